Source: an optimization exercise on an open RTL-to-GDS flow (aim: small area, a short achievable clock period and few clock cycles per item). Production flows keep margins and buffers that such runs may drop.
Only simulation tests tie the RTL to the original design; equivalence was not proved.
Runs are listed by start time; runs that overlapped did not see each other's results, and the first one shown may already differ from the original design.
Not every run is shown, and edits may drop behaviour that the tests do not exercise.

[run.sh]
#!/bin/bash
# synth_recipe.tcl (not shown) runs the flow's synth.tcl, then flattens the netlist and writes it again
# the make line also repeats each setting of config.mk as NAME=value (left out here)
make -C /OpenROAD-flow-scripts/flow DESIGN_CONFIG=/design/flow/config.mk WORK_HOME=/design/flow/orfs CLKGATE_MAP_FILE= SYNTH_SCRIPT=/design/flow/synth_recipe.tcl finish
[config.mk]
export PLATFORM = sky130hd
export DESIGN_NAME = card_shoe
export DESIGN_NICKNAME = card_shoe
export VERILOG_FILES = /design/flow/design.v
export SDC_FILE = /design/flow/constraint.sdc
export NUM_CORES = 4
export LEC_CHECK = 0
export CAP_MARGIN = 20
export CORE_MARGIN = 2
export CORE_UTILIZATION = 40
export SLEW_MARGIN = 20
[constraint.sdc]
create_clock -name core_clock -period 10.0 [get_ports {clk}]
set_input_delay 2.0000 -clock core_clock [delete_from_list [all_inputs] [get_ports {clk}]]
set_output_delay 2.0000 -clock core_clock [all_outputs]
set_load 0.01 [all_outputs]
[design.v]
package csd_pkg;
	localparam int MAX_DECKS   = 8;
	localparam int DECK_CARDS  = 52;
	localparam int SUIT_COUNT  = 4;
	localparam int RANK_COUNT  = 13;
	localparam int STORE_DEPTH = MAX_DECKS * DECK_CARDS;
	localparam int ADDR_W      = 9;
	localparam int RND_W       = 31;
	localparam int CFG_W       = 9;
	localparam logic [1:0] OP_DEAL    = 2'd0;
	localparam logic [1:0] OP_LOAD    = 2'd1;
	localparam logic [1:0] OP_ARM     = 2'd2;
	localparam logic [1:0] OP_STEP    = 2'd3;
	localparam logic REG_DECK_COUNT   = 1'b0;
	localparam logic REG_CUT_POSITION = 1'b1;
	typedef struct packed {
		logic [1:0]       op;
		logic [RND_W-1:0] random_value;
	} req_t;
	typedef struct packed {
		logic              card_valid;
		logic [3:0]        card_rank;
		logic [1:0]        card_suit;
		logic [ADDR_W-1:0] cards_left;
		logic              reshuffle_needed;
		logic              shuffle_busy;
	} rsp_t;
	typedef struct packed {
		logic [1:0] suit;
		logic [3:0] rank;
	} card_t;
	typedef struct packed {
		logic              we;
		logic [ADDR_W-1:0] addr;
		card_t             data;
	} ram_wr_t;
	typedef struct packed {
		logic              re;
		logic [ADDR_W-1:0] addr;
	} ram_rd_t;
endpackage
import csd_pkg::*;
module csd_mod_unit (
	input  logic              clk,
	input  logic              arst_n,
	input  logic              start,
	input  logic [csd_pkg::RND_W-1:0]  dividend,
	input  logic [csd_pkg::ADDR_W-1:0] divisor,
	output logic              done,
	output logic [csd_pkg::ADDR_W-1:0] remainder
);
	logic [RND_W:0]    dividend_q;
	logic [ADDR_W-1:0] div_q;
	logic [ADDR_W-1:0] rem_q;
	logic [2:0]        cnt_q;
	logic              run_q;
	logic              done_q;
	logic [ADDR_W-1:0] rem_next;
	always_comb begin
		logic [ADDR_W:0] t;
		logic [ADDR_W-1:0] r;
		r = rem_q;
		for (int k = 0; k < 4; k++) begin
			t = {r, dividend_q[RND_W-k]};
			if (t >= {1'b0, div_q}) begin
				t = t - {1'b0, div_q};
			end
			r = t[ADDR_W-1:0];
		end
		rem_next = r;
	end
	always_ff @(posedge clk or negedge arst_n) begin
		if (!arst_n) begin
			dividend_q <= '0;
			div_q      <= '0;
			rem_q      <= '0;
			cnt_q      <= '0;
			run_q      <= 1'b0;
			done_q     <= 1'b0;
		end else begin
			done_q <= 1'b0;
			if (start) begin
				dividend_q <= {1'b0, dividend};
				div_q      <= divisor;
				rem_q      <= '0;
				cnt_q      <= '0;
				run_q      <= 1'b1;
			end else if (run_q) begin
				rem_q      <= rem_next;
				dividend_q <= dividend_q << 4;
				cnt_q      <= cnt_q + 3'd1;
				if (cnt_q == 3'd7) begin
					run_q  <= 1'b0;
					done_q <= 1'b1;
				end
			end
		end
	end
	assign done      = done_q;
	assign remainder = rem_q;
endmodule
import csd_pkg::*;
module csd_card_ram (
	input  logic    clk,
	input  csd_pkg::ram_wr_t wr,
	input  csd_pkg::ram_rd_t rd,
	output csd_pkg::card_t   rdata
);
	logic [5:0] mem [0:STORE_DEPTH-1];
	always_ff @(posedge clk) begin
		if (wr.we) begin
			mem[wr.addr] <= wr.data;
		end
	end
	always_ff @(posedge clk) begin
		if (rd.re) begin
			rdata <= mem[rd.addr];
		end
	end
endmodule
import csd_pkg::*;
module card_shoe_shuffle_deal (
	input  logic             clk,
	input  logic             arst_n,
	input  logic             start,
	output logic             busy,
	input  csd_pkg::req_t    req,
	output logic             done,
	output csd_pkg::rsp_t    rsp,
	input  logic             cfg_we,
	input  logic             cfg_index,
	input  logic [csd_pkg::CFG_W-1:0] cfg_data
);
	localparam logic [2:0] S_IDLE = 3'd0;
	localparam logic [2:0] S_FILL = 3'd1;
	localparam logic [2:0] S_MOD  = 3'd2;
	localparam logic [2:0] S_RJ   = 3'd3;
	localparam logic [2:0] S_WI   = 3'd4;
	localparam logic [2:0] S_WJ   = 3'd5;
	localparam logic [2:0] S_DONE = 3'd6;
	logic [2:0]        state_q;
	logic [3:0]        deck_count_q;
	logic [ADDR_W-1:0] cut_position_q;
	logic [ADDR_W-1:0] shoe_size_q;
	logic [ADDR_W-1:0] deal_position_q;
	logic [ADDR_W-1:0] shuffle_index_q;
	logic              shuffle_active_q;
	logic [ADDR_W-1:0] fill_addr_q;
	logic [3:0]        fill_rank_q;
	logic [1:0]        fill_suit_q;
	logic              card_valid_q;
	logic [ADDR_W-1:0] swap_j_q;
	csd_pkg::card_t    card_i_q;
	csd_pkg::ram_wr_t  ram_wr;
	csd_pkg::ram_rd_t  ram_rd;
	csd_pkg::card_t    ram_rdata;
	logic              mod_start;
	logic              mod_done;
	logic [ADDR_W-1:0] mod_rem;
	logic              accept;
	logic              stop_reached;
	logic              deal_ok;
	logic              step_ok;
	logic [3:0]        decks_sat;
	logic [ADDR_W-1:0] shoe_of_decks;
	csd_card_ram u_ram (
		.clk   (clk),
		.wr    (ram_wr),
		.rd    (ram_rd),
		.rdata (ram_rdata)
	);
	csd_mod_unit u_mod (
		.clk       (clk),
		.arst_n    (arst_n),
		.start     (mod_start),
		.dividend  (req.random_value),
		.divisor   (ADDR_W'(shuffle_index_q + 9'd1)),
		.done      (mod_done),
		.remainder (mod_rem)
	);
	assign accept       = start && !busy;
	assign stop_reached = (deal_position_q >= cut_position_q) ||
		(deal_position_q >= shoe_size_q);
	assign deal_ok      = !shuffle_active_q && !stop_reached &&
		(deal_position_q < ADDR_W'(STORE_DEPTH));
	assign step_ok      = shuffle_active_q && (shuffle_index_q != '0) &&
		(shuffle_index_q < ADDR_W'(STORE_DEPTH));
	assign decks_sat    = (deck_count_q > 4'(MAX_DECKS)) ? 4'(MAX_DECKS) : deck_count_q;
	assign shoe_of_decks = ADDR_W'(decks_sat) * ADDR_W'(DECK_CARDS);
	assign mod_start    = accept && (req.op == OP_STEP) && step_ok;
	always_comb begin
		ram_wr = '0;
		ram_rd = '0;
		unique case (state_q)
			S_IDLE: begin
				if (accept && (req.op == OP_DEAL) && deal_ok) begin
					ram_rd.re   = 1'b1;
					ram_rd.addr = deal_position_q;
				end else if (mod_start) begin
					ram_rd.re   = 1'b1;
					ram_rd.addr = shuffle_index_q;
				end
			end
			S_FILL: begin
				ram_wr.we        = (fill_addr_q != shoe_size_q);
				ram_wr.addr      = fill_addr_q;
				ram_wr.data.suit = fill_suit_q;
				ram_wr.data.rank = fill_rank_q;
			end
			S_RJ: begin
				ram_rd.re   = 1'b1;
				ram_rd.addr = swap_j_q;
			end
			S_WI: begin
				ram_wr.we   = 1'b1;
				ram_wr.addr = shuffle_index_q;
				ram_wr.data = ram_rdata;
			end
			S_WJ: begin
				ram_wr.we   = 1'b1;
				ram_wr.addr = swap_j_q;
				ram_wr.data = card_i_q;
			end
			S_MOD, S_DONE: begin
			end
			default: begin
			end
		endcase
	end
	always_ff @(posedge clk or negedge arst_n) begin
		if (!arst_n) begin
			deck_count_q   <= 4'd6;
			cut_position_q <= 9'd234;
		end else if (cfg_we) begin
			unique case (cfg_index)
				REG_DECK_COUNT:   deck_count_q   <= cfg_data[3:0];
				REG_CUT_POSITION: cut_position_q <= cfg_data;
				default: begin
				end
			endcase
		end
	end
	always_ff @(posedge clk or negedge arst_n) begin
		if (!arst_n) begin
			state_q          <= S_IDLE;
			shoe_size_q      <= '0;
			deal_position_q  <= '0;
			shuffle_index_q  <= '0;
			shuffle_active_q <= 1'b0;
			fill_addr_q      <= '0;
			fill_rank_q      <= 4'd1;
			fill_suit_q      <= '0;
			card_valid_q     <= 1'b0;
			swap_j_q         <= '0;
			card_i_q         <= '0;
		end else begin
			unique case (state_q)
				S_IDLE: begin
					if (accept) begin
						card_valid_q <= 1'b0;
						state_q      <= S_DONE;
						case (req.op)
							OP_DEAL: begin
								if (deal_ok) begin
									card_valid_q    <= 1'b1;
									deal_position_q <= deal_position_q + 9'd1;
								end
							end
							OP_LOAD: begin
								shoe_size_q     <= shoe_of_decks;
								deal_position_q <= '0;
								fill_addr_q     <= '0;
								fill_rank_q     <= 4'd1;
								fill_suit_q     <= '0;
								state_q         <= S_FILL;
							end
							OP_ARM: begin
								if (shoe_size_q > 9'd1) begin
									shuffle_index_q  <= shoe_size_q - 9'd1;
									shuffle_active_q <= 1'b1;
								end else begin
									shuffle_index_q  <= '0;
									shuffle_active_q <= 1'b0;
									deal_position_q  <= '0;
								end
							end
							default: begin
								if (step_ok) begin
									state_q <= S_MOD;
								end else begin
									shuffle_active_q <= 1'b0;
								end
							end
						endcase
					end
				end
				S_FILL: begin
					if (fill_addr_q == shoe_size_q) begin
						if (shoe_size_q > 9'd1) begin
							shuffle_index_q  <= shoe_size_q - 9'd1;
							shuffle_active_q <= 1'b1;
						end else begin
							shuffle_index_q  <= '0;
							shuffle_active_q <= 1'b0;
						end
						state_q <= S_DONE;
					end else begin
						fill_addr_q <= fill_addr_q + 9'd1;
						if (fill_rank_q == 4'(RANK_COUNT)) begin
							fill_rank_q <= 4'd1;
							fill_suit_q <= fill_suit_q + 2'd1;
						end else begin
							fill_rank_q <= fill_rank_q + 4'd1;
						end
					end
				end
				S_MOD: begin
					card_i_q <= ram_rdata;
					if (mod_done) begin
						swap_j_q <= mod_rem;
						state_q  <= S_RJ;
					end
				end
				S_RJ: begin
					state_q <= S_WI;
				end
				S_WI: begin
					state_q <= S_WJ;
				end
				S_WJ: begin
					shuffle_index_q <= shuffle_index_q - 9'd1;
					if (shuffle_index_q == 9'd1) begin
						shuffle_active_q <= 1'b0;
						deal_position_q  <= '0;
					end
					state_q <= S_DONE;
				end
				S_DONE: begin
					state_q <= S_IDLE;
				end
				default: begin
					state_q <= S_IDLE;
				end
			endcase
		end
	end
	assign busy = (state_q != S_IDLE);
	assign done = (state_q == S_DONE);
	always_comb begin
		rsp.card_valid       = card_valid_q;
		rsp.card_rank        = card_valid_q ? ram_rdata.rank : 4'd0;
		rsp.card_suit        = card_valid_q ? ram_rdata.suit : 2'd0;
		rsp.cards_left       = shoe_size_q - deal_position_q;
		rsp.reshuffle_needed = stop_reached;
		rsp.shuffle_busy     = shuffle_active_q;
	end
endmodule
module card_shoe (
	input  logic       clk,
	input  logic       arst_n,
	input  logic       start,
	output logic       busy,
	input  logic [1:0] req_op,
	input  logic [30:0] req_random,
	output logic       done,
	output logic       rsp_card_valid,
	output logic [3:0] rsp_card_rank,
	output logic [1:0] rsp_card_suit,
	output logic [8:0] rsp_cards_left,
	output logic       rsp_reshuffle_needed,
	output logic       rsp_shuffle_busy,
	input  logic       cfg_we,
	input  logic       cfg_index,
	input  logic [8:0] cfg_data
);
	csd_pkg::req_t req;
	csd_pkg::rsp_t rsp;
	assign req.op           = req_op;
	assign req.random_value = req_random;
	card_shoe_shuffle_deal u_core (
		.clk       (clk),
		.arst_n    (arst_n),
		.start     (start),
		.busy      (busy),
		.req       (req),
		.done      (done),
		.rsp       (rsp),
		.cfg_we    (cfg_we),
		.cfg_index (cfg_index),
		.cfg_data  (cfg_data)
	);
	assign rsp_card_valid       = rsp.card_valid;
	assign rsp_card_rank        = rsp.card_rank;
	assign rsp_card_suit        = rsp.card_suit;
	assign rsp_cards_left       = rsp.cards_left;
	assign rsp_reshuffle_needed = rsp.reshuffle_needed;
	assign rsp_shuffle_busy     = rsp.shuffle_busy;
endmodule
==> results of run 1 <==
layout make-up:
| class | instances | area share, % |
|---|---|---|
| antenna | 8 | 0.0164 |
| clock buffer | 358 | 6.25 |
| clock inverter | 128 | 0.812 |
| inverter | 62 | 0.191 |
| multi-input combinational | 4666 | 23.0 |
| sequential | 2630 | 64.3 |
| tap | 3570 | 3.67 |
| timing repair buffer | 222 | 1.79 |
metrics by stage:
| step | cell area [sq um] | setup WS [ps] | TNS, ps | instances |
|---|---|---|---|---|
| floorplan | 109000 | -3300 | -2636850 | 7864 |
| global route | 122000 | -12.0 | -12.0 | 11600 |
| CTS | 122000 | 390 | 0 | 11600 |
| detailed placement | 113000 | 482 | 0 | 11200 |
| finish | 122000 | 799 | 0 | 11600 |
| global placement | 113000 | 485 | 0 | 11100 |
logic make-up after synthesis:
logic type | share of synthesized area, %
XOR/XNOR | 0.516
buffers and inverters | 2.49
adder cells (fa/ha/maj) | 1.01
multiplexers | 5.40
flip-flops | 72.1
AO/OA/AOI/OAI | 6.17
AND/OR/NAND/NOR | 12.3
cells in the final DEF (no fill, tap or decap), drive strengths merged, types with 9 or more instances in the layout:
| master | Yosys | final |
|---|---|---|
| inv | 62 | 69 |
| nor2 | 530 | 530 |
| or3 | 13 | 13 |
| nor4 | 19 | 19 |
| a21oi | 261 | 261 |
| o21ai | 133 | 133 |
| o22ai | 29 | 29 |
| nor3 | 37 | 37 |
| ha | 80 | 80 |
| a21boi | 9 | 9 |
| and2 | 15 | 15 |
| clkinv | 0 | 97 |
| mux2i | 129 | 129 |
| mux2 | 51 | 51 |
| a22o | 15 | 15 |
| a22oi | 124 | 124 |
| nor2b | 19 | 19 |
| nand2b | 11 | 11 |
| mux4 | 178 | 178 |
| xnor2 | 39 | 39 |
| a32oi | 88 | 88 |
| xor2 | 25 | 25 |
| dfrtp | 120 | 120 |
| clkinvlp | 0 | 10 |
| nand3 | 647 | 647 |
| a311oi | 27 | 27 |
| a21o | 28 | 28 |
| clkdlybuf4s50 | 0 | 65 |
| clkbuf | 232 | 358 |
| nand4 | 49 | 49 |
| o211ai | 10 | 10 |
| a221oi | 20 | 20 |
| and3 | 97 | 97 |
| nand2 | 1683 | 1683 |
| or4 | 11 | 11 |
| a31oi | 137 | 137 |
| a211oi | 51 | 51 |
| buf | 274 | 157 |
| bufinv | 0 | 14 |
| edfxtp | 2502 | 2502 |
registers in the layout, indices dropped and copies added (netlist names), 6 cells and up:
name and count:
u_core.card_i_q 6, u_core.cut_position_q 9, u_core.deal_position_q 9, u_core.fill_addr_q 9
u_core.shoe_size_q 7, u_core.shuffle_index_q 9, u_core.swap_j_q 9, u_core.u_mod.div_q 9
u_core.u_mod.dividend_q 32, u_core.u_mod.rem_q 9, u_core.u_ram.mem 2496, u_core.u_ram.rdata 6
how the worst max path moves through the flow:
stage	startpoint	to	slack, ps	cells past startpoint
4_1_cts	u_core.u_mod.div_q[0]	u_core.u_mod.rem_q[6]	390	39
3_3_place_gp	u_core.u_mod.div_q[0]	u_core.u_mod.rem_q[8]	480	39
6_report	u_core.u_mod.div_q[0]	u_core.u_mod.rem_q[6]	800	39
2_1_floorplan	u_core.state_q[2]	u_core.u_ram.mem[0][1]	-3300	8
5_1_grt	u_core.u_mod.div_q[0]	u_core.u_mod.rem_q[8]	-10	39
3_5_place_dp	u_core.u_mod.div_q[0]	u_core.u_mod.rem_q[4]	480	39
Yosys cell counts, drive strengths merged (8+ instances only):
library cell  instances  share of area, %
mux2i               129               1.2
dfrtp               120               2.8
xnor2                39              0.31
nand4                49              0.28
mux4                178               3.7
ha                   80              0.92
a211oi               51              0.36
buf                 274               1.5
a32oi                88              0.71
or4                  11             0.076
mux2                 51              0.53
nor4                 19              0.12
o22ai                29              0.17
xor2                 25              0.20
nand3               647               3.0
o21ai               133              0.61
a21o                 28              0.19
a31oi               137              0.79
a21boi                9             0.062
o211ai               10             0.074
nand2b               11             0.063
or3                  13             0.075
and2                 15             0.086
nor3                 37              0.17
edfxtp             2502                69
a221oi               20              0.18
dfstp                 8              0.19
a21oi               261               1.2
a22oi               124              0.86
a22o                 15              0.12
clkbuf              232              0.80
nor2                530               1.8
and3                 97              0.56
a311oi               27              0.22
nand2              1683               5.8
nor2b                19              0.11
inv                  62              0.21
critical path, delay by kind of cell, from the launching register on:
kind / cells / cell delay, ps
multiplexers: 4 / 1140
flip-flops: 1 / 430
buffers and inverters: 2 / 410
AND/OR/NAND/NOR: 11 / 1860
adder cells (fa/ha/maj): 5 / 1610
AO/OA/AOI/OAI: 17 / 3550
per-layer routing:
layer	share of wire (%)	track usage, %	up-vias
li1	-	-	29500
met5	0	0	-
met3	9.1	4.07	555
met1	41	30.6	34300
met2	46	34.0	3335
met4	3.5	7.72	0
timing repair:
action	in CTS	in global routing
resized for setup	0	7
endpoints found under the hold margin	0	0
setup endpoints to repair	0	9
==> results.cfg, run 1 <==
[detailed_routing]
ant_nets = 0
wl_per_cell_um = 26.5
drcViolationCount = 0
firstDrtPassIters = 7
routed_wl_um = 309000
drt_iter0_markers = 8733
viasPerCell = 5.81
num_vias = 67700

[synth]
synth_area_per_cell_sq_um = 13.8
ys_ff_latch = 2630
syn_inst = 7864
synth_fp_nets = 7996
syn_area_sq_mm = 0.109
yosysUniqueCellTypes = 87
ys.flop_type = edfxtp_1
async_flop_share_pct = 4.87
synth_edf_count = 2502
ys_warn_count = 3
ys_seq_area_share_pct = 72.1

[cts]
cts_htree_levels = 5
cts_sinks = 2630
root_buffer = clkbuf_16
numCtsBuffers = 285
cts-hold-fix-buffers = 0
postCtsSetupRepairBufs = 0
cts_tree = done
ctsLongestPathBuffers = 4
clk_latency_ps = 950
path_clk_slew_ps = 60

[grt]
antenna_found_initial = 7
track_usage_pct = 21.8
grt_overflow = 0
grt_first_pass_wirelength_um = 449000
grt_start_max_net_pins = 223
grt_pass1_vias = 65100

[critical_path]
worst-endpoint-required_ps = 10760
reg2reg_to = u_core.u_mod.rem_q[6]
slowest_stage = dfrtp_1
path_common_cell = nor2b_1
cp_max_fo = 10
r2r_slack_ps = 800
crit_type = flop to flop
slowest_delay_ps = 430
critPathCaptureType = flop
rr_worst_depth = 39
arrival_ps = 9960
worst_setup_path_start_kind = flop
r2r-start = u_core.u_mod.div_q[0]

[timing]
min_period_ps = 9200
fmax_mhz = 109
drv_slew = 0
whs_ps = 480
finClkSkew_ps = 57.7
setup-violations-final = 0
final_hold_viol_count = 0
relSlewSlack_pct = 20.9
post-route-period-util_pct = 92.0
worst_pin_slew_ps = 1180

[placed_design]
dp_hpwl_um = 177000
io_buffers = 66
gp_congestion = 0.874

[worst_hold_path]
hp-start = u_core.u_mod.div_q[8]
hold_class = flop to flop
min_path_cells = 2
holdPathEnd = u_core.u_mod.div_q[8]

[final_layout]
drive_gt1_share_pct = 10.3
multiInputGateArea_sq_mm = 0.0280
fin_util_pct = 45.0
area_delta_synth_final_pct = 12.0
regArea_sq_mm = 0.0783
finish.net_count = 7999
fill_cells = 23800

[floorplan]
io_pins = 67
die_h_um = 525
num_rows = 191
core_area_sq_mm = 0.271
initial_utilization_pct = 40.2
die-area_sq_mm = 0.276
die_x_um = 525

[job]
drv_cap = 0

[run_status]
status = no timing/DRC/antenna violations
Testbench counts, summed over its fixed seeds: cycles 96,150, requests 10,252.
Power of run 1 is not shown: the default activity estimate is doubtful for this run.
==> inputs of run 2 (changes only) <==
==> design.v (replaced) <==
package csd_pkg;
	localparam int MAX_DECKS   = 8;
	localparam int DECK_CARDS  = 52;
	localparam int SUIT_COUNT  = 4;
	localparam int RANK_COUNT  = 13;
	localparam int STORE_DEPTH = MAX_DECKS * DECK_CARDS;
	localparam int ADDR_W      = 9;
	localparam int RND_W       = 31;
	localparam int CFG_W       = 9;
	localparam logic [1:0] OP_DEAL    = 2'd0;
	localparam logic [1:0] OP_LOAD    = 2'd1;
	localparam logic [1:0] OP_ARM     = 2'd2;
	localparam logic [1:0] OP_STEP    = 2'd3;
	localparam logic REG_DECK_COUNT   = 1'b0;
	localparam logic REG_CUT_POSITION = 1'b1;
	typedef struct packed {
		logic [1:0]       op;
		logic [RND_W-1:0] random_value;
	} req_t;
	typedef struct packed {
		logic              card_valid;
		logic [3:0]        card_rank;
		logic [1:0]        card_suit;
		logic [ADDR_W-1:0] cards_left;
		logic              reshuffle_needed;
		logic              shuffle_busy;
	} rsp_t;
	typedef struct packed {
		logic [1:0] suit;
		logic [3:0] rank;
	} card_t;
	typedef struct packed {
		logic              we;
		logic [ADDR_W-1:0] addr;
		card_t             data;
	} ram_wr_t;
	typedef struct packed {
		logic              re;
		logic [ADDR_W-1:0] addr;
	} ram_rd_t;
endpackage
import csd_pkg::*;
module csd_mod_unit (
	input  logic                       clk,
	input  logic                       arst_n,
	input  logic                       in_valid,
	input  logic [csd_pkg::RND_W-1:0]  dividend,
	input  logic [csd_pkg::ADDR_W-1:0] divisor,
	input  logic [csd_pkg::ADDR_W+1:0] divisor3,
	output logic                       any_valid,
	output logic                       out_valid,
	output logic [csd_pkg::ADDR_W-1:0] out_rem,
	output logic [csd_pkg::ADDR_W-1:0] out_div
);
	localparam int NST = RND_W / 2;      
	function automatic logic [ADDR_W-1:0] r4step(input logic [ADDR_W-1:0] r,
		input logic [1:0] v, input logic [ADDR_W-1:0] d, input logic [ADDR_W+1:0] d3);
		logic [ADDR_W+2:0] t, s1, s2, s3;
		t  = {1'b0, r, v};
		s1 = t - {3'b0, d};
		s2 = t - {2'b0, d, 1'b0};
		s3 = t - {1'b0, d3};
		if (!s3[ADDR_W+2])      r4step = s3[ADDR_W-1:0];
		else if (!s2[ADDR_W+2]) r4step = s2[ADDR_W-1:0];
		else if (!s1[ADDR_W+2]) r4step = s1[ADDR_W-1:0];
		else                    r4step = t[ADDR_W-1:0];
	endfunction
	function automatic logic [ADDR_W-1:0] r2step(input logic [ADDR_W-1:0] r,
		input logic b, input logic [ADDR_W-1:0] d);
		logic [ADDR_W+1:0] t;
		t = {2'b0, r, b} - {2'b0, d};
		r2step = t[ADDR_W+1] ? {r[ADDR_W-2:0], b} : t[ADDR_W-1:0];
	endfunction
	logic              v_q   [0:NST];
	logic [RND_W-3:0]  x_q   [0:NST];
	logic [ADDR_W-1:0] r_q   [0:NST];
	logic [ADDR_W-1:0] d_q   [0:NST];
	logic [ADDR_W+1:0] d3_q  [0:NST];
	logic [1:0]        top2;
	always_ff @(posedge clk or negedge arst_n) begin
		if (!arst_n) begin
			for (int s = 0; s <= NST; s++) v_q[s] <= 1'b0;
		end else begin
			v_q[0] <= in_valid;
			for (int s = 1; s <= NST; s++) v_q[s] <= v_q[s-1];
		end
	end
	always_comb begin
		top2 = dividend[RND_W-1:RND_W-2];
		if (divisor == 9'd2)                          top2 = {1'b0, top2[0]};
		else if (divisor == 9'd3 && top2 == 2'd3)     top2 = 2'd0;
	end
	always_ff @(posedge clk) begin
		x_q[0]  <= dividend[RND_W-3:0];
		r_q[0]  <= {7'd0, top2};
		d_q[0]  <= divisor;
		d3_q[0] <= divisor3;
	end
	for (genvar s = 1; s <= NST; s++) begin : g_st
		localparam int DONE = (2 * s + 2 > RND_W) ? RND_W : 2 * s + 2;
		logic [ADDR_W-1:0] r_n;
		always_comb begin
			if (2 * s + 2 > RND_W) r_n = r2step(r_q[s-1], x_q[s-1][RND_W-3], d_q[s-1]);
			else                   r_n = r4step(r_q[s-1], x_q[s-1][RND_W-3:RND_W-4], d_q[s-1], d3_q[s-1]);
			if (DONE < ADDR_W) r_n = r_n & ADDR_W'((1 << DONE) - 1);
		end
		always_ff @(posedge clk) begin
			x_q[s]  <= x_q[s-1] << 2;
			r_q[s]  <= r_n;
			d_q[s]  <= d_q[s-1];
			d3_q[s] <= d3_q[s-1];
		end
	end
	always_comb begin
		any_valid = 1'b0;
		for (int s = 0; s <= NST; s++) any_valid = any_valid | v_q[s];
	end
	assign out_valid = v_q[NST];
	assign out_rem   = r_q[NST];
	assign out_div   = d_q[NST];
endmodule
import csd_pkg::*;
module csd_card_ram (
	input  logic           clk,
	input  logic           shift,
	input  logic           wrap_rd,
	input  logic [7:0]     e_oh,
	input  logic           load,
	input  logic [25:0]    wr_hi,
	input  logic [15:0]    wr_lo,
	input  logic [25:0]    rd_hi,
	input  logic [15:0]    rd_lo,
	output csd_pkg::card_t rdata
);
	localparam int N = STORE_DEPTH;
	logic [N-1:0][5:0] st;
	logic [N-1:0][5:0] st_n;
	logic [5:0]        top;
	logic [5:0]        wrapv;
	always_comb begin
		logic [5:0] acc;
		acc = '0;
		for (int p = 0; p < N; p++)
			acc = acc | ({6{rd_hi[p >> 4] & rd_lo[p & 15]}} & st[p]);
		rdata = acc;
	end
	assign top   = st[N-1];
	assign wrapv = wrap_rd ? rdata : top;
	always_comb begin
		for (int p = 0; p < N; p++) begin
			logic [5:0] prev;
			logic [5:0] wv;
			logic       ws;
			if (p == 0) begin
				prev = wrapv;
			end else if ((p % 52) == 0 && e_oh[p / 52]) begin
				prev = wrapv;
			end else begin
				prev = st[p-1];
			end
			wv[3:0] = load ? 4'((p % 13) + 1) : top[3:0];
			wv[5:4] = load ? 2'((p / 13) % 4) : top[5:4];
			ws = load | (wr_hi[p >> 4] & wr_lo[p & 15]);
			st_n[p] = ({6{ws}} & wv) | ({6{shift & !ws}} & prev) |
				({6{!shift & !ws}} & st[p]);
		end
	end
	always_ff @(posedge clk) begin
		st <= st_n;
	end
endmodule
import csd_pkg::*;
module card_shoe_shuffle_deal (
	input  logic             clk,
	input  logic             arst_n,
	input  logic             start,
	output logic             busy,
	input  csd_pkg::req_t    req,
	output logic             done,
	output csd_pkg::rsp_t    rsp,
	input  logic             cfg_we,
	input  logic             cfg_index,
	input  logic [csd_pkg::CFG_W-1:0] cfg_data
);
	localparam logic [ADDR_W-1:0] TOP_SLOT = ADDR_W'(STORE_DEPTH - 1);
	logic [3:0]        deck_count_q;
	logic [ADDR_W-1:0] cut_position_q;
	logic [ADDR_W-1:0] shoe_size_q;
	logic [ADDR_W-1:0] deal_position_q;
	logic [ADDR_W-1:0] shuffle_index_q;
	logic              shuffle_active_q;
	logic              busy_q;
	logic [ADDR_W-1:0] entry_q;          
	logic [7:0]        e_oh_q;           
	logic [ADDR_W-1:0] base_q;           
	logic              aligned_q;        
	logic [ADDR_W-1:0] dslot_q;          
	logic              barrier_q;
	logic              load_pend_q;
	logic              pend_q;           
	logic              x_valid_q;
	logic [25:0]       rd_hi_q, wr_hi_q;
	logic [15:0]       rd_lo_q, wr_lo_q;
	logic              acc_q;
	logic              deal_card_q;
	logic              done_q;
	logic              card_valid_q;
	csd_pkg::card_t    card_q;
	logic [ADDR_W-1:0] cards_left_q;
	logic              reshuffle_q;
	logic              shuffle_busy_q;
	logic              accept;
	logic              deal_ok;
	logic              step_ok;
	logic              stop_reached;
	logic [3:0]        decks_sat;
	logic [ADDR_W-1:0] shoe_of_decks;
	logic              in_valid;
	logic              m_any;
	logic              m_valid;
	logic [ADDR_W-1:0] m_rem;
	logic [ADDR_W-1:0] m_div;
	logic              do_load;
	logic              idle_shift;
	logic              ring_shift;
	logic              at_top;
	logic [ADDR_W-1:0] base_inc;
	logic [ADDR_W-1:0] dslot_inc;
	logic [ADDR_W-1:0] new_entry;
	csd_pkg::card_t    rdata;
	logic [ADDR_W-1:0] shoe_size_n, deal_position_n, shuffle_index_n;
	logic              shuffle_active_n, p_zero, p_inc;
	logic              barrier_n, pend_n;
	logic [ADDR_W-1:0] base_n;
	logic [ADDR_W-1:0] rslot, wslot;
	assign decks_sat     = (deck_count_q > 4'(MAX_DECKS)) ? 4'(MAX_DECKS) : deck_count_q;
	assign shoe_of_decks = ADDR_W'(decks_sat) * ADDR_W'(DECK_CARDS);
	assign stop_reached  = (deal_position_q >= cut_position_q) ||
		(deal_position_q >= shoe_size_q);
	assign deal_ok       = !shuffle_active_q && !stop_reached &&
		(deal_position_q < ADDR_W'(STORE_DEPTH));
	assign step_ok       = shuffle_active_q && (shuffle_index_q != '0);
	assign accept   = start && !busy_q;
	assign in_valid = accept && (req.op == OP_STEP) && step_ok;
	csd_mod_unit u_mod (
		.clk       (clk),
		.arst_n    (arst_n),
		.in_valid  (in_valid),
		.dividend  (req.random_value),
		.divisor   (shuffle_index_q + 9'd1),
		.divisor3  ({2'b0, shuffle_index_q} + {1'b0, shuffle_index_q, 1'b0} + 11'd3),
		.any_valid (m_any),
		.out_valid (m_valid),
		.out_rem   (m_rem),
		.out_div   (m_div)
	);
	assign do_load    = barrier_q && load_pend_q && !pend_q;
	assign idle_shift = barrier_q && !load_pend_q && !pend_q && !aligned_q;
	assign ring_shift = x_valid_q || idle_shift;
	assign at_top     = (base_q == TOP_SLOT);
	assign base_inc   = at_top ? entry_q : base_q + 9'd1;
	assign dslot_inc  = (dslot_q == TOP_SLOT) ? entry_q : dslot_q + 9'd1;
	assign new_entry  = ADDR_W'(STORE_DEPTH) - shoe_size_q;
	csd_card_ram u_ram (
		.clk     (clk),
		.shift   (ring_shift),
		.wrap_rd (x_valid_q),
		.e_oh    (e_oh_q),
		.load    (do_load),
		.wr_hi   (wr_hi_q),
		.wr_lo   (wr_lo_q),
		.rd_hi   (rd_hi_q),
		.rd_lo   (rd_lo_q),
		.rdata   (rdata)
	);
	always_ff @(posedge clk or negedge arst_n) begin
		if (!arst_n) begin
			deck_count_q   <= 4'd6;
			cut_position_q <= 9'd234;
		end else if (cfg_we) begin
			unique case (cfg_index)
				REG_DECK_COUNT:   deck_count_q   <= cfg_data[3:0];
				REG_CUT_POSITION: cut_position_q <= cfg_data;
				default: begin
				end
			endcase
		end
	end
	always_comb begin
		shoe_size_n      = shoe_size_q;
		deal_position_n  = deal_position_q;
		shuffle_index_n  = shuffle_index_q;
		shuffle_active_n = shuffle_active_q;
		p_zero           = 1'b0;
		p_inc            = 1'b0;
		if (accept) begin
			unique case (req.op)
				OP_DEAL: begin
					if (deal_ok) begin
						deal_position_n = deal_position_q + 9'd1;
						p_inc           = 1'b1;
					end
				end
				OP_LOAD: begin
					shoe_size_n     = shoe_of_decks;
					deal_position_n = '0;
					p_zero          = 1'b1;
					if (decks_sat != 4'd0) begin
						shuffle_index_n  = shoe_of_decks - 9'd1;
						shuffle_active_n = 1'b1;
					end else begin
						shuffle_index_n  = '0;
						shuffle_active_n = 1'b0;
					end
				end
				OP_ARM: begin
					if (shoe_size_q > 9'd1) begin
						shuffle_index_n  = shoe_size_q - 9'd1;
						shuffle_active_n = 1'b1;
					end else begin
						shuffle_index_n  = '0;
						shuffle_active_n = 1'b0;
						deal_position_n  = '0;
						p_zero           = 1'b1;
					end
				end
				default: begin
					if (step_ok) begin
						shuffle_index_n = shuffle_index_q - 9'd1;
						if (shuffle_index_q == 9'd1) begin
							shuffle_active_n = 1'b0;
							deal_position_n  = '0;
							p_zero           = 1'b1;
						end
					end else begin
						shuffle_active_n = 1'b0;
					end
				end
			endcase
		end
	end
	always_comb begin
		if (accept && (req.op == OP_LOAD || req.op == OP_ARM)) barrier_n = 1'b1;
		else if (do_load) barrier_n = 1'b0;
		else if (barrier_q && !pend_q && !load_pend_q && (aligned_q || at_top)) barrier_n = 1'b0;
		else barrier_n = barrier_q;
		pend_n = in_valid || m_any;
		if (do_load)         base_n = new_entry;
		else if (ring_shift) base_n = base_inc;
		else                 base_n = base_q;
	end
	always_ff @(posedge clk or negedge arst_n) begin
		if (!arst_n) begin
			shoe_size_q      <= '0;
			deal_position_q  <= '0;
			shuffle_index_q  <= '0;
			shuffle_active_q <= 1'b0;
			busy_q           <= 1'b0;
			barrier_q        <= 1'b0;
			load_pend_q      <= 1'b0;
			pend_q           <= 1'b0;
			x_valid_q        <= 1'b0;
			entry_q          <= ADDR_W'(STORE_DEPTH);
			e_oh_q           <= '0;
			base_q           <= ADDR_W'(STORE_DEPTH);
			aligned_q        <= 1'b1;
			dslot_q          <= ADDR_W'(STORE_DEPTH);
		end else begin
			shoe_size_q      <= shoe_size_n;
			deal_position_q  <= deal_position_n;
			shuffle_index_q  <= shuffle_index_n;
			shuffle_active_q <= shuffle_active_n;
			busy_q           <= barrier_n || (pend_n && !shuffle_active_n);
			barrier_q        <= barrier_n;
			pend_q           <= pend_n;
			x_valid_q        <= m_valid;
			if (accept && req.op == OP_LOAD) load_pend_q <= 1'b1;
			else if (do_load)                load_pend_q <= 1'b0;
			base_q <= base_n;
			if (do_load) begin
				entry_q   <= new_entry;
				for (int n = 0; n < 8; n++)
					e_oh_q[n] <= (shoe_size_q == ADDR_W'(STORE_DEPTH - DECK_CARDS * n));
				aligned_q <= 1'b1;
			end else if (ring_shift) begin
				aligned_q <= at_top;
			end
			if (do_load)               dslot_q <= new_entry;
			else if (p_zero)           dslot_q <= base_n;
			else if (ring_shift || p_inc) dslot_q <= dslot_inc;
		end
	end
	assign rslot = m_valid ? ADDR_W'(STORE_DEPTH) - m_div + m_rem : dslot_q;
	assign wslot = ADDR_W'(STORE_DEPTH + 1) - m_div + m_rem;
	always_ff @(posedge clk) begin
		for (int k = 0; k < 26; k++) rd_hi_q[k] <= (rslot[8:4] == 5'(k));
		for (int k = 0; k < 16; k++) rd_lo_q[k] <= (rslot[3:0] == 4'(k));
		for (int k = 0; k < 26; k++) wr_hi_q[k] <= m_valid && (wslot[8:4] == 5'(k));
		for (int k = 0; k < 16; k++) wr_lo_q[k] <= (wslot[3:0] == 4'(k));
	end
	always_ff @(posedge clk or negedge arst_n) begin
		if (!arst_n) begin
			acc_q       <= 1'b0;
			deal_card_q <= 1'b0;
			done_q      <= 1'b0;
		end else begin
			acc_q       <= accept;
			deal_card_q <= accept && (req.op == OP_DEAL) && deal_ok;
			done_q      <= acc_q;
		end
	end
	always_ff @(posedge clk) begin
		card_valid_q   <= deal_card_q;
		card_q         <= deal_card_q ? rdata : '0;
		cards_left_q   <= shoe_size_q - deal_position_q;
		reshuffle_q    <= stop_reached;
		shuffle_busy_q <= shuffle_active_q;
	end
	assign busy = busy_q;
	assign done = done_q;
	always_comb begin
		rsp.card_valid       = card_valid_q;
		rsp.card_rank        = card_q.rank;
		rsp.card_suit        = card_q.suit;
		rsp.cards_left       = cards_left_q;
		rsp.reshuffle_needed = reshuffle_q;
		rsp.shuffle_busy     = shuffle_busy_q;
	end
endmodule
module card_shoe (
	input  logic       clk,
	input  logic       arst_n,
	input  logic       start,
	output logic       busy,
	input  logic [1:0] req_op,
	input  logic [30:0] req_random,
	output logic       done,
	output logic       rsp_card_valid,
	output logic [3:0] rsp_card_rank,
	output logic [1:0] rsp_card_suit,
	output logic [8:0] rsp_cards_left,
	output logic       rsp_reshuffle_needed,
	output logic       rsp_shuffle_busy,
	input  logic       cfg_we,
	input  logic       cfg_index,
	input  logic [8:0] cfg_data
);
	csd_pkg::req_t req;
	csd_pkg::rsp_t rsp;
	assign req.op           = req_op;
	assign req.random_value = req_random;
	card_shoe_shuffle_deal u_core (
		.clk       (clk),
		.arst_n    (arst_n),
		.start     (start),
		.busy      (busy),
		.req       (req),
		.done      (done),
		.rsp       (rsp),
		.cfg_we    (cfg_we),
		.cfg_index (cfg_index),
		.cfg_data  (cfg_data)
	);
	assign rsp_card_valid       = rsp.card_valid;
	assign rsp_card_rank        = rsp.card_rank;
	assign rsp_card_suit        = rsp.card_suit;
	assign rsp_cards_left       = rsp.cards_left;
	assign rsp_reshuffle_needed = rsp.reshuffle_needed;
	assign rsp_shuffle_busy     = rsp.shuffle_busy;
endmodule
==> results.cfg, run 2 <==
[run_status]
status = did not finish
lastStage = 5_1_grt
error_line = [ERROR GRT-0116] Global routing finished with congestion. Check the congestion regions in the DRC Viewer.

[placed_design]
io_buffers = 66
dp_hpwl_um = 1140000
placedCellCount = 26800
gp_congestion = 1.31

[synth]
ys.flop_type = dfxtp_1
syn_area_sq_mm = 0.167
yosysUniqueCellTypes = 92
synth_fp_nets = 23200
synth.most_common_cell = nand2_1
synth_top_area_share_pct = 38.8
synth_common_cells = nand2_1, dfxtp_1, nand3_1
async_flop_share_pct = 2.88
ys_ff_latch = 3331
ys_warn_count = 8
synth_area_per_cell_sq_um = 7.35
syn_inst = 22700
synth.area.top_cells = dfxtp_1, nand2_1, nand3_1
synth_top_area_cell = dfxtp_1
synth_edf_count = 0
ys_seq_area_share_pct = 40.3

[cts]
postCtsSetupRepairBufs = 0
cts_htree_levels = 5
cts_sinks = 3331
root_buffer = clkbuf_16
ctsLongestPathBuffers = 4
cts_resized = 0
cts-hold-fix-buffers = 0
numCtsBuffers = 379

[grt]
grt_start_max_net_pins = 202
grt_first_pass_wirelength_um = 2020000
grt_pass1_vias = 189000
grt_overflow = 4
track_usage_pct = 72.1

[floorplan]
io_pins = 67
die_x_um = 650
die_h_um = 650
initial_utilization_pct = 40.1
num_rows = 237
## run 2: cell families after synthesis
kind of cell,after synthesis,share of synthesized area (%)
and+or+nand+nor,11100,28.0
AOI/OAI and AO/OA,4795,19.4
DFF,3331,40.3
buffers and inverters,2567,5.98
adders and majority gates,496,3.93
xor gates and xnor gates,236,1.24
muxes,183,1.16
## run 2: per-stage QoR
| step | cell area [sq um] | worst slack (ps) |
|---|---|---|
| after floorplan | 167000 | 6160 |
| after global placement | 172000 | 4230 |
| after detailed placement | 172000 | 4610 |
| after CTS | 185000 | 4600 |
## run 2: how the worst max path moves through the flow
stage / start / end / slack [ps] / depth (start not counted)
after detailed placement: u_core.rd_lo_q[2] / u_core.u_ram.st[316] / 4610 / 12
after global placement: u_core.rd_lo_q[2] / u_core.u_ram.st[313] / 4230 / 9
after CTS: u_core.rd_lo_q[2] / u_core.u_ram.st[316] / 4600 / 12
after floorplan: req_op[1] / u_core.dslot_q[0] / 6160 / 7
## run 2: per-layer routing
| layer | GRT usage, % | GRT overflow |
|---|---|---|
| met2 | 85.3 | 2 |
| met1 | 75.1 | 0 |
| met4 | 67.9 | 2 |
| met5 | 33.7 | 0 |
| met3 | 57.8 | 0 |
Testbench counts for the RTL of run 2, summed over its fixed seeds: cycles 10,780, requests 10,252.
==> inputs of run 3 (changes only) <==
--- a/design.v
+++ b/design.v
@@ -125,3 +125,4 @@
 	input  logic           shift,
-	input  logic           wrap_rd,
+	input  logic           fix,
+	input  csd_pkg::card_t fixd,
 	input  logic [7:0]     e_oh,
@@ -138,8 +139,16 @@
 	logic [5:0]        top;
-	logic [5:0]        wrapv;
+	logic [N-1:0]      s_sh, s_h, s_nw;
+	logic [N-1:0][5:0] nwv, prevs;
+	logic [25:0][5:0] row;
 	always_comb begin
 		logic [5:0] acc;
+		for (int h = 0; h < 26; h++) begin
+			acc = '0;
+			for (int l = 0; l < 16; l++)
+				acc = acc | ({6{rd_lo[l]}} & st[16 * h + l]);
+			row[h] = acc;
+		end
 		acc = '0;
-		for (int p = 0; p < N; p++)
-			acc = acc | ({6{rd_hi[p >> 4] & rd_lo[p & 15]}} & st[p]);
+		for (int h = 0; h < 26; h++)
+			acc = acc | ({6{rd_hi[h]}} & row[h]);
 		rdata = acc;
@@ -147,3 +156,2 @@
 	assign top   = st[N-1];
-	assign wrapv = wrap_rd ? rdata : top;
 	always_comb begin
@@ -151,8 +159,8 @@
 			logic [5:0] prev;
-			logic [5:0] wv;
 			logic       ws;
+			logic [5:0] wv;
 			if (p == 0) begin
-				prev = wrapv;
+				prev = top;
 			end else if ((p % 52) == 0 && e_oh[p / 52]) begin
-				prev = wrapv;
+				prev = top;
 			end else begin
@@ -162,5 +170,21 @@
 			wv[5:4] = load ? 2'((p / 13) % 4) : top[5:4];
-			ws = load | (wr_hi[p >> 4] & wr_lo[p & 15]);
-			st_n[p] = ({6{ws}} & wv) | ({6{shift & !ws}} & prev) |
-				({6{!shift & !ws}} & st[p]);
+			nwv[p]  = ~wv;
+			prevs[p]    = prev;
+			ws      = load | (wr_hi[p >> 4] & wr_lo[p & 15]);
+			s_nw[p] = !ws;
+			s_sh[p] = shift & !ws;
+			s_h[p]  = !shift & !ws;
+		end
+	end
+	for (genvar p = 0; p < N; p++) begin : g_slot
+		for (genvar b = 0; b < 6; b++) begin : g_bit
+			csd_slot_bit u_bit (
+				.s_sh (s_sh[p]),
+				.s_h  (s_h[p]),
+				.s_nw (s_nw[p]),
+				.nwv  (nwv[p][b]),
+				.prev (prevs[p][b]),
+				.q    (st[p][b]),
+				.d    (st_n[p][b])
+			);
 		end
@@ -168,5 +192,25 @@
 	always_ff @(posedge clk) begin
-		st <= st_n;
+		for (int p = 0; p < N; p++) begin
+			if (fix && (p % 52) == 0 && e_oh[p / 52] && !shift)
+				st[p] <= fixd;
+			else if (fix && (p % 52) == 1 && e_oh[p / 52] && shift)
+				st[p] <= fixd;
+			else
+				st[p] <= st_n[p];
+		end
 	end
 endmodule
+module csd_slot_bit (
+	input  logic s_sh,
+	input  logic s_h,
+	input  logic s_nw,
+	input  logic nwv,
+	input  logic prev,
+	input  logic q,
+	output logic d
+);
+	logic x;
+	assign x = ~((s_sh & prev) | (s_h & q));
+	assign d = ~((s_nw | nwv) & x);
+endmodule
 import csd_pkg::*;
@@ -200,3 +244,9 @@
 	logic              pend_q;           
-	logic              x_valid_q;
+	logic              a_valid_q;        
+	logic [ADDR_W-1:0] a_j_q;
+	logic [ADDR_W-1:0] a_off_q;
+	logic              x_valid_q;        
+	logic              fix_q;            
+	csd_pkg::card_t    fixd_q;
+	logic              ready_q;          
 	logic [25:0]       rd_hi_q, wr_hi_q;
@@ -242,3 +292,3 @@
 	assign step_ok       = shuffle_active_q && (shuffle_index_q != '0);
-	assign accept   = start && !busy_q;
+	assign accept   = start && ready_q;
 	assign in_valid = accept && (req.op == OP_STEP) && step_ok;
@@ -266,3 +316,4 @@
 		.shift   (ring_shift),
-		.wrap_rd (x_valid_q),
+		.fix     (fix_q),
+		.fixd    (fixd_q),
 		.e_oh    (e_oh_q),
@@ -346,3 +397,3 @@
 		else barrier_n = barrier_q;
-		pend_n = in_valid || m_any;
+		pend_n = in_valid || m_any || a_valid_q || x_valid_q;
 		if (do_load)         base_n = new_entry;
@@ -358,2 +409,3 @@
 			busy_q           <= 1'b0;
+			ready_q          <= 1'b1;
 			barrier_q        <= 1'b0;
@@ -361,3 +413,5 @@
 			pend_q           <= 1'b0;
+			a_valid_q        <= 1'b0;
 			x_valid_q        <= 1'b0;
+			fix_q            <= 1'b0;
 			entry_q          <= ADDR_W'(STORE_DEPTH);
@@ -373,5 +427,8 @@
 			busy_q           <= barrier_n || (pend_n && !shuffle_active_n);
+			ready_q          <= !(barrier_n || (pend_n && !shuffle_active_n));
 			barrier_q        <= barrier_n;
 			pend_q           <= pend_n;
-			x_valid_q        <= m_valid;
+			a_valid_q        <= m_valid;
+			x_valid_q        <= a_valid_q;
+			fix_q            <= x_valid_q;
 			if (accept && req.op == OP_LOAD) load_pend_q <= 1'b1;
@@ -392,4 +449,9 @@
 	end
-	assign rslot = m_valid ? ADDR_W'(STORE_DEPTH) - m_div + m_rem : dslot_q;
-	assign wslot = ADDR_W'(STORE_DEPTH + 1) - m_div + m_rem;
+	always_ff @(posedge clk) begin
+		a_j_q   <= m_rem;
+		a_off_q <= ADDR_W'(STORE_DEPTH) - m_div;
+		fixd_q  <= rdata;
+	end
+	assign rslot = a_valid_q ? a_off_q + a_j_q : dslot_q;
+	assign wslot = a_off_q + a_j_q + 9'd1;
 	always_ff @(posedge clk) begin
@@ -397,3 +459,3 @@
 		for (int k = 0; k < 16; k++) rd_lo_q[k] <= (rslot[3:0] == 4'(k));
-		for (int k = 0; k < 26; k++) wr_hi_q[k] <= m_valid && (wslot[8:4] == 5'(k));
+		for (int k = 0; k < 26; k++) wr_hi_q[k] <= a_valid_q && (wslot[8:4] == 5'(k));
 		for (int k = 0; k < 16; k++) wr_lo_q[k] <= (wslot[3:0] == 4'(k));
--- a/config.mk
+++ b/config.mk
@@ -9,3 +9,4 @@
 export CORE_MARGIN = 2
-export CORE_UTILIZATION = 40
+export CORE_UTILIZATION = 30
 export SLEW_MARGIN = 20
+export SYNTH_HIERARCHICAL = 1
==> results.cfg, run 3 <==
[timing]
grt_setup_unrepaired = no
setup-violations-final = 0
relSlewSlack_pct = 15.5
worst_pin_slew_ps = 1270
min_period_ps = 4470
post-route-period-util_pct = 44.7
final_hold_viol_count = 0
tns_ps = 0
fmax_mhz = 224
drv_slew = 0
finClkSkew_ps = 105

[placed_design]
placed_area_sq_mm = 0.155
gp_congestion = 0.955
dp_hpwl_um = 381000
io_buffers = 66

[detailed_routing]
num_vias = 136000
viasPerCell = 6.15
firstDrtPassIters = 9
ant_nets = 0
routed_wl_um = 584000
drt_iter0_markers = 20000
wl_per_cell_um = 26.4
drcViolationCount = 0

[synth]
yosysUniqueCellTypes = 111
synth_top_area_cell = dfxtp_1
synth_area_per_cell_sq_um = 9.61
synth_fp_nets = 15900
synthMuxAreaShare_pct = 1.88
synth-adder-area-share_pct = 4.42
synth_compound_area_share_pct = 35.3
synth.area.top_cells = dfxtp_1, a22oi_1, o21ai_1
syn_inst = 15400
synth_common_cells = dfxtp_1, a22oi_1, o21ai_1
ys_ff_latch = 3373
ys_seq_area_share_pct = 46.0
async_flop_share_pct = 2.96
synth_top_area_share_pct = 44.3
synth_comb_area_leader = compound AO/OA/AOI/OAI gates
syn_area_sq_mm = 0.148
ys_warn_count = 14
ys.flop_type = dfxtp_1
yosys.area_share.simple_pct = 8.42
synth-xor-area-share_pct = 1.25
synth_edf_count = 0
synth.most_common_cell = dfxtp_1

[run_status]
status = no timing/DRC/antenna violations

[cts]
cts_resized = 0
ctsLongestPathBuffers = 4
root_buffer = clkbuf_16
cts-hold-fix-buffers = 0
clk_latency_ps = 1030
path_clk_slew_ps = 70
numCtsBuffers = 347
cts_tree = done
cts_sinks = 3373
postCtsSetupRepairBufs = 0
cts_htree_levels = 5

[grt]
grt_overflow = 0
grt_first_pass_wirelength_um = 848000
grt_start_max_net_pins = 175
track_usage_pct = 22.0
grt_pass1_vias = 126000
antenna_found_initial = 28

[worst_hold_path]
min_path_cells = 0
hold_class = flop to flop

[critical_path]
crit_start = u_core.pend_q
r2r-start = u_core.pend_q
critPathCaptureType = flop
worst-endpoint-required_ps = 10900
cp_max_fo = 59
crit_type = flop to flop
r2r_slack_ps = 5530
rr_worst_depth = 8
crit_path_end = u_core.u_ram.st[2185]
worst_setup_path_start_kind = flop
reg2reg_to = u_core.u_ram.st[2185]
arrival_ps = 5370

[floorplan]
die_x_um = 706
io_pins = 67
core_area_sq_mm = 0.490
die_h_um = 706
die-area_sq_mm = 0.498
initial_utilization_pct = 30.1
num_rows = 257

[final_layout]
final_common_cell = dfxtp_1
regArea_sq_mm = 0.0682
area_delta_synth_final_pct = 13.3
top_register = u_core.u_ram.st
final_cell_mix = dfxtp_1, a22oi_1, o21ai_1, a21oi_1, a221oi_1
finish.instance_area_sq_mm = 0.167
reg_top3 = u_core.u_ram.st x2496, u_core.u_mod.x_q x225, u_core.u_mod.d3_q x154
fill_cells = 49500
drive_gt1_share_pct = 6.59
multiInputGateArea_sq_mm = 0.0758
largest_reg_flops = 2496
finish.net_count = 15900

[job]
drv_cap = 0
## run 3: cell types whose count changed after synthesis, sizes merged, moves of 544 or more
| cell | before | now |
|---|---|---|
| clkbuf | 1817 | 375 |
| a22o | 31 | 575 |
| a221oi | 15 | 578 |
| o21ai | 1512 | 2761 |
| a22oi | 831 | 2684 |
| nand2 | 6359 | 253 |
| nand3 | 2185 | 104 |
| a311oi | 1028 | 5 |
| nor2 | 1621 | 359 |
## run 3: modules after synthesis (local to each module, per instance), a selection
module,cell area [sq um],times used,cells
card_shoe_shuffle_deal,10200,1,1060
csd_card_ram,73900,1,5988
csd_mod_unit,32500,1,3349
csd_slot_bit,12.5,2496,2
## run 3: metrics by stage
step                cells  setup slack, ps  hold slack, ps  util (%)
global placement    21500             5150             310      31.7
floorplan           15400              861             310         -
global route        22100             5430             321      34.1
detailed placement  21500             5300             312      31.7
finish              22100             5530             318      34.1
CTS                 22100             5670             320      34.1
## run 3: worst min path at each step
stage	startpoint	to	slack (ps)
after CTS	u_core.u_mod.x_q[3][25]	u_core.u_mod.x_q[4][27]	320
after detailed placement	u_core.u_mod.x_q[9][25]	u_core.u_mod.x_q[10][27]	310
after floorplan	u_core.u_mod.r_q[15][0]	u_core.a_j_q[0]	310
final	u_core.u_mod.x_q[3][25]	u_core.u_mod.x_q[4][27]	320
after global routing	u_core.u_mod.x_q[3][25]	u_core.u_mod.x_q[4][27]	320
after global placement	u_core.u_mod.x_q[5][18]	u_core.u_mod.x_q[6][20]	310
## run 3: layout make-up
type	count	share of cell area (%)
tap	6475	4.84
inverter	376	0.847
clock buffer	485	5.93
clock inverter	146	1.18
antenna	13	0.0194
sequential	3373	40.7
multi-input combinational	11000	45.3
timing repair buffer	207	1.17
## run 3: cells by family after synthesis
family          after synthesis
simple gates               2242
mux                         255
fa+ha+maj                   495
buf+inv                     984
compound gates             7831
xor+xnor                    209
flops                      3373
## run 3: worst max-delay path: stages, from the launching register on
cell and delay (ps):
dfrtp_1 400, nand3b_1 160, buf_4 230, inv_8 360, buf_4 610, nand2b_4 1040
buf_4 970, o21ai_1 160, mux2_2 290
## run 3: metal layers
layer | vias to the layer above | track usage, % | routed length, um
met5 | - | 0 | 166
met4 | 28 | 11.6 | 34700
met3 | 1761 | 4.68 | 60900
met2 | 7980 | 33.7 | 251000
met1 | 65800 | 29.0 | 238000
li1 | 60400 | - | -
Testbench counts for the RTL of run 3, summed over its fixed seeds: cycles 10,828, requests 10,252.
Power of run 3 is not shown: the default activity estimate is doubtful for this run.
==> inputs of run 4 (changes only) <==
--- a/config.mk
+++ b/config.mk
@@ -8,4 +8,9 @@
 export CAP_MARGIN = 20
+export CELL_PAD_IN_SITES_DETAIL_PLACEMENT = 1
+export CELL_PAD_IN_SITES_GLOBAL_PLACEMENT = 1
 export CORE_MARGIN = 2
 export CORE_UTILIZATION = 30
+export CTS_CLUSTER_DIAMETER = 70
+export CTS_CLUSTER_SIZE = 30
+export PLACE_DENSITY = 0.5
 export SLEW_MARGIN = 20
==> results.cfg, run 4 <==
[synth]
synth_common_cells = dfxtp_1, a22oi_1, o21ai_1
synthMuxAreaShare_pct = 1.88
synth.area.top_cells = dfxtp_1, a22oi_1, o21ai_1
synth-adder-area-share_pct = 4.42
async_flop_share_pct = 2.96
synth_top_area_share_pct = 44.3
synth_comb_area_leader = compound AO/OA/AOI/OAI gates
synth-xor-area-share_pct = 1.25
yosys.area_share.simple_pct = 8.42
synth.most_common_cell = dfxtp_1
ys_warn_count = 14
yosysUniqueCellTypes = 111
ys_ff_latch = 3373
synth_area_per_cell_sq_um = 9.61
synth_top_area_cell = dfxtp_1
synth_fp_nets = 15900
ys_seq_area_share_pct = 46.0
synth_compound_area_share_pct = 35.3
ys.flop_type = dfxtp_1
syn_area_sq_mm = 0.148
synth_edf_count = 0
syn_inst = 15400

[cts]
cts_tree = done
cts_sinks = 3373
path_clk_slew_ps = 100
numCtsBuffers = 317
ctsLongestPathBuffers = 4
cts_resized = 0
root_buffer = clkbuf_16
cts_htree_levels = 5
clk_latency_ps = 1020
postCtsSetupRepairBufs = 0
cts-hold-fix-buffers = 0

[timing]
post-route-period-util_pct = 45.9
worst_pin_slew_ps = 1310
drv_slew = 0
final_hold_viol_count = 0
setup_ws_ps = 5410
grt_setup_unrepaired = no
tns_ps = 0
fmax_mhz = 218
min_period_ps = 4590
setup-violations-final = 0
finClkSkew_ps = 51.9
relSlewSlack_pct = 12.5

[final_layout]
largest_reg_flops = 2496
final_common_cell = dfxtp_1
fill_cells = 54900
drive_gt1_share_pct = 6.98
finish.net_count = 15900
multiInputGateArea_sq_mm = 0.0759
fin_util_pct = 34.2
reg_top3 = u_core.u_ram.st x2496, u_core.u_mod.x_q x225, u_core.u_mod.d3_q x154
top_register = u_core.u_ram.st
final_cell_mix = dfxtp_1, a22oi_1, o21ai_1, a21oi_1, a221oi_1
area_delta_synth_final_pct = 13.3
regArea_sq_mm = 0.0682

[detailed_routing]
drcViolationCount = 0
routed_wl_um = 702000
viasPerCell = 6.10
wl_per_cell_um = 31.8
drt_iter0_markers = 13500
ant_nets = 0
num_vias = 135000
firstDrtPassIters = 6

[critical_path]
slowest_stage = o21ai_0
slowest_delay_ps = 930
crit_type = flop to flop
cp_max_fo = 96
crit_buf_inv = 2
arrival_ps = 5500
path_cells = buf_12, buf_4, a221oi_1, nand3_1, o21ai_0, nand4_1, or4_1, and2_1
critPathCaptureType = flop
cpLargestDelayFamily = simple AND/OR/NAND/NOR gates
worst-endpoint-required_ps = 10900
worst_setup_path_start_kind = flop

[floorplan]
io_pins = 67
core_area_sq_mm = 0.490
initial_utilization_pct = 30.1
die_x_um = 706
num_rows = 257
die-area_sq_mm = 0.498
die_h_um = 706

[grt]
grt_start_max_net_pins = 167
grt_overflow = 0
grt_pass1_vias = 133000
grt_first_pass_wirelength_um = 1000000
track_usage_pct = 26.9
antenna_found_initial = 62

[placed_design]
gp_congestion = 0.866
io_buffers = 66
dp_hpwl_um = 475000
place_ws_ps = 5210

[run_status]
status = no timing/DRC/antenna violations

[worst_hold_path]
hold_class = flop to flop

[job]
drv_cap = 0
## run 4: cell counts after synthesis
Identical to the previous run, type by type.
## run 4: cell families (layout without fill, tap and decap cells)
logic type / after synthesis / after routing
other: 0 / 12
and+or+nand+nor: 2242 / 2242
adders and majority gates: 495 / 495
DFF: 3373 / 3373
muxes: 255 / 255
AOI/OAI and AO/OA: 7831 / 7831
buffers and inverters: 984 / 1205
xor gates and xnor gates: 209 / 209
## run 4: final timing paths
path,start,to,slack (ps),cells past startpoint
worst min-delay path,u_core.u_mod.x_q[2][6],u_core.u_mod.x_q[3][8],310,0
min in group asynchronous,arst_n,u_core.cut_position_q[8],990,1
worst max-delay path,u_core.rd_lo_q[9],u_core.card_q[0],5410,8
worst max register to register,u_core.rd_lo_q[9],u_core.card_q[0],5410,8
worst min register to register,u_core.u_mod.x_q[2][6],u_core.u_mod.x_q[3][8],310,0
max in group asynchronous,arst_n,u_core.dslot_q[0],7730,2
## run 4: modules after synthesis, one instance, submodules excluded, a selection
| module | copies in the design | cells inside | cell area [sq um] |
|---|---|---|---|
| card_shoe_shuffle_deal | 1 | 1060 | 10200 |
| csd_card_ram | 1 | 5988 | 73900 |
| csd_mod_unit | 1 | 3349 | 32500 |
| csd_slot_bit | 2496 | 2 | 12.5 |
## run 4: through the flow
stage / hold WS [ps] / std cells / area, sq um
floorplan: 310 / 15400 / 148000
global placement: 310 / 21500 / 156000
detailed placement: 313 / 21500 / 156000
CTS: 309 / 22100 / 167000
global route: 302 / 22100 / 167000
finish: 309 / 22100 / 167000
## run 4: final cells by class
cell class	instances	area share, %
repair buffers	249	1.41
clock buffers	351	5.02
well taps	6475	4.84
multi-input cells	11000	45.3
inverters	376	0.847
flip-flops and latches	3373	40.7
clock inverters	229	1.87
diodes	12	0.0179
## run 4: metal layers
metal	up-vias	global-route usage [%]	routed length (um)
met5	-	0	103
li1	60500	-	-
met2	4486	41.3	305000
met1	68900	38.6	329000
met4	16	9.00	25200
met3	1026	3.66	42800
Power of run 4 is not shown: the default activity estimate is doubtful for this run.
==> inputs of run 5 (changes only) <==
--- a/design.v
+++ b/design.v
@@ -124,3 +124,3 @@
 	input  logic           clk,
-	input  logic           shift,
+	input  logic [7:0]     shift,
 	input  logic           fix,
@@ -128,3 +128,3 @@
 	input  logic [7:0]     e_oh,
-	input  logic           load,
+	input  logic [7:0]     load,
 	input  logic [25:0]    wr_hi,
@@ -132,3 +132,4 @@
 	input  logic [25:0]    rd_hi,
-	input  logic [15:0]    rd_lo,
+	input  logic [15:0]    rd_lo_a,
+	input  logic [15:0]    rd_lo_b,
 	output csd_pkg::card_t rdata
@@ -147,3 +148,3 @@
 			for (int l = 0; l < 16; l++)
-				acc = acc | ({6{rd_lo[l]}} & st[16 * h + l]);
+				acc = acc | ({6{(h < 13) ? rd_lo_a[l] : rd_lo_b[l]}} & st[16 * h + l]);
 			row[h] = acc;
@@ -168,10 +169,10 @@
 			end
-			wv[3:0] = load ? 4'((p % 13) + 1) : top[3:0];
-			wv[5:4] = load ? 2'((p / 13) % 4) : top[5:4];
+			wv[3:0] = load[p / 52] ? 4'((p % 13) + 1) : top[3:0];
+			wv[5:4] = load[p / 52] ? 2'((p / 13) % 4) : top[5:4];
 			nwv[p]  = ~wv;
 			prevs[p]    = prev;
-			ws      = load | (wr_hi[p >> 4] & wr_lo[p & 15]);
+			ws      = load[p / 52] | (wr_hi[p >> 4] & wr_lo[p & 15]);
 			s_nw[p] = !ws;
-			s_sh[p] = shift & !ws;
-			s_h[p]  = !shift & !ws;
+			s_sh[p] = shift[p / 52] & !ws;
+			s_h[p]  = !shift[p / 52] & !ws;
 		end
@@ -193,5 +194,5 @@
 		for (int p = 0; p < N; p++) begin
-			if (fix && (p % 52) == 0 && e_oh[p / 52] && !shift)
+			if (fix && (p % 52) == 0 && e_oh[p / 52] && !shift[p / 52])
 				st[p] <= fixd;
-			else if (fix && (p % 52) == 1 && e_oh[p / 52] && shift)
+			else if (fix && (p % 52) == 1 && e_oh[p / 52] && shift[p / 52])
 				st[p] <= fixd;
@@ -245,4 +246,4 @@
 	logic              a_valid_q;        
-	logic [ADDR_W-1:0] a_j_q;
-	logic [ADDR_W-1:0] a_off_q;
+	logic [ADDR_W-1:0] a_rslot_q;
+	logic [ADDR_W-1:0] a_wslot_q;
 	logic              x_valid_q;        
@@ -252,3 +253,7 @@
 	logic [25:0]       rd_hi_q, wr_hi_q;
-	logic [15:0]       rd_lo_q, wr_lo_q;
+	logic [15:0]       rd_lo_a_q, rd_lo_b_q, wr_lo_q;
+	logic              idle_q;           
+	logic              ld_any_q;         
+	logic [7:0]        sh_q;             
+	logic [7:0]        ld_q;             
 	logic              acc_q;
@@ -306,4 +311,4 @@
 	);
-	assign do_load    = barrier_q && load_pend_q && !pend_q;
-	assign idle_shift = barrier_q && !load_pend_q && !pend_q && !aligned_q;
+	assign do_load    = ld_any_q;
+	assign idle_shift = idle_q;
 	assign ring_shift = x_valid_q || idle_shift;
@@ -315,3 +320,3 @@
 		.clk     (clk),
-		.shift   (ring_shift),
+		.shift   (sh_q),
 		.fix     (fix_q),
@@ -319,3 +324,3 @@
 		.e_oh    (e_oh_q),
-		.load    (do_load),
+		.load    (ld_q),
 		.wr_hi   (wr_hi_q),
@@ -323,3 +328,4 @@
 		.rd_hi   (rd_hi_q),
-		.rd_lo   (rd_lo_q),
+		.rd_lo_a (rd_lo_a_q),
+		.rd_lo_b (rd_lo_b_q),
 		.rdata   (rdata)
@@ -402,2 +408,36 @@
 	end
+	logic       load_pend_n, aligned_n, idle_n, ld_any_n;
+	logic [7:0] e_oh_n, sh_n, ld_n;
+	always_comb begin
+		if (accept && req.op == OP_LOAD) load_pend_n = 1'b1;
+		else if (do_load)                load_pend_n = 1'b0;
+		else                             load_pend_n = load_pend_q;
+		if (do_load)         aligned_n = 1'b1;
+		else if (ring_shift) aligned_n = at_top;
+		else                 aligned_n = aligned_q;
+		for (int n = 0; n < 8; n++)
+			e_oh_n[n] = do_load ? (shoe_size_q == ADDR_W'(STORE_DEPTH - DECK_CARDS * n)) : e_oh_q[n];
+		idle_n   = barrier_n && !load_pend_n && !pend_n && !aligned_n;
+		ld_any_n = barrier_n && load_pend_n && !pend_n;
+		for (int n = 0; n < 8; n++) begin
+			logic in_ring;
+			in_ring = 1'b0;
+			for (int m = 0; m <= n; m++) in_ring = in_ring | e_oh_n[m];
+			sh_n[n] = (a_valid_q || idle_n) && in_ring;
+			ld_n[n] = ld_any_n && (shoe_size_n >= ADDR_W'(STORE_DEPTH - DECK_CARDS * n));
+		end
+	end
+	always_ff @(posedge clk or negedge arst_n) begin
+		if (!arst_n) begin
+			idle_q   <= 1'b0;
+			ld_any_q <= 1'b0;
+			sh_q     <= '0;
+			ld_q     <= '0;
+		end else begin
+			idle_q   <= idle_n;
+			ld_any_q <= ld_any_n;
+			sh_q     <= sh_n;
+			ld_q     <= ld_n;
+		end
+	end
 	always_ff @(posedge clk or negedge arst_n) begin
@@ -450,11 +490,12 @@
 	always_ff @(posedge clk) begin
-		a_j_q   <= m_rem;
-		a_off_q <= ADDR_W'(STORE_DEPTH) - m_div;
-		fixd_q  <= rdata;
+		a_rslot_q <= m_rem - m_div + ADDR_W'(STORE_DEPTH);
+		a_wslot_q <= m_rem - m_div + ADDR_W'(STORE_DEPTH + 1);
+		fixd_q    <= rdata;
 	end
-	assign rslot = a_valid_q ? a_off_q + a_j_q : dslot_q;
-	assign wslot = a_off_q + a_j_q + 9'd1;
+	assign rslot = a_valid_q ? a_rslot_q : dslot_q;
+	assign wslot = a_wslot_q;
 	always_ff @(posedge clk) begin
 		for (int k = 0; k < 26; k++) rd_hi_q[k] <= (rslot[8:4] == 5'(k));
-		for (int k = 0; k < 16; k++) rd_lo_q[k] <= (rslot[3:0] == 4'(k));
+		for (int k = 0; k < 16; k++) rd_lo_a_q[k] <= (rslot[3:0] == 4'(k)) && (rslot < 9'd208);
+		for (int k = 0; k < 16; k++) rd_lo_b_q[k] <= (rslot[3:0] == 4'(k)) && (rslot >= 9'd208);
 		for (int k = 0; k < 26; k++) wr_hi_q[k] <= a_valid_q && (wslot[8:4] == 5'(k));
==> flow/run.sh (new file) <==
#!/bin/bash
# Layout flow: the standard ORFS flow (standard.sh, standard synthesis unchanged,
# same clock period and constraints), with two changes to how the layout is made:
#  - the port buffers are plain buffers (sky130_fd_sc_hd__buf_4) instead of the delay
#    cell buffer_ports picks by default; every port still gets its buffer;
#  - repair_timing is asked for 6.2 ns of setup slack, so it sizes and buffers the
#    paths longer than 3.8 ns instead of stopping at the 10 ns clock.
# The full output of the run goes to flow_run.log in the work folder; ORFS keeps each
# step's own log under orfs/logs/.
set -euo pipefail
export BUFFER_PORTS_ARGS="-buffer_cell sky130_fd_sc_hd__buf_4"
export SETUP_SLACK_MARGIN=6.2
bash standard.sh finish > flow_run.log 2>&1
==> standard.sh (new file) <==
#!/bin/bash
# synth_recipe.tcl (not shown) runs the flow's synth.tcl, then flattens the netlist and writes it again
# the make line also repeats each setting of config.mk as NAME=value (left out here)
make -C /OpenROAD-flow-scripts/flow DESIGN_CONFIG=/design/flow/config.mk WORK_HOME=/design/flow/orfs CLKGATE_MAP_FILE= SYNTH_SCRIPT=/design/flow/synth_recipe.tcl "${@:-finish}"
removed: run.sh
==> results.cfg, run 5 <==
[run_status]
status = no timing/DRC/antenna violations

[timing]
min_period_ps = 3910
worst_pin_slew_ps = 1190
grt_setup_unrepaired = yes
post-route-period-util_pct = 39.1
fmax_mhz = 256
tns_ps = 0
relSlewSlack_pct = 20.8
finClkSkew_ps = 73.5
setup-violations-final = 0
final_hold_viol_count = 0
drv_slew = 0

[grt]
grt_pass1_vias = 133000
grt_start_max_net_pins = 89
antenna_found_initial = 59
grt_overflow = 0
grt_first_pass_wirelength_um = 1010000
track_usage_pct = 27.1

[final_layout]
top_register = u_core.u_ram.st
reg_top3 = u_core.u_ram.st x2496, u_core.u_mod.x_q x225, u_core.u_mod.d3_q x154
fill_cells = 56000
final_common_cell = dfxtp_1
final_cell_mix = dfxtp_1, a22oi_1, o21ai_1, a21oi_1, a22o_1
area_delta_synth_final_pct = 13.3
drive_gt1_share_pct = 8.56
finish.net_count = 16000
largest_reg_flops = 2496
regArea_sq_mm = 0.0692
multiInputGateArea_sq_mm = 0.0765

[floorplan]
num_rows = 259
die_h_um = 710
initial_utilization_pct = 30.1
die_x_um = 710
core_area_sq_mm = 0.497
io_pins = 67
die-area_sq_mm = 0.504

[synth]
synth-xor-area-share_pct = 1.23
synth_comb_area_leader = compound AO/OA/AOI/OAI gates
synth.most_common_cell = dfxtp_1
synthMuxAreaShare_pct = 2.10
synth_common_cells = dfxtp_1, a22oi_1, o21ai_1
synth.area.top_cells = dfxtp_1, a22oi_1, o21ai_1
synth_fp_nets = 16100
ys.flop_type = dfxtp_1
synth_top_area_cell = dfxtp_1
yosysUniqueCellTypes = 114
synth_compound_area_share_pct = 34.5
ys_ff_latch = 3411
synth_top_area_share_pct = 44.0
ys_seq_area_share_pct = 46.1
synth_area_per_cell_sq_um = 9.64
ys_warn_count = 14
synth-adder-area-share_pct = 4.38
syn_area_sq_mm = 0.150
synth_edf_count = 0
syn_inst = 15500
async_flop_share_pct = 3.58
yosys.area_share.simple_pct = 8.59

[detailed_routing]
num_vias = 136000
drt_iter0_markers = 14000
viasPerCell = 6.06
routed_wl_um = 717000
drcViolationCount = 0
ant_nets = 0
wl_per_cell_um = 32.0
firstDrtPassIters = 17

[critical_path]
r2r-start = u_core.rd_lo_b_q[14]
arrival_ps = 4800
cp.depth = 7
crit_buf_inv = 1
path_common_cell = nand4_1
worst_setup_path_start_kind = flop
cpLargestDelayFamily = simple AND/OR/NAND/NOR gates
worst-endpoint-required_ps = 10890
reg2reg_to = u_core.card_q[5]
cp_max_fo = 42
crit_type = flop to flop
critPathCaptureType = flop
rr_worst_depth = 7
slowest_stage = or4_4
crit_start = u_core.rd_lo_b_q[14]
r2r_slack_ps = 6090
path_cells = buf_8, a221oi_1, nand4_1, a22oi_2, nand4_1, or4_4, and2_1
crit_path_end = u_core.card_q[5]
slowest_delay_ps = 640

[cts]
root_buffer = clkbuf_16
path_clk_slew_ps = 100
cts_sinks = 3411
numCtsBuffers = 311
ctsLongestPathBuffers = 4
clk_latency_ps = 1030
cts_htree_levels = 5
cts_tree = done

[worst_hold_path]
hold_class = flop to flop

[placed_design]
dp_hpwl_um = 505000
io_buffers = 66
gp_congestion = 0.900

[job]
drv_cap = 0
## run 5: cell count changes in the layout (fill, tap and decap cells not counted), moves of 23 or more
cell             delta
a221oi_1           -54
a221oi_2           +23
a22o_1             -27
a22oi_1            +33
buf_4              +89
clkdlybuf4s50_1    -65
nand2_1            -41
nand2b_1           +48
nand2b_2           +29
nor2_1             +26
o21a_1             -25
## run 5: per-module statistics from Yosys (local to each module, per instance), excerpt
module	cell area, sq um	cells	times used
card_shoe_shuffle_deal	11500	1192	1
csd_mod_unit	31900	3229	1
csd_slot_bit	12.5	2	2496
csd_card_ram	74900	6110	1
## run 5: logic make-up (layout without fill, tap and decap cells)
family | after synthesis | after routing
simple gates | 2313 | 2313
fa+ha+maj | 496 | 496
xor+xnor | 210 | 210
mux | 287 | 287
flops | 3411 | 3411
other cells | 0 | 14
compound gates | 7773 | 7773
buf+inv | 1033 | 1249
## run 5: per-stage QoR
step	area (sq um)	utilization [%]	hold slack [ps]	worst slack (ps)	std cells
after floorplan	150000	-	310	6180	15500
after global placement	157000	31.7	310	5650	21800
after detailed placement	157000	31.7	313	5630	21800
after CTS	169000	34.0	291	6110	22400
after global routing	169000	34.1	294	6130	22400
final	169000	34.1	284	6090	22400
## run 5: how the worst min path moves through the flow
stage | start | to | slack, ps | depth (start not counted)
floorplan | u_core.u_mod.x_q[9][18] | u_core.u_mod.x_q[10][20] | 310 | 0
finish | u_core.u_mod.x_q[1][6] | u_core.u_mod.x_q[2][8] | 280 | 0
global placement | u_core.u_mod.x_q[4][11] | u_core.u_mod.x_q[5][13] | 310 | 0
detailed placement | u_core.u_mod.x_q[7][18] | u_core.u_mod.x_q[8][20] | 310 | 0
global route | u_core.u_mod.x_q[1][6] | u_core.u_mod.x_q[2][8] | 290 | 0
CTS | u_core.u_mod.x_q[1][6] | u_core.u_mod.x_q[2][8] | 290 | 0
## run 5: timing repair
item | CTS | global route
pin swaps | 18 | 13
endpoints found under the setup margin | 20 | 11
setup buffers | 1 | 12
gates cloned | 0 | 1
hold endpoints to repair | 0 | 0
hold buffers | 0 | 0
gates resized for setup | 30 | 41
## run 5: area by class of cell
class	instances	share of cell area, %
Multi-Input combinational cell	11100	45.2
Sequential cell	3411	40.8
Tap cell	6655	4.91
Clock buffer	351	4.90
Clock inverter	223	1.86
Timing Repair Buffer	282	1.44
Inverter	393	0.878
Antenna cell	14	0.0207
## run 5: layer usage
layer  part of all wire (%)  track usage (%)  up-vias  routed length (um)
met5                  0.018                0        -                 131
met4                    4.4             10.4       22               31400
met3                    6.7             4.22     1145               48200
met2                     44             42.4     4786              314000
met1                     45             37.5    69000              324000
li1                       -                -    60800                   -
Testbench counts for the RTL of run 5, summed over its fixed seeds: cycles 10,828, requests 10,252.
Power of run 5 is not shown: the default activity estimate is doubtful for this run.
==> inputs of run 6 (changes only) <==
--- a/design.v
+++ b/design.v
@@ -287,3 +287,3 @@
 	logic              shuffle_active_n, p_zero, p_inc;
-	logic              barrier_n, pend_n;
+	logic              barrier_n, pend_n, pend_deal_n;
 	logic [ADDR_W-1:0] base_n;
@@ -404,2 +404,3 @@
 		pend_n = in_valid || m_any || a_valid_q || x_valid_q;
+		pend_deal_n = in_valid || m_any || a_valid_q;
 		if (do_load)         base_n = new_entry;
@@ -466,4 +467,4 @@
 			shuffle_active_q <= shuffle_active_n;
-			busy_q           <= barrier_n || (pend_n && !shuffle_active_n);
-			ready_q          <= !(barrier_n || (pend_n && !shuffle_active_n));
+			busy_q           <= barrier_n || (pend_deal_n && !shuffle_active_n);
+			ready_q          <= !(barrier_n || (pend_deal_n && !shuffle_active_n));
 			barrier_q        <= barrier_n;
--- a/config.mk
+++ b/config.mk
@@ -12,4 +12,4 @@
 export CORE_UTILIZATION = 30
-export CTS_CLUSTER_DIAMETER = 70
-export CTS_CLUSTER_SIZE = 30
+export CTS_CLUSTER_DIAMETER = 100
+export CTS_CLUSTER_SIZE = 20
 export PLACE_DENSITY = 0.5
==> results.cfg, run 6 <==
[detailed_routing]
drcViolationCount = 0
num_vias = 134000
ant_nets = 0
drt_iter0_markers = 13800
viasPerCell = 6.06
wl_per_cell_um = 31.9
firstDrtPassIters = 6
routed_wl_um = 706000

[floorplan]
die-area_sq_mm = 0.504
io_pins = 67
num_rows = 259
die_h_um = 710
core_area_sq_mm = 0.497
die_x_um = 710
initial_utilization_pct = 30.1

[cts]
clk_latency_ps = 1000
cts_tree = done
numCtsBuffers = 204
postCtsSetupRepairBufs = 0
cts_sinks = 3411
ctsLongestPathBuffers = 4
cts-hold-fix-buffers = 0
root_buffer = clkbuf_16
cts_htree_levels = 4
path_clk_slew_ps = 90

[grt]
met1_usage_pct = 38.0
grt_overflow = 0
gr-usage-met2_pct = 41.8
antenna_found_initial = 50
grt_start_max_net_pins = 87
gr-usage-met3_pct = 3.95
track_usage_pct = 26.9
grt_first_pass_wirelength_um = 1000000
grt.busiest_layer = met2
grt_pass1_vias = 132000

[run_status]
status = no timing/DRC/antenna violations

[final_layout]
finish.net_count = 15900
top_register = u_core.u_ram.st
final_common_cell = dfxtp_1
final_cell_mix = dfxtp_1, a22oi_1, o21ai_1, a21oi_1, a22o_1
reg_top3 = u_core.u_ram.st x2496, u_core.u_mod.x_q x225, u_core.u_mod.d3_q x154
fill_cells = 56300
area_delta_synth_final_pct = 9.35
drive_gt1_share_pct = 6.64
largest_reg_flops = 2496

[job]
drv_cap = 0

[synth]
syn_area_sq_mm = 0.150
synth.most_common_cell = dfxtp_1
ys_warn_count = 14
ys_ff_latch = 3411
ys_seq_area_share_pct = 46.1
synth_fp_nets = 16100
synth_area_per_cell_sq_um = 9.64
synth.area.top_cells = dfxtp_1, a22oi_1, o21ai_1
syn_inst = 15500
synth_top_area_share_pct = 44.0
async_flop_share_pct = 3.58
yosysUniqueCellTypes = 112
ys.flop_type = dfxtp_1
synth_edf_count = 0
synth_top_area_cell = dfxtp_1
synth_common_cells = dfxtp_1, a22oi_1, o21ai_1

[timing]
relSlewSlack_pct = 12.0
finClkSkew_ps = 61.0
drv_slew = 0
grt_setup_unrepaired = yes
fmax_mhz = 259
setup_ws_ps = 6140
worst_pin_slew_ps = 1310
setup-violations-final = 0
min_period_ps = 3860
final_hold_viol_count = 0
tns_ps = 0
post-route-period-util_pct = 38.6

[placed_design]
dp_hpwl_um = 494000
io_buffers = 66
gp_congestion = 0.911
place_ws_ps = 5640

[critical_path]
path_cells = buf_4, a22o_1, a221oi_1, nand4_1, a22oi_1, nand4_1, or4_1, and2_1
path_common_cell = nand4_1
crit_type = flop to flop
worst_setup_path_start_kind = flop
worst-endpoint-required_ps = 10890
rr_worst_depth = 8
slowest_stage = a22oi_1
cp_max_fo = 42
critPathCaptureType = flop
slowest_delay_ps = 770
arrival_ps = 4750

[worst_hold_path]
min_path_cells = 0
hold_class = flop to flop
-- run 6: changes by cell type after synthesis, moves of 6 or more --
| cell | delta |
|---|---|
| a211o_1 | +7 |
| o21ai_0 | -9 |
| o21ai_1 | +6 |
| mux2_2 | +7 |
| a31oi_1 | -8 |
| nor2_1 | +12 |
-- run 6: logic make-up after synthesis --
family	Yosys count	share of synthesized area (%)
fa+ha+maj	496	4.38
simple gates	2321	8.60
mux	295	2.16
flops	3411	46.1
xor+xnor	211	1.24
buf+inv	1024	3.08
compound gates	7758	34.5
-- run 6: critical path, delay by kind of cell (launching register included) --
| family | cells | cell delay (ps) |
|---|---|---|
| DFF | 1 | 540 |
| and+or+nand+nor | 4 | 1360 |
| AOI/OAI and AO/OA | 3 | 1300 |
| buffers and inverters | 1 | 480 |
-- run 6: worst paths after layout --
kind,from,endpoint,slack [ps]
setup / recovery,u_core.rd_lo_a_q[2],u_core.card_q[5],6140
hold / removal,u_core.u_mod.x_q[6][24],u_core.u_mod.x_q[7][26],320
setup reg to reg,u_core.rd_lo_a_q[2],u_core.card_q[5],6140
hold reg to reg,u_core.u_mod.x_q[6][24],u_core.u_mod.x_q[7][26],320
max in group asynchronous,arst_n,u_core.done_q,7570
min in group asynchronous,arst_n,u_core.cut_position_q[8],960
-- run 6: routing by layer --
layer / vias to the layer above / part of all wire [%]
met5: - / 0.019
met4: 22 / 3.7
met3: 887 / 6.2
met2: 4329 / 44
met1: 68600 / 46
li1: 60200 / -
-- run 6: timing repair --
action | 4_1_cts | 5_1_grt
pin swaps | 3 | 16
gates resized for setup | 19 | 18
endpoints found under the setup margin | 17 | 7
-- run 6: metrics by stage --
stage	area [sq um]	instances	utilization [%]	hold slack (ps)
after floorplan	150000	15500	-	310
after global placement	157000	21800	31.6	310
after detailed placement	157000	21800	31.6	313
after CTS	163000	22100	32.9	316
after global routing	163000	22100	32.9	333
final	164000	22100	32.9	319
-- run 6: layout make-up --
type                    count  area [sq um]  share of cell area, %
inverters                 388          1460                  0.891
multi-input cells       11100         76400                   46.7
clock buffers             251          5480                   3.35
repair buffers            272          2120                   1.29
diodes                     19          47.5                 0.0291
flip-flops and latches   3411         69200                   42.3
clock inverters            37           512                  0.313
well taps                6655          8330                   5.09
-- run 6: Yosys stat by module (local to each module, per instance), excerpt --
| module | cells inside | area [sq um] | flip-flops and latches | copies in the design |
|---|---|---|---|---|
| csd_card_ram | 6110 | 74900 | 2496 | 1 |
| csd_mod_unit | 3229 | 31900 | 667 | 1 |
| card_shoe_shuffle_deal | 1185 | 11400 | 248 | 1 |
| csd_slot_bit | 2 | 12.5 | 0 | 2496 |
Testbench counts for the RTL of run 6, summed over its fixed seeds: cycles 10,804, requests 10,252.
Power of run 6 is not shown: the default activity estimate is doubtful for this run.
==> inputs of run 7 (changes only) <==
--- a/config.mk
+++ b/config.mk
@@ -11,6 +11,6 @@
 export CORE_MARGIN = 2
-export CORE_UTILIZATION = 30
+export CORE_UTILIZATION = 42
 export CTS_CLUSTER_DIAMETER = 100
 export CTS_CLUSTER_SIZE = 20
-export PLACE_DENSITY = 0.5
+export PLACE_DENSITY = 0.56
 export SLEW_MARGIN = 20
==> results.cfg, run 7 <==
[run_status]
status = no timing/DRC/antenna violations

[critical_path]
critPathCaptureType = flop
arrival_ps = 4770
reg2reg_to = u_core.card_q[4]
r2r-start = u_core.rd_lo_a_q[9]
cpLargestDelayFamily = simple AND/OR/NAND/NOR gates
path_cells = buf_4, a221oi_1, nand4_1, a22oi_2, nand4_1, or4_1, and2_1
slowest_stage = nand4_1
slowest_delay_ps = 710
path_common_cell = nand4_1
cp.depth = 7
crit_type = flop to flop
cp_max_fo = 40
worst-endpoint-required_ps = 10860
worst_setup_path_start_kind = flop
crit_buf_inv = 1
r2r_slack_ps = 6090
rr_worst_depth = 7

[detailed_routing]
wl_per_cell_um = 33.8
firstDrtPassIters = 7
num_vias = 138000
wirelength_met1_um = 286000
wl_met3_um = 55100
top_layer_used = met5
drcViolationCount = 0
ant_nets = 0
routed_wl_um = 681000
viasPerCell = 6.86
dr_wl_met2_um = 301000
drt_iter0_markers = 16000

[timing]
finClkSkew_ps = 47.1
grt_setup_unrepaired = yes
min_period_ps = 3910
final_hold_viol_count = 0
setup_ws_ps = 6090
fmax_mhz = 256
tns_ps = 0
worst_pin_slew_ps = 1230
setup-violations-final = 0
post-route-period-util_pct = 39.1
relSlewSlack_pct = 17.2
drv_slew = 0

[synth]
ys_ff_latch = 3411
synth_top_area_share_pct = 44.0
syn_area_sq_mm = 0.150
synth_edf_count = 0
ys_seq_area_share_pct = 46.1
synth_top_area_cell = dfxtp_1
async_flop_share_pct = 3.58
synth_area_per_cell_sq_um = 9.64
synth.area.top_cells = dfxtp_1, a22oi_1, o21ai_1
synth_common_cells = dfxtp_1, a22oi_1, o21ai_1
ys_warn_count = 14
synth_fp_nets = 16100
yosysUniqueCellTypes = 112
ys.flop_type = dfxtp_1
synth.most_common_cell = dfxtp_1
syn_inst = 15500

[worst_hold_path]
holdPathEnd = u_core.u_mod.x_q[10][27]
hold_class = flop to flop
min_path_cells = 0
hp-start = u_core.u_mod.x_q[9][25]

[job]
drv_cap = 0

[final_layout]
finish.net_count = 15900
drive_gt1_share_pct = 6.12
largest_reg_flops = 2496
top_register = u_core.u_ram.st
fill_cells = 39600
final_cell_mix = dfxtp_1, a22oi_1, o21ai_1, a21oi_1, a22o_1
final_common_cell = dfxtp_1
reg_top3 = u_core.u_ram.st x2496, u_core.u_mod.x_q x225, u_core.u_mod.d3_q x154
area_delta_synth_final_pct = 7.20

[cts]
cts_tree = done
path_clk_slew_ps = 90
numCtsBuffers = 195
postCtsSetupRepairBufs = 0
cts_htree_levels = 4
cts_sinks = 3411
ctsLongestPathBuffers = 4
root_buffer = clkbuf_16
clk_latency_ps = 980

[floorplan]
core_area_sq_mm = 0.355
initial_utilization_pct = 42.1
io_pins = 67
num_rows = 219
die-area_sq_mm = 0.361
die_x_um = 601
die_h_um = 601

[grt]
grt_pass1_vias = 138000
grt_overflow = 0
grt_start_max_net_pins = 89
grt_first_pass_wirelength_um = 978000
antenna_found_initial = 51
track_usage_pct = 36.0

[placed_design]
gp_congestion = 0.989
io_buffers = 66
place_ws_ps = 5660
dp_hpwl_um = 481000
-- run 7: metrics by stage --
step                instances  util, %  instance area [sq um]  hold WS, ps
floorplan               15500        -                 150000          310
global placement        19900     43.6                 155000          310
detailed placement      19900     43.6                 155000          313
CTS                     20100     45.1                 160000          323
global route            20100     45.1                 160000          328
finish                  20100     45.1                 160000          320
-- run 7: repair_timing --
item	CTS	global route
pin swaps	1	13
hold buffers	0	0
resized for setup	6	19
setup endpoints to repair	5	9
-- run 7: cell type report --
cell class	instances	area [sq um]	share of cell area, %
timing repair buffer	244	1860	1.16
tap	4751	5940	3.71
sequential	3411	69100	43.1
clock inverter	13	169	0.105
multi-input combinational	11100	76400	47.7
antenna	15	37.5	0.0234
clock buffer	238	5270	3.29
inverter	388	1460	0.908
-- run 7: worst max path at each step --
stage | from | slack (ps) | endpoint
floorplan | req_op[1] | 6330 | u_core.dslot_q[3]
global placement | req_op[1] | 5690 | u_core.dslot_q[6]
detailed placement | req_op[0] | 5660 | u_core.dslot_q[4]
CTS | u_core.rd_lo_b_q[1] | 6220 | u_core.card_q[3]
global route | u_core.rd_lo_b_q[4] | 6190 | u_core.card_q[0]
finish | u_core.rd_lo_a_q[9] | 6090 | u_core.card_q[4]
-- run 7: cells by family (layout without fill, tap and decap cells) --
family / after synthesis / in the layout / synth area share (%)
compound gates: 7758 / 7758 / 34.5
flops: 3411 / 3411 / 46.1
simple gates: 2321 / 2321 / 8.60
buf+inv: 1024 / 883 / 3.08
fa+ha+maj: 496 / 496 / 4.38
mux: 295 / 295 / 2.16
xor+xnor: 211 / 211 / 1.24
other cells: 0 / 15 / 0
-- run 7: modules after synthesis, one instance, submodules excluded, excerpt --
module,cells inside,flip-flops and latches,times used,cell area (sq um)
csd_mod_unit,3229,667,1,31900
csd_slot_bit,2,0,2496,12.5
csd_card_ram,6110,2496,1,74900
card_shoe_shuffle_deal,1185,248,1,11400
-- run 7: metal layers --
metal | track usage, % | vias up
met1 | 47.7 | 70000
met4 | 17.9 | 22
met5 | 0 | -
met2 | 56.7 | 6549
met3 | 6.00 | 1642
li1 | - | 60000
Power of run 7 is not shown: the default activity estimate is doubtful for this run.
==> inputs of run 8 (changes only) <==
--- a/design.v
+++ b/design.v
@@ -126,2 +126,3 @@
 	input  logic           fix,
+	input  logic [7:0]     shift_prev,
 	input  csd_pkg::card_t fixd,
@@ -131,3 +132,3 @@
 	input  logic [15:0]    wr_lo,
-	input  logic [25:0]    rd_hi,
+	input  logic [25:0]    rd_hi2,
 	input  logic [15:0]    rd_lo_a,
@@ -143,2 +144,3 @@
 	logic [25:0][5:0] row;
+	logic [25:0][5:0] row_q;
 	always_comb begin
@@ -153,5 +155,8 @@
 		for (int h = 0; h < 26; h++)
-			acc = acc | ({6{rd_hi[h]}} & row[h]);
+			acc = acc | ({6{rd_hi2[h]}} & row_q[h]);
 		rdata = acc;
 	end
+	always_ff @(posedge clk) begin
+		row_q <= row;
+	end
 	assign top   = st[N-1];
@@ -194,5 +199,10 @@
 		for (int p = 0; p < N; p++) begin
-			if (fix && (p % 52) == 0 && e_oh[p / 52] && !shift[p / 52])
+			if (fix && (p % 52) == 0 && e_oh[p / 52] &&
+				!shift_prev[p / 52] && !shift[p / 52])
+				st[p] <= fixd;
+			else if (fix && (p % 52) == 1 && e_oh[p / 52] &&
+				(shift_prev[p / 52] ^ shift[p / 52]))
 				st[p] <= fixd;
-			else if (fix && (p % 52) == 1 && e_oh[p / 52] && shift[p / 52])
+			else if (fix && (p % 52) == 2 && e_oh[p / 52] &&
+				shift_prev[p / 52] && shift[p / 52])
 				st[p] <= fixd;
@@ -249,3 +259,11 @@
 	logic              x_valid_q;        
+	logic              f1_q;             
 	logic              fix_q;            
+	logic [25:0]       rd_hi2_q;         
+	logic [7:0]        sh_prev_q;        
+	logic              acc2_q;
+	logic              deal_card2_q;
+	logic [ADDR_W-1:0] cards_left1_q;
+	logic              reshuffle1_q;
+	logic              shuffle_busy1_q;
 	csd_pkg::card_t    fixd_q;
@@ -322,2 +340,3 @@
 		.fix     (fix_q),
+		.shift_prev (sh_prev_q),
 		.fixd    (fixd_q),
@@ -327,3 +346,3 @@
 		.wr_lo   (wr_lo_q),
-		.rd_hi   (rd_hi_q),
+		.rd_hi2  (rd_hi2_q),
 		.rd_lo_a (rd_lo_a_q),
@@ -403,4 +422,4 @@
 		else barrier_n = barrier_q;
-		pend_n = in_valid || m_any || a_valid_q || x_valid_q;
-		pend_deal_n = in_valid || m_any || a_valid_q;
+		pend_n = in_valid || m_any || a_valid_q || x_valid_q || f1_q;
+		pend_deal_n = in_valid || m_any || a_valid_q || x_valid_q;
 		if (do_load)         base_n = new_entry;
@@ -456,3 +475,5 @@
 			x_valid_q        <= 1'b0;
+			f1_q             <= 1'b0;
 			fix_q            <= 1'b0;
+			sh_prev_q        <= '0;
 			entry_q          <= ADDR_W'(STORE_DEPTH);
@@ -473,3 +494,5 @@
 			x_valid_q        <= a_valid_q;
-			fix_q            <= x_valid_q;
+			f1_q             <= x_valid_q;
+			fix_q            <= f1_q;
+			sh_prev_q        <= sh_q;
 			if (accept && req.op == OP_LOAD) load_pend_q <= 1'b1;
@@ -499,2 +522,3 @@
 		for (int k = 0; k < 26; k++) rd_hi_q[k] <= (rslot[8:4] == 5'(k));
+		rd_hi2_q <= rd_hi_q;
 		for (int k = 0; k < 16; k++) rd_lo_a_q[k] <= (rslot[3:0] == 4'(k)) && (rslot < 9'd208);
@@ -506,5 +530,7 @@
 		if (!arst_n) begin
-			acc_q       <= 1'b0;
-			deal_card_q <= 1'b0;
-			done_q      <= 1'b0;
+			acc_q        <= 1'b0;
+			deal_card_q  <= 1'b0;
+			acc2_q       <= 1'b0;
+			deal_card2_q <= 1'b0;
+			done_q       <= 1'b0;
 		end else begin
@@ -512,3 +538,5 @@
 			deal_card_q <= accept && (req.op == OP_DEAL) && deal_ok;
-			done_q      <= acc_q;
+			acc2_q       <= acc_q;
+			deal_card2_q <= deal_card_q;
+			done_q       <= acc2_q;
 		end
@@ -516,7 +544,10 @@
 	always_ff @(posedge clk) begin
-		card_valid_q   <= deal_card_q;
-		card_q         <= deal_card_q ? rdata : '0;
-		cards_left_q   <= shoe_size_q - deal_position_q;
-		reshuffle_q    <= stop_reached;
-		shuffle_busy_q <= shuffle_active_q;
+		cards_left1_q   <= shoe_size_q - deal_position_q;
+		reshuffle1_q    <= stop_reached;
+		shuffle_busy1_q <= shuffle_active_q;
+		card_valid_q    <= deal_card2_q;
+		card_q          <= deal_card2_q ? rdata : '0;
+		cards_left_q    <= cards_left1_q;
+		reshuffle_q     <= reshuffle1_q;
+		shuffle_busy_q  <= shuffle_busy1_q;
 	end
--- a/config.mk
+++ b/config.mk
@@ -11,6 +11,6 @@
 export CORE_MARGIN = 2
-export CORE_UTILIZATION = 42
+export CORE_UTILIZATION = 30
 export CTS_CLUSTER_DIAMETER = 100
 export CTS_CLUSTER_SIZE = 20
-export PLACE_DENSITY = 0.56
+export PLACE_DENSITY = 0.5
 export SLEW_MARGIN = 20
==> results.cfg, run 8 <==
[floorplan]
io_pins = 67
die-area_sq_mm = 0.522
initial_utilization_pct = 30.1
num_rows = 263
die_h_um = 722
die_x_um = 722
core_area_sq_mm = 0.514

[cts]
cts-hold-fix-buffers = 0
path_clk_slew_ps = 90
ctsLongestPathBuffers = 4
cts_sinks = 3615
clk_latency_ps = 1050
root_buffer = clkbuf_16
postCtsSetupRepairBufs = 0
cts_htree_levels = 4
cts_resized = 0
numCtsBuffers = 214
cts_tree = done

[detailed_routing]
routed_wl_um = 724000
ant_nets = 0
drcViolationCount = 0
drt_iter0_markers = 13600
wl_per_cell_um = 31.9
firstDrtPassIters = 6
viasPerCell = 6.03
num_vias = 137000

[synth]
syn_inst = 15900
yosysUniqueCellTypes = 109
synth_top_area_cell = dfxtp_1
ys.flop_type = dfxtp_1
syn_area_sq_mm = 0.155
synth_area_per_cell_sq_um = 9.74
synth_edf_count = 0
async_flop_share_pct = 3.68
synth_common_cells = dfxtp_1, a22oi_1, o21ai_1
synth_top_area_share_pct = 45.0
ys_seq_area_share_pct = 47.2
ys_ff_latch = 3615
ys_warn_count = 14
synth.most_common_cell = dfxtp_1
synth.area.top_cells = dfxtp_1, a22oi_1, o21ai_1
synth_fp_nets = 16400

[job]
drv_cap = 0

[worst_hold_path]
holdPathEnd = u_core.u_mod.x_q[4][27]
hp-start = u_core.u_mod.x_q[3][25]
min_path_cells = 0
hold_class = flop to flop

[critical_path]
r2r_slack_ps = 6480
path_cells = buf_4
slowest_stage = dfrtp_1
cpLargestDelayFamily = flip-flops
rr_worst_depth = 11
r2r-start = u_core.deck_count_q[3]
crit_buf_inv = 1
crit_type = flop to output port
slowest_delay_ps = 450
worst-endpoint-required_ps = 8000
cp_max_fo = 1
arrival_ps = 1620
critPathCaptureType = output port
worst_setup_path_start_kind = flop
reg2reg_to = u_core.shuffle_index_q[8]

[grt]
grt_first_pass_wirelength_um = 1030000
grt_start_max_net_pins = 90
antenna_found_initial = 62
track_usage_pct = 26.6
grt_overflow = 0
grt_pass1_vias = 135000

[timing]
grt_setup_unrepaired = no
post-route-period-util_pct = 36.2
setup-violations-final = 0
finClkSkew_ps = 91.4
fmax_mhz = 276
worst_pin_slew_ps = 1290
tns_ps = 0
drv_slew = 0
min_period_ps = 3620
relSlewSlack_pct = 13.8
final_hold_viol_count = 0

[final_layout]
finish.net_count = 16300
area_delta_synth_final_pct = 9.55
top_register = u_core.u_ram.st
instances_no_fill = 22700
largest_reg_flops = 2496
reg_top3 = u_core.u_ram.st x2496, u_core.u_mod.x_q x225, u_core.u_ram.row_q x156
finish.instance_area_sq_mm = 0.170
final_common_cell = dfxtp_1
final_cell_mix = dfxtp_1, a22oi_1, o21ai_1, a21oi_1, a22o_1
drive_gt1_share_pct = 6.59

[run_status]
status = no timing/DRC/antenna violations

[placed_design]
placed_area_sq_mm = 0.163
dp_hpwl_um = 506000
placedCellCount = 22400
gp_congestion = 0.877
io_buffers = 66
run 8: cell types whose count changed after synthesis, moves of 33 or more:
cell | before | now
dfxtp_1 | 3289 | 3482
a22oi_1 | 2731 | 2550
a221oi_1 | 527 | 638
a22o_1 | 548 | 646
buf_6 | 70 | 13
buf_2 | 143 | 187
mux2_2 | 200 | 234
o21ai_1 | 2542 | 2509
run 8: area by class of cell:
class	count	area, sq um
antenna	18	45.0
clock buffer	261	5760
clock inverter	31	488
fill	57900	344000
inverter	411	1540
multi-input combinational	11200	77700
sequential	3615	73300
tap	6890	8620
timing repair buffer	275	2150
run 8: cells by family after synthesis:
kind of cell	after synthesis	share of synthesized area (%)
AO/OA/AOI/OAI	7820	33.8
XOR/XNOR	228	1.29
adder cells (fa/ha/maj)	496	4.23
buffers and inverters	1071	2.84
flip-flops	3615	47.2
multiplexers	318	2.24
AND/OR/NAND/NOR	2342	8.42
run 8: per-layer routing:
| metal | track usage, % | vias to the layer above | share of wire (%) |
|---|---|---|---|
| met2 | 42.1 | 4316 | 45 |
| met5 | 0 | - | 0.015 |
| met3 | 3.27 | 960 | 5.6 |
| met4 | 8.30 | 16 | 3.4 |
| li1 | - | 61500 | - |
| met1 | 37.6 | 70100 | 46 |
run 8: Yosys stat by module, one instance, submodules excluded, a selection:
module | area (sq um) | cells inside
csd_card_ram | 78600 | 6300
csd_mod_unit | 32400 | 3334
card_shoe_shuffle_deal | 12600 | 1264
csd_slot_bit | 12.5 | 2
run 8: through the flow:
step | hold WS [ps] | worst slack (ps) | utilization (%)
4_1_cts | 308 | 6280 | 33.0
3_5_place_dp | 313 | 5970 | 31.8
2_1_floorplan | 310 | 6330 | -
5_1_grt | 328 | 6300 | 33.0
3_3_place_gp | 310 | 5900 | 31.8
6_report | 309 | 6380 | 33.0
run 8: how the worst max path moves through the flow:
stage	to	slack [ps]	cells past startpoint	start
floorplan	u_core.ld_q[5]	6330	10	req_op[1]
global placement	u_core.ld_q[3]	5900	10	req_op[1]
detailed placement	u_core.dslot_q[3]	5970	7	req_op[0]
CTS	busy	6280	1	u_core.busy_q
global route	busy	6300	1	u_core.busy_q
finish	busy	6380	1	u_core.busy_q
Testbench counts for the RTL of run 8, summed over its fixed seeds: cycles 10,852, requests 10,252.
Power of run 8 is not shown: the default activity estimate is doubtful for this run.
==> inputs of run 9 (changes only) <==
--- a/design.v
+++ b/design.v
@@ -132,3 +132,3 @@
 	input  logic [15:0]    wr_lo,
-	input  logic [25:0]    rd_hi2,
+	input  logic [25:0]    rd_hi,
 	input  logic [15:0]    rd_lo_a,
@@ -144,3 +144,4 @@
 	logic [25:0][5:0] row;
-	logic [25:0][5:0] row_q;
+	logic [6:0][5:0]  grp;
+	logic [6:0][5:0]  grp_q;
 	always_comb begin
@@ -153,5 +154,10 @@
 		end
+		for (int g = 0; g < 7; g++) begin
+			acc = '0;
+			for (int h = 4 * g; h < 4 * g + 4 && h < 26; h++)
+				acc = acc | ({6{rd_hi[h]}} & row[h]);
+			grp[g] = acc;
+		end
 		acc = '0;
-		for (int h = 0; h < 26; h++)
-			acc = acc | ({6{rd_hi2[h]}} & row_q[h]);
+		for (int g = 0; g < 7; g++) acc = acc | grp_q[g];
 		rdata = acc;
@@ -159,3 +165,3 @@
 	always_ff @(posedge clk) begin
-		row_q <= row;
+		grp_q <= grp;
 	end
@@ -261,3 +267,2 @@
 	logic              fix_q;            
-	logic [25:0]       rd_hi2_q;         
 	logic [7:0]        sh_prev_q;        
@@ -346,3 +351,3 @@
 		.wr_lo   (wr_lo_q),
-		.rd_hi2  (rd_hi2_q),
+		.rd_hi   (rd_hi_q),
 		.rd_lo_a (rd_lo_a_q),
@@ -522,3 +527,2 @@
 		for (int k = 0; k < 26; k++) rd_hi_q[k] <= (rslot[8:4] == 5'(k));
-		rd_hi2_q <= rd_hi_q;
 		for (int k = 0; k < 16; k++) rd_lo_a_q[k] <= (rslot[3:0] == 4'(k)) && (rslot < 9'd208);
--- a/config.mk
+++ b/config.mk
@@ -12,3 +12,3 @@
 export CORE_UTILIZATION = 30
-export CTS_CLUSTER_DIAMETER = 100
+export CTS_CLUSTER_DIAMETER = 130
 export CTS_CLUSTER_SIZE = 20
==> results.cfg, run 9 <==
[timing]
setup-violations-final = 0
post-route-period-util_pct = 36.3
grt_setup_unrepaired = no
finClkSkew_ps = 61.0
final_hold_viol_count = 0
tns_ps = 0
worst_pin_slew_ps = 1210
setup_ws_ps = 6370
relSlewSlack_pct = 19.6
whs_ps = 317
min_period_ps = 3630
drv_slew = 0
fmax_mhz = 276

[critical_path]
slowest_delay_ps = 460
cp_max_fo = 1
rr_worst_depth = 9
worst_setup_path_start_kind = flop
path_cells = buf_4
cpLargestDelayFamily = flip-flops
worst-endpoint-required_ps = 8000
crit_buf_inv = 1
r2r_slack_ps = 6560
critPathCaptureType = output port
crit_type = flop to output port
slowest_stage = dfrtp_1
arrival_ps = 1630
r2r-start = u_core.shuffle_index_q[0]
reg2reg_to = u_core.dslot_q[0]

[grt]
grt_first_pass_wirelength_um = 1000000
antenna_found_initial = 42
grt_overflow = 0
grt_pass1_vias = 134000
grt_start_max_net_pins = 90
track_usage_pct = 26.3

[final_layout]
area_delta_synth_final_pct = 8.74
fill_cells = 57600
instances_no_fill = 22500
multiInputGateArea_sq_mm = 0.0773
finish.net_count = 16300
drive_gt1_share_pct = 6.19
top_register = u_core.u_ram.st
largest_reg_flops = 2496
regArea_sq_mm = 0.0705
reg_top3 = u_core.u_ram.st x2496, u_core.u_mod.x_q x225, u_core.u_mod.d3_q x154
final_cell_mix = dfxtp_1, a22oi_1, o21ai_1, a21oi_1, nor2b_1
final_common_cell = dfxtp_1

[synth]
ys_seq_area_share_pct = 46.3
synth_top_area_share_pct = 44.0
synth.area.top_cells = dfxtp_1, a22oi_1, o21ai_1
ys_ff_latch = 3475
yosysUniqueCellTypes = 102
ys_warn_count = 14
synth_area_per_cell_sq_um = 9.55
ys.flop_type = dfxtp_1
async_flop_share_pct = 3.83
syn_area_sq_mm = 0.152
synth_fp_nets = 16400
synth_edf_count = 0
synth_common_cells = dfxtp_1, a22oi_1, o21ai_1
synth.most_common_cell = dfxtp_1
synth_top_area_cell = dfxtp_1
syn_inst = 15900

[floorplan]
die-area_sq_mm = 0.512
die_h_um = 716
initial_utilization_pct = 30.1
io_pins = 67
num_rows = 261
die_x_um = 716
core_area_sq_mm = 0.505

[cts]
numCtsBuffers = 198
path_clk_slew_ps = 100
root_buffer = clkbuf_16
cts_resized = 0
cts-hold-fix-buffers = 0
postCtsSetupRepairBufs = 0
clk_latency_ps = 1000
ctsLongestPathBuffers = 4
cts_htree_levels = 4
cts_tree = done
cts_sinks = 3475

[worst_hold_path]
holdPathEnd = u_core.u_mod.x_q[4][26]
min_path_cells = 0
hold_class = flop to flop
hp-start = u_core.u_mod.x_q[3][24]

[detailed_routing]
drcViolationCount = 0
routed_wl_um = 701000
num_vias = 135000
viasPerCell = 5.99
drt_iter0_markers = 12200
wl_per_cell_um = 31.2
firstDrtPassIters = 8
ant_nets = 0

[job]
drv_cap = 0

[placed_design]
place_ws_ps = 5720
io_buffers = 66
dp_hpwl_um = 493000
gp_congestion = 0.882
placedCellCount = 22200

[run_status]
status = no timing/DRC/antenna violations
run 9: metal layers:
metal  global-route usage [%]  vias to the layer above  routed length [um]
met5                        0                        -                 126
met4                     7.79                       20               22900
met3                     3.21                      914               35400
met2                     42.3                     3755              316000
met1                     36.7                    68700              326000
li1                         -                    61300                   -
run 9: stage by stage:
step                cell area, sq um  utilization (%)
floorplan                     152000                -
CTS                           165000             32.7
global route                  165000             32.7
finish                        165000             32.7
global placement              160000             31.6
detailed placement            160000             31.6
run 9: kinds of logic (layout without fill, tap and decap cells):
logic type                 Yosys count  in the layout  share of synthesized area (%)
adders and majority gates          496            496                           4.31
DFF                               3475           3475                           46.3
and+or+nand+nor                   2444           2444                           8.77
xor gates and xnor gates           226            226                           1.30
buffers and inverters             1077            935                           3.07
muxes                              298            298                           2.15
other                                0             15                              0
AOI/OAI and AO/OA                 7882           7882                           34.1
run 9: worst max path at each step:
stage,start,to,slack [ps],cells past startpoint
final,u_core.busy_q,busy,6370,1
after global routing,u_core.busy_q,busy,6310,1
after global placement,req_op[1],u_core.sh_q[7],5660,8
after detailed placement,req_op[1],u_core.ld_q[3],5720,8
after CTS,u_core.busy_q,busy,6280,1
after floorplan,req_op[1],u_core.dslot_q[6],6200,11
run 9: Yosys stat by module (local to each module, per instance), excerpt:
module                  cells  copies in the design  area, sq um
csd_slot_bit                2                  2496         12.5
csd_mod_unit             3341                     1        32400
csd_card_ram             6347                     1        76400
card_shoe_shuffle_deal   1218                     1        11800
run 9: cell type report:
cell class	count	share of cell area (%)
sequential	3475	42.7
timing repair buffer	263	1.21
tap	6706	5.08
clock buffer	232	3.13
clock inverter	16	0.109
multi-input combinational	11300	46.8
inverter	424	0.964
antenna	15	0.0227
Testbench counts for the RTL of run 9, summed over its fixed seeds: cycles 10,852, requests 10,252.
Power of run 9 is not shown: the default activity estimate is doubtful for this run.
==> inputs of run 10 (changes only) <==
--- a/design.v
+++ b/design.v
@@ -132,3 +132,3 @@
 	input  logic [15:0]    wr_lo,
-	input  logic [25:0]    rd_hi,
+	input  logic [25:0]    rd_hi2,
 	input  logic [15:0]    rd_lo_a,
@@ -144,4 +144,3 @@
 	logic [25:0][5:0] row;
-	logic [6:0][5:0]  grp;
-	logic [6:0][5:0]  grp_q;
+	logic [25:0][5:0] row_q;
 	always_comb begin
@@ -154,10 +153,5 @@
 		end
-		for (int g = 0; g < 7; g++) begin
-			acc = '0;
-			for (int h = 4 * g; h < 4 * g + 4 && h < 26; h++)
-				acc = acc | ({6{rd_hi[h]}} & row[h]);
-			grp[g] = acc;
-		end
 		acc = '0;
-		for (int g = 0; g < 7; g++) acc = acc | grp_q[g];
+		for (int h = 0; h < 26; h++)
+			acc = acc | ({6{rd_hi2[h]}} & row_q[h]);
 		rdata = acc;
@@ -165,3 +159,3 @@
 	always_ff @(posedge clk) begin
-		grp_q <= grp;
+		row_q <= row;
 	end
@@ -267,2 +261,3 @@
 	logic              fix_q;            
+	logic [25:0]       rd_hi2_q;         
 	logic [7:0]        sh_prev_q;        
@@ -351,3 +346,3 @@
 		.wr_lo   (wr_lo_q),
-		.rd_hi   (rd_hi_q),
+		.rd_hi2  (rd_hi2_q),
 		.rd_lo_a (rd_lo_a_q),
@@ -527,2 +522,3 @@
 		for (int k = 0; k < 26; k++) rd_hi_q[k] <= (rslot[8:4] == 5'(k));
+		rd_hi2_q <= rd_hi_q;
 		for (int k = 0; k < 16; k++) rd_lo_a_q[k] <= (rslot[3:0] == 4'(k)) && (rslot < 9'd208);
==> results.cfg, run 10 <==
[critical_path]
path_cells = buf_4
worst-endpoint-required_ps = 8000
arrival_ps = 1640
cpLargestDelayFamily = flip-flops
worst_setup_path_start_kind = flop
critPathCaptureType = output port
cp_max_fo = 1
crit_buf_inv = 1
slowest_stage = dfrtp_1
crit_type = flop to output port
slowest_delay_ps = 460

[final_layout]
largest_reg_flops = 2496
fill_cells = 58000
finish.net_count = 16300
area_delta_synth_final_pct = 9.08
reg_top3 = u_core.u_ram.st x2496, u_core.u_mod.x_q x225, u_core.u_ram.row_q x156
top_register = u_core.u_ram.st
final_cell_mix = dfxtp_1, a22oi_1, o21ai_1, a21oi_1, a22o_1
drive_gt1_share_pct = 6.37
final_common_cell = dfxtp_1

[grt]
grt_start_max_net_pins = 90
grt_first_pass_wirelength_um = 1030000
grt_overflow = 0
grt_pass1_vias = 135000
track_usage_pct = 26.6
antenna_found_initial = 63

[timing]
drv_slew = 0
tns_ps = 0
setup-violations-final = 0
worst_pin_slew_ps = 1230
post-route-period-util_pct = 36.4
relSlewSlack_pct = 18.2
final_hold_viol_count = 0
fmax_mhz = 274
min_period_ps = 3640
grt_setup_unrepaired = no
finClkSkew_ps = 68.2

[synth]
synthMuxAreaShare_pct = 2.24
yosys.area_share.simple_pct = 8.42
synth.most_common_cell = dfxtp_1
syn_inst = 15900
synth_top_area_share_pct = 45.0
synth_edf_count = 0
synth_common_cells = dfxtp_1, a22oi_1, o21ai_1
ys.flop_type = dfxtp_1
synth-adder-area-share_pct = 4.23
synth_top_area_cell = dfxtp_1
synth.area.top_cells = dfxtp_1, a22oi_1, o21ai_1
async_flop_share_pct = 3.68
synth_fp_nets = 16400
synth-xor-area-share_pct = 1.29
syn_area_sq_mm = 0.155
yosysUniqueCellTypes = 109
ys_seq_area_share_pct = 47.2
ys_ff_latch = 3615
synth_compound_area_share_pct = 33.8
synth_comb_area_leader = compound AO/OA/AOI/OAI gates
ys_warn_count = 14
synth_area_per_cell_sq_um = 9.74

[placed_design]
gp_congestion = 0.877
io_buffers = 66
dp_hpwl_um = 506000

[cts]
root_buffer = clkbuf_16
cts_htree_levels = 4
cts_sinks = 3615
ctsLongestPathBuffers = 4
clk_latency_ps = 1040
path_clk_slew_ps = 100
cts_tree = done
postCtsSetupRepairBufs = 0
numCtsBuffers = 205
cts_resized = 0
cts-hold-fix-buffers = 0

[floorplan]
io_pins = 67
die_h_um = 722
num_rows = 263
core_area_sq_mm = 0.514
die_x_um = 722
die-area_sq_mm = 0.522
initial_utilization_pct = 30.1

[run_status]
status = no timing/DRC/antenna violations

[detailed_routing]
wl_per_cell_um = 32.0
viasPerCell = 6.04
firstDrtPassIters = 9
ant_nets = 0
drt_iter0_markers = 13700
num_vias = 137000
drcViolationCount = 0
routed_wl_um = 725000

[job]
drv_cap = 0

[worst_hold_path]
hold_class = flop to flop
run 10: cell count changes after synthesis, sizes merged, moves of 18 or more:
cell    previous run  this run
nand4            152       200
dfxtp           3342      3482
o21ai           2859      2737
xnor2            137       157
nand3            237        91
xor2              89        71
a221oi           417       651
a22o             410       646
a22oi           2975      2550
run 10: cells by family (layout without fill, tap and decap cells):
kind of cell | count (synthesis) | after routing
AND/OR/NAND/NOR | 2342 | 2342
buffers and inverters | 1071 | 934
multiplexers | 318 | 318
flip-flops | 3615 | 3615
AO/OA/AOI/OAI | 7820 | 7820
XOR/XNOR | 228 | 228
adder cells (fa/ha/maj) | 496 | 496
other | 0 | 23
run 10: layout make-up:
| class | instances | area [sq um] | share of cell area [%] |
|---|---|---|---|
| Antenna cell | 23 | 57.6 | 0.0341 |
| Clock buffer | 234 | 5300 | 3.14 |
| Clock inverter | 15 | 228 | 0.135 |
| Inverter | 411 | 1540 | 0.913 |
| Multi-Input combinational cell | 11200 | 77700 | 46.0 |
| Sequential cell | 3615 | 73300 | 43.4 |
| Tap cell | 6890 | 8620 | 5.10 |
| Timing Repair Buffer | 274 | 2130 | 1.26 |
run 10: per-module statistics from Yosys, one instance, submodules excluded, a selection:
| module | cells inside | area [sq um] | times used | flops+latches |
|---|---|---|---|---|
| card_shoe_shuffle_deal | 1264 | 12600 | 1 | 296 |
| csd_card_ram | 6300 | 78600 | 1 | 2652 |
| csd_mod_unit | 3334 | 32400 | 1 | 667 |
| csd_slot_bit | 2 | 12.5 | 2496 | 0 |
run 10: per-layer routing:
layer	global-route usage, %	share of wire [%]	wire length [um]
met5	0	0.017	121
met4	8.31	3.3	23700
met3	2.96	5.4	38800
met2	42.1	45	324000
met1	37.8	47	338000
run 10: final timing paths:
check	startpoint	endpoint	slack [ps]	cells after the start
setup / recovery	u_core.busy_q	busy	6360	1
hold / removal	u_core.u_mod.x_q[3][25]	u_core.u_mod.x_q[4][27]	320	0
setup reg to reg	u_core.deck_count_q[3]	u_core.shuffle_index_q[8]	6470	11
hold reg to reg	u_core.u_mod.x_q[3][25]	u_core.u_mod.x_q[4][27]	320	0
max in group asynchronous	arst_n	u_core.sh_q[0]	7610	2
min in group asynchronous	arst_n	u_core.done_q	1020	1
run 10: through the flow:
stage | util, % | cells | instance area, sq um | hold WS, ps | setup WS [ps]
after CTS | 32.9 | 22600 | 169000 | 310 | 6240
final | 32.9 | 22700 | 169000 | 315 | 6360
after global routing | 32.9 | 22600 | 169000 | 331 | 6270
after floorplan | - | 15900 | 155000 | 310 | 6330
after global placement | 31.8 | 22400 | 163000 | 310 | 5900
after detailed placement | 31.8 | 22400 | 163000 | 313 | 5970
Testbench counts for the RTL of run 10, summed over its fixed seeds: cycles 10,852, requests 10,252.
Power of run 10 is not shown: the default activity estimate is doubtful for this run.
==> inputs of run 11 (changes only) <==
--- a/design.v
+++ b/design.v
@@ -132,3 +132,3 @@
 	input  logic [15:0]    wr_lo,
-	input  logic [25:0]    rd_hi2,
+	input  logic [25:0]    rd_hi,
 	input  logic [15:0]    rd_lo_a,
@@ -144,3 +144,4 @@
 	logic [25:0][5:0] row;
-	logic [25:0][5:0] row_q;
+	logic [6:0][5:0]  grp;
+	logic [6:0][5:0]  grp_q;
 	always_comb begin
@@ -153,5 +154,10 @@
 		end
+		for (int g = 0; g < 7; g++) begin
+			acc = '0;
+			for (int h = 4 * g; h < 4 * g + 4 && h < 26; h++)
+				acc = acc | ({6{rd_hi[h]}} & row[h]);
+			grp[g] = acc;
+		end
 		acc = '0;
-		for (int h = 0; h < 26; h++)
-			acc = acc | ({6{rd_hi2[h]}} & row_q[h]);
+		for (int g = 0; g < 7; g++) acc = acc | grp_q[g];
 		rdata = acc;
@@ -159,3 +165,3 @@
 	always_ff @(posedge clk) begin
-		row_q <= row;
+		grp_q <= grp;
 	end
@@ -261,3 +267,2 @@
 	logic              fix_q;            
-	logic [25:0]       rd_hi2_q;         
 	logic [7:0]        sh_prev_q;        
@@ -346,3 +351,3 @@
 		.wr_lo   (wr_lo_q),
-		.rd_hi2  (rd_hi2_q),
+		.rd_hi   (rd_hi_q),
 		.rd_lo_a (rd_lo_a_q),
@@ -522,3 +527,2 @@
 		for (int k = 0; k < 26; k++) rd_hi_q[k] <= (rslot[8:4] == 5'(k));
-		rd_hi2_q <= rd_hi_q;
 		for (int k = 0; k < 16; k++) rd_lo_a_q[k] <= (rslot[3:0] == 4'(k)) && (rslot < 9'd208);
--- a/flow/run.sh
+++ b/flow/run.sh
@@ -5,4 +5,4 @@
 #    cell buffer_ports picks by default; every port still gets its buffer;
-#  - repair_timing is asked for 6.2 ns of setup slack, so it sizes and buffers the
-#    paths longer than 3.8 ns instead of stopping at the 10 ns clock.
+#  - repair_timing is asked for 6.5 ns of setup slack, so it sizes and buffers the
+#    paths longer than 3.5 ns instead of stopping at the 10 ns clock.
 # The full output of the run goes to flow_run.log in the work folder; ORFS keeps each
@@ -11,3 +11,3 @@
 export BUFFER_PORTS_ARGS="-buffer_cell sky130_fd_sc_hd__buf_4"
-export SETUP_SLACK_MARGIN=6.2
+export SETUP_SLACK_MARGIN=6.5
 bash standard.sh finish > flow_run.log 2>&1
==> results.cfg, run 11 <==
[run_status]
status = no timing/DRC/antenna violations

[grt]
grt_first_pass_wirelength_um = 999000
antenna_found_initial = 46
track_usage_pct = 26.2
met1_usage_pct = 37.0
gr-usage-met3_pct = 2.80
grt_overflow = 0
gr-usage-met2_pct = 42.0
grt_start_max_net_pins = 93
grt.busiest_layer = met2
grt_pass1_vias = 134000

[timing]
worst_pin_slew_ps = 1230
min_period_ps = 3560
fmax_mhz = 281
tns_ps = 0
setup_ws_ps = 6440
grt_setup_unrepaired = yes
relSlewSlack_pct = 17.7
final_hold_viol_count = 0
setup-violations-final = 0
drv_slew = 0
finClkSkew_ps = 67.8
post-route-period-util_pct = 35.6

[cts]
root_buffer = clkbuf_16
ctsLongestPathBuffers = 4
path_clk_slew_ps = 90
cts_sinks = 3475
cts_tree = done
numCtsBuffers = 198
clk_latency_ps = 990
cts_htree_levels = 4
cts-hold-fix-buffers = 0

[synth]
ys_warn_count = 14
synth_fp_nets = 16400
syn_area_sq_mm = 0.152
synth_top_area_cell = dfxtp_1
synth_common_cells = dfxtp_1, a22oi_1, o21ai_1
syn_inst = 15900
synth.area.top_cells = dfxtp_1, a22oi_1, o21ai_1
async_flop_share_pct = 3.83
synth_top_area_share_pct = 44.0
synth_edf_count = 0
synth_area_per_cell_sq_um = 9.55
ys_seq_area_share_pct = 46.3
ys_ff_latch = 3475
synth.most_common_cell = dfxtp_1
ys.flop_type = dfxtp_1
yosysUniqueCellTypes = 102

[critical_path]
slowest_stage = dfrtp_1
path_cells = buf_6
r2r-start = u_core.ld_q[4]
worst-endpoint-required_ps = 8000
r2r_slack_ps = 6600
crit_buf_inv = 1
rr_worst_depth = 4
cp_max_fo = 1
worst_setup_path_start_kind = flop
cpLargestDelayFamily = flip-flops
critPathCaptureType = output port
crit_type = flop to output port
reg2reg_to = u_core.u_ram.st[1254]
slowest_delay_ps = 440
crit_start = u_core.busy_q
arrival_ps = 1560

[floorplan]
die_h_um = 716
initial_utilization_pct = 30.1
io_pins = 67
core_area_sq_mm = 0.505
num_rows = 261
die-area_sq_mm = 0.512
die_x_um = 716

[detailed_routing]
viasPerCell = 6.00
firstDrtPassIters = 6
wl_per_cell_um = 31.1
routed_wl_um = 698000
ant_nets = 0
drt_iter0_markers = 12300
drcViolationCount = 0
num_vias = 135000

[final_layout]
reg_top3 = u_core.u_ram.st x2496, u_core.u_mod.x_q x225, u_core.u_mod.d3_q x154
drive_gt1_share_pct = 6.21
final_common_cell = dfxtp_1
top_register = u_core.u_ram.st
finish.net_count = 16200
area_delta_synth_final_pct = 8.83
fill_cells = 57400
final_cell_mix = dfxtp_1, a22oi_1, o21ai_1, a21oi_1, nor2b_1
largest_reg_flops = 2496

[placed_design]
dp_hpwl_um = 488000
gp_congestion = 0.875
place_ws_ps = 5740
io_buffers = 66

[worst_hold_path]
hp-start = u_core.u_mod.x_q[5][24]
min_path_cells = 0
hold_class = flop to flop
holdPathEnd = u_core.u_mod.x_q[6][26]

[job]
drv_cap = 0
## run 11: changes by cell type in the layout (fill, tap and decap cells not counted), sizes merged, moves of 122 or more
| cell | before | now |
|---|---|---|
| a221oi | 651 | 417 |
| a22o | 646 | 410 |
| a22oi | 2550 | 2975 |
| dfxtp | 3482 | 3342 |
| nand3 | 91 | 237 |
| o21ai | 2737 | 2859 |
## run 11: cell families (layout without fill, tap and decap cells)
family | Yosys count | count (layout) | synth area share (%)
adder cells (fa/ha/maj) | 496 | 496 | 4.31
XOR/XNOR | 226 | 226 | 1.30
multiplexers | 298 | 298 | 2.15
buffers and inverters | 1077 | 920 | 3.07
AND/OR/NAND/NOR | 2444 | 2444 | 8.77
flip-flops | 3475 | 3475 | 46.3
AO/OA/AOI/OAI | 7882 | 7882 | 34.1
other | 0 | 18 | 0
## run 11: worst max-delay path by stage
stage	end	cells past startpoint
after floorplan	u_core.dslot_q[6]	11
after global placement	u_core.sh_q[7]	8
after detailed placement	u_core.sh_q[7]	8
after CTS	busy	1
after global routing	busy	1
final	busy	1
## run 11: final cells by class
cell class | count | area [sq um] | share of cell area (%)
Multi-Input combinational cell | 11300 | 77300 | 46.8
Timing Repair Buffer | 251 | 2060 | 1.24
Antenna cell | 18 | 45.0 | 0.0272
Clock buffer | 233 | 5180 | 3.13
Clock inverter | 12 | 188 | 0.114
Tap cell | 6706 | 8390 | 5.08
Inverter | 424 | 1610 | 0.971
Sequential cell | 3475 | 70500 | 42.7
## run 11: layer usage
layer / vias to the layer above / routed length [um]
met5: - / 131
met4: 18 / 22200
met3: 865 / 34400
met2: 3847 / 314000
met1: 68800 / 327000
li1: 61300 / -
## run 11: modules after synthesis, one instance, submodules excluded, excerpt
module,copies in the design,flip-flops and latches
csd_card_ram,1,2538
card_shoe_shuffle_deal,1,270
csd_mod_unit,1,667
csd_slot_bit,2496,0
## run 11: what timing repair did
item / 4_1_cts / 5_1_grt
setup buffers: 0 / 2
resized for setup: 36 / 3
endpoints found under the setup margin: 20 / 23
pin swaps: 0 / 1
hold endpoints to repair: 0 / 0
## run 11: stage by stage
stage	instances	utilization (%)	area, sq um	hold slack (ps)
3_3_place_gp	22200	31.6	160000	310
4_1_cts	22400	32.7	165000	311
5_1_grt	22400	32.7	165000	328
3_5_place_dp	22200	31.6	160000	313
6_report	22500	32.7	165000	312
2_1_floorplan	15900	-	152000	310
Testbench counts for the RTL of run 11, summed over its fixed seeds: cycles 10,852, requests 10,252.
Power of run 11 is not shown: the default activity estimate is doubtful for this run.

re-timing with driven ports:
The results above use ideal ports. As a check the final layouts listed here were re-extracted and re-timed, cells and wires unchanged.
Step 1 sets driving cells, clkbuf_16 on the clock port and buf_2 on the other inputs (assumed; they add their load-dependent delay and slew).
Step 2 moves the port delays by t, midway between the first and last clock arrival at a register: inputs arrive t later, outputs are due t later. That takes back most of the time a late clock gives input paths.
a / b / c = ideal ports / drivers / drivers and shift; a / b = the first two.
run	t (ns)	slack for setup (ns)	clock arrival spread, ns
run 1	1.014	0.799 / 0.799 / 0.799	0.061 / 0.061
run 3	1.093	5.532 / 5.532 / 5.196	0.126 / 0.125
run 4	1.107	5.406 / 5.406 / 5.189	0.059 / 0.059
run 5	1.112	6.089 / 6.089 / 5.565	0.084 / 0.084
run 6	1.093	6.145 / 6.145 / 5.592	0.076 / 0.076
run 7	1.059	6.091 / 6.091 / 5.510	0.063 / 0.062
run 8	1.110	6.375 / 6.276 / 5.862	0.099 / 0.099
run 9	1.096	6.372 / 6.252 / 5.697	0.077 / 0.078
run 10	1.105	6.355 / 6.257 / 5.871	0.072 / 0.073
run 11	1.086	6.437 / 6.313 / 5.744	0.074 / 0.074
After both steps every run listed still meets setup and hold. For run 11, which loses most, drivers alone change the setup slack by -0.124 ns; drivers and shift together by -0.693 ns.
